This is an optimization exercise on Yosys and OpenROAD, whose aim is small area, not a production implementation.
Only simulation tests tie the RTL to the original design; equivalence was not proved.
Order is by start time. A run may have started before the one above it ended, and the first run may already hold edits.
The series may have gaps, and a smaller design here may also do less where the tests do not look.
The clock cells of runs 3 to 9 come from the design's own scripts or RTL, not from TritonCTS.
No driver is modelled on the clock port, so clock power and skew are understated where the tree is cut down; a real chip needs a root buffer or a tree.
Power and IR drop assume default switching activity.

==> design.v <==
package dispatch_pkg;
    localparam int INST_WIDTH     = 32;
    localparam int ADDR_WIDTH     = 32;
    localparam int REG_WIDTH      = 32;
    localparam int INST_IDX_WIDTH = 5;
    localparam int REG_NUM        = 32;
    localparam int REG_IDX_WIDTH  = 5;
    localparam int UNIT_NUM       = 5;
    localparam int WB_NUM         = 4;
    localparam logic [31:0] MCAUSE_ILLEGAL_INSTR = 32'd2;
    localparam logic [4:0] OPC_LOAD     = 5'b00000;
    localparam logic [4:0] OPC_MISC_MEM = 5'b00011;
    localparam logic [4:0] OPC_OP_IMM   = 5'b00100;
    localparam logic [4:0] OPC_AUIPC    = 5'b00101;
    localparam logic [4:0] OPC_STORE    = 5'b01000;
    localparam logic [4:0] OPC_OP       = 5'b01100;
    localparam logic [4:0] OPC_LUI      = 5'b01101;
    localparam logic [4:0] OPC_BRANCH   = 5'b11000;
    localparam logic [4:0] OPC_JALR     = 5'b11001;
    localparam logic [4:0] OPC_JAL      = 5'b11011;
    localparam logic [4:0] OPC_SYSTEM   = 5'b11100;
    localparam logic [2:0] UNIT_ALU  = 3'd0;
    localparam logic [2:0] UNIT_LSU  = 3'd1;
    localparam logic [2:0] UNIT_MEXT = 3'd2;
    localparam logic [2:0] UNIT_CSR  = 3'd3;
    localparam logic [2:0] UNIT_SPU  = 3'd4;
endpackage
`timescale 1ns/1ps
module inst_decoder (
    input  logic [31:0] inst,
    output logic [4:0]  unit_oh,
    output logic        rd_en,
    output logic        use_rs1,
    output logic        use_rs2,
    output logic [31:0] imm
);
    logic [31:0] w;
    logic [4:0]  opcode;
    assign w      = inst;
    assign opcode = w[6:2];
    always_comb begin
        unit_oh = 5'b10000;
        rd_en   = 1'b1;
        use_rs1 = 1'b1;
        use_rs2 = 1'b0;
        imm     = '0;
        case (opcode)
            dispatch_pkg::OPC_LUI, dispatch_pkg::OPC_AUIPC: begin
                unit_oh = 5'b00001;
                use_rs1 = 1'b0;
                imm     = {w[31:12], 12'b0};
            end
            dispatch_pkg::OPC_JAL: begin
                unit_oh = 5'b00001;
                use_rs1 = 1'b0;
                imm     = {{11{w[31]}}, w[31], w[19:12], w[20], w[30:21], 1'b0};
            end
            dispatch_pkg::OPC_JALR, dispatch_pkg::OPC_OP_IMM, dispatch_pkg::OPC_MISC_MEM: begin
                unit_oh = 5'b00001;
                imm     = {{20{w[31]}}, w[31:20]};
            end
            dispatch_pkg::OPC_BRANCH: begin
                unit_oh = 5'b00001;
                rd_en   = 1'b0;
                use_rs2 = 1'b1;
                imm     = {{19{w[31]}}, w[31], w[7], w[30:25], w[11:8], 1'b0};
            end
            dispatch_pkg::OPC_LOAD: begin
                unit_oh = 5'b00010;
                imm     = {{20{w[31]}}, w[31:20]};
            end
            dispatch_pkg::OPC_STORE: begin
                unit_oh = 5'b00010;
                rd_en   = 1'b0;
                use_rs2 = 1'b1;
                imm     = {{20{w[31]}}, w[31:25], w[11:7]};
            end
            dispatch_pkg::OPC_OP: begin
                unit_oh = w[25] ? 5'b00100 : 5'b00001;
                use_rs2 = 1'b1;
            end
            dispatch_pkg::OPC_SYSTEM: begin
                unit_oh = 5'b01000;
                rd_en   = (w[14:12] != 3'b000);
                imm     = {{20{w[31]}}, w[31:20]};
            end
            default: begin
                rd_en = 1'b0;
            end
        endcase
    end
endmodule
`timescale 1ns/1ps
module reg_scoreboard (
    input  logic         clk,
    input  logic         rst_n,
    input  logic [31:1]  rel,
    input  logic [31:1]  set,
    output logic [31:1]  lock
);
    always_ff @(posedge clk or negedge rst_n) begin
        if (!rst_n) begin
            lock <= '0;
        end else begin
            lock <= ~rel & (lock | set);
        end
    end
endmodule
`timescale 1ns/1ps
module reg_file (
    input  logic         clk,
    input  logic         rst_n,
    input  logic [31:1]  wr0,
    input  logic [31:1]  wr1,
    input  logic [31:1]  wr2,
    input  logic [31:1]  wr3,
    input  logic [127:0] wb_data,
    input  logic [4:0]   rs1,
    input  logic [4:0]   rs2,
    output logic [31:0]  rs1_val,
    output logic [31:0]  rs2_val
);
    logic [31:0] regs [1:31];
    logic [31:1] vld;
    logic [31:1] wr_any;
    logic [31:1] sel1;
    logic [31:1] sel2;
    assign wr_any = wr0 | wr1 | wr2 | wr3;
    always_ff @(posedge clk or negedge rst_n) begin
        if (!rst_n) begin
            vld <= '0;
        end else begin
            vld <= vld | wr_any;
        end
    end
    for (genvar i = 1; i < 32; i++) begin : g_reg
        always_ff @(posedge clk) begin
            regs[i] <= ({32{wr0[i]}}    & wb_data[31:0])
                     | ({32{wr1[i]}}    & wb_data[63:32])
                     | ({32{wr2[i]}}    & wb_data[95:64])
                     | ({32{wr3[i]}}    & wb_data[127:96])
                     | ({32{~wr_any[i]}} & regs[i]);
        end
        assign sel1[i] = vld[i] && (rs1 == 5'(i));
        assign sel2[i] = vld[i] && (rs2 == 5'(i));
    end
    always_comb begin
        rs1_val = '0;
        rs2_val = '0;
        for (int i = 1; i < 32; i++) begin
            rs1_val = rs1_val | ({32{sel1[i]}} & regs[i]);
            rs2_val = rs2_val | ({32{sel2[i]}} & regs[i]);
        end
    end
endmodule
`timescale 1ns/1ps
module dispatch_top (
    input  logic         clk,
    input  logic         rst_n,
    input  logic         fetch_vld,
    input  logic [31:0]  fetch_inst,
    input  logic [31:0]  fetch_pc,
    input  logic [4:0]   fetch_tag,
    output logic         fetch_rdy,
    output logic [31:0]  issue_inst,
    output logic [31:0]  issue_pc,
    output logic [4:0]   issue_tag,
    output logic [4:0]   issue_rd,
    output logic         issue_rd_en,
    output logic [31:0]  issue_imm,
    output logic [31:0]  issue_rs1_val,
    output logic [31:0]  issue_rs2_val,
    output logic [4:0]   issue_vld,
    input  logic [4:0]   issue_rdy,
    output logic         trap_en,
    output logic [31:0]  trap_cause,
    input  logic [3:0]   wb_en,
    input  logic [19:0]  wb_idx,
    input  logic [127:0] wb_data,
    input  logic         instret_we,
    input  logic [63:0]  instret_wdata,
    output logic [63:0]  instret
);
    logic        s_vld;
    logic [31:0] s_inst;
    logic [31:0] s_pc;
    logic [4:0]  s_tag;
    logic        run_q;
    logic [4:0]  s_unit;
    logic        s_rd_en;
    logic        s_use_rs1_unused;
    logic        s_use_rs2_unused;
    logic [4:0]  s_rd;
    logic [4:0]  f_unit_unused;
    logic        f_rd_en;
    logic        f_use_rs1;
    logic        f_use_rs2;
    logic [31:0] f_imm_unused;
    logic [4:0]  f_rs1;
    logic [4:0]  f_rs2;
    logic [4:0]  f_rd;
    logic        s_rdy;
    logic        s_free;
    logic        fire;
    logic        accept;
    logic [31:1] lock;
    logic [31:1] pend;       
    logic [31:1] s_dst;      
    logic [31:1] wr0, wr1, wr2, wr3;
    logic [31:1] rel;
    logic        hz1, hz2, hzd;
    inst_decoder u_sdec (
        .inst    (s_inst),
        .unit_oh (s_unit),
        .rd_en   (s_rd_en),
        .use_rs1 (s_use_rs1_unused),
        .use_rs2 (s_use_rs2_unused),
        .imm     (issue_imm)
    );
    inst_decoder u_fdec (
        .inst    (fetch_inst),
        .unit_oh (f_unit_unused),
        .rd_en   (f_rd_en),
        .use_rs1 (f_use_rs1),
        .use_rs2 (f_use_rs2),
        .imm     (f_imm_unused)
    );
    assign s_rd  = s_inst[11:7];
    assign f_rs1 = fetch_inst[19:15];
    assign f_rs2 = fetch_inst[24:20];
    assign f_rd  = fetch_inst[11:7];
    assign issue_vld   = s_vld ? s_unit : 5'b0;
    assign s_rdy       = |(issue_rdy & s_unit);
    assign fire        = s_vld && s_rdy;
    assign s_free      = !s_vld || s_rdy;
    assign issue_inst  = s_inst;
    assign issue_pc    = s_pc;
    assign issue_tag   = s_tag;
    assign issue_rd    = s_rd;
    assign issue_rd_en = s_rd_en;
    assign trap_en    = s_unit[4];
    assign trap_cause = {30'b0, s_unit[4], 1'b0};
    for (genvar i = 1; i < 32; i++) begin : g_dec
        assign s_dst[i] = s_vld && s_rd_en && (s_rd == 5'(i));
        assign wr0[i]   = wb_en[0] && (wb_idx[4:0]   == 5'(i));
        assign wr1[i]   = wb_en[1] && (wb_idx[9:5]   == 5'(i));
        assign wr2[i]   = wb_en[2] && (wb_idx[14:10] == 5'(i));
        assign wr3[i]   = wb_en[3] && (wb_idx[19:15] == 5'(i));
    end
    assign rel  = wr0 | wr1 | wr2 | wr3;
    assign pend = lock | s_dst;
    assign hz1 = f_use_rs1 && (f_rs1 != 5'd0) && pend[f_rs1];
    assign hz2 = f_use_rs2 && (f_rs2 != 5'd0) && pend[f_rs2];
    assign hzd = f_rd_en   && (f_rd  != 5'd0) && pend[f_rd];
    always_ff @(posedge clk or negedge rst_n) begin
        if (!rst_n) begin
            run_q <= 1'b0;
        end else begin
            run_q <= 1'b1;
        end
    end
    assign fetch_rdy = run_q && s_free && !hz1 && !hz2 && !hzd;
    assign accept    = fetch_vld && fetch_rdy;
    always_ff @(posedge clk or negedge rst_n) begin
        if (!rst_n) begin
            s_vld <= 1'b0;
        end else begin
            s_vld <= accept || (s_vld && !s_rdy);
        end
    end
    always_ff @(posedge clk) begin
        if (s_free) begin
            s_inst <= fetch_inst;
            s_pc   <= fetch_pc;
            s_tag  <= fetch_tag;
        end
    end
    always_ff @(posedge clk or negedge rst_n) begin
        if (!rst_n) begin
            instret <= 64'd0;
        end else if (instret_we) begin
            instret <= instret_wdata;
        end else begin
            instret <= instret + {63'd0, accept};
        end
    end
    reg_scoreboard u_sb (
        .clk   (clk),
        .rst_n (rst_n),
        .rel   (rel),
        .set   (s_dst & {31{s_rdy}}),
        .lock  (lock)
    );
    reg_file u_rf (
        .clk     (clk),
        .rst_n   (rst_n),
        .wr0     (wr0),
        .wr1     (wr1),
        .wr2     (wr2),
        .wr3     (wr3),
        .wb_data (wb_data),
        .rs1     (s_inst[19:15]),
        .rs2     (s_inst[24:20]),
        .rs1_val (issue_rs1_val),
        .rs2_val (issue_rs2_val)
    );
endmodule
==> run.sh <==
#!/bin/bash
# synth_recipe.tcl (not shown) runs the flow's synth.tcl, then flattens the netlist and writes it again
# the make line also repeats each setting of config.mk as NAME=value (left out here)
make -C /OpenROAD-flow-scripts/flow DESIGN_CONFIG=/design/flow/config.mk WORK_HOME=/design/flow/orfs CLKGATE_MAP_FILE= SYNTH_SCRIPT=/design/flow/synth_recipe.tcl finish
==> config.mk <==
export PLATFORM = sky130hd
export DESIGN_NAME = dispatch_top
export DESIGN_NICKNAME = dispatch_top
export VERILOG_FILES = /design/flow/design.v
export SDC_FILE = /design/flow/constraint.sdc
export NUM_CORES = 8
export LEC_CHECK = 0
export CAP_MARGIN = 20
export CORE_MARGIN = 2
export CORE_UTILIZATION = 60
export PLACE_DENSITY = 0.7
export SLEW_MARGIN = 20
==> constraint.sdc <==
create_clock -name core_clock -period 9.0 [get_ports {clk}]
set_input_delay 1.8000 -clock core_clock [delete_from_list [all_inputs] [get_ports {clk}]]
set_output_delay 1.8000 -clock core_clock [all_outputs]
set_load 0.01 [all_outputs]
==> reports/results.txt, run 1 <==
Sink Count - 1189
GRT Overall Usage - 0.894
Error - [ERROR GRT-0116] Global routing finished with congestion. Check the congestion regions in the DRC Viewer.
status - did not finish
EDFF count, synth - 69
CTS root buf - clkbuf_16
cell row count - 124
number of CTS-inserted buffers - 132
Setup Buffers After CTS - 0
Synth cell types - 92
Synth Instances - 8775
syn avg cell area - 7.91 um2
width of the die - 344 um
initial core utilization - 0.606
Exit stage - global routing
CTS Hold Bufs - 0
IO buf count - 536
largest net degree at the start of global routing - 127
height of the die - 344 um
num ports - 568
Seq cells post-synth - 1189
first-pass GRT wire length - 776000 um
sequential cell area fraction in the yosys report - 0.362
Post-CTS Resized - 0
CTS H-Tree Depth - 4
RePlAce Congestion - 1.15
Setup WS pre-CTS - 1480 ps
commonest register cell after synthesis - dfxtp_1
number of synthesis warnings - 5
DP Wirelength - 270000 um
clk buf depth - 3
grt total ovfl - 806
fraction of registers with async set/reset - 0.108
Mapped Area - 0.0694 mm2
vias in the first global route - 95969
## stage by stage
step           power, mW  std cells  instance area [um2]
4_1_cts             17.9      10211                80300
3_5_place_dp        12.3       9976                75800
3_3_place_gp        12.2       9969                75700
2_1_floorplan       9.96       8805                69500
## power groups by stage
stage                     clock, mW  sequential (mW)  combinational [mW]
after floorplan                   0             7.62                2.34
after global placement            0             8.12                4.04
after detailed placement          0             8.14                4.14
after CTS                      5.71             8.05                4.17
## kinds of logic after synthesis
kind of cell	after synthesis	share of synthesized area
AOI/OAI and AO/OA	3168	0.350
xor gates and xnor gates	76	0.00959
adders and majority gates	5	0.000901
buffers and inverters	1229	0.0687
DFF	1189	0.362
muxes	9	0.00173
other	2	0.000108
and+or+nand+nor	3097	0.207
## how the worst max path moves through the flow
stage / from / endpoint / slack (ps) / cells past startpoint
global placement: fetch_inst[7] / instret[62] / 1520 / 23
detailed placement: fetch_inst[7] / instret[56] / 1480 / 23
CTS: fetch_inst[7] / fetch_rdy / 1530 / 14
floorplan: fetch_inst[15] / instret[60] / 2860 / 23
## cells in the mapped netlist (4+ instances only)
cell	n	share of area
a22o_1	181	0.023
o31ai_1	4	0.00043
inv_1	24	0.0013
dfrtp_1	128	0.046
nor3_1	61	0.0044
nand2b_1	53	0.0048
buf_1	22	0.0012
o21a_1	8	0.00087
a221oi_1	176	0.022
a211oi_1	5	0.00054
nor2b_1	66	0.0059
dfxtp_1	992	0.29
edfxtp_1	69	0.030
ha_1	5	0.00090
xor2_1	44	0.0056
or4_1	32	0.0035
xnor2_1	32	0.0040
nand3_1	1189	0.086
and3_1	82	0.0074
a222oi_1	96	0.014
buf_2	6	0.00043
o211ai_1	4	0.00043
nand4_1	101	0.0091
a311oi_1	6	0.00076
and2_1	11	0.00099
a31oi_1	10	0.00090
a311o_1	8	0.0012
mux2_2	4	0.00065
nor4_1	40	0.0036
nand2_1	1222	0.066
nor2_1	196	0.011
buf_4	38	0.0041
or2_2	9	0.00081
a21o_1	9	0.00097
o21ai_0	89	0.0064
clkbuf_1	1135	0.061
nor3b_1	10	0.0011
a21oi_1	44	0.0032
a31o_1	4	0.00050
a22oi_1	2476	0.27
## metal layers
metal	GRT usage	overflow
met3	0.848	173
met2	0.959	248
met4	0.847	216
met1	0.903	135
met5	0.702	34
==> run 2: changes to the inputs <==
--- a/config.mk
+++ b/config.mk
@@ -9,4 +9,4 @@
 export CORE_MARGIN = 2
-export CORE_UTILIZATION = 60
-export PLACE_DENSITY = 0.7
+export CORE_UTILIZATION = 25
+export PLACE_DENSITY = 0.35
 export SLEW_MARGIN = 20
==> reports/results.txt, run 2 <==
Worst-Margin Slew - 1430 ps
Routed WL - 693000 um
cell row count - 193 (+56%)
Layout Skew - 76.0 ps
leading cell type in the layout, fill and taps excluded - a22oi_1
DP Wirelength - 388000 um (+44%)
first-pass GRT wire length - 880000 um
total die area - 0.282 mm2
CTS Hold Bufs - 0 (unchanged)
routed length per instance - 54.4 um
most frequent cells in the layout - a22oi_1, nand2_1, nand3_1
fraction of registers with async set/reset - 0.108 (unchanged)
busiest grt layer - met2
fin util - 0.309
slew margin rel. - 0.0479
sequential cell area fraction in the yosys report - 0.362 (unchanged)
GRT Overall Usage - 0.469
clock latency on the worst-skew pair - 900 ps
Finished Layout Cells - 12735
grt total ovfl - 0
number of CTS-inserted buffers - 167 (+27%)
DR vias - 98847
Clock power frac - 0.341
largest area contributor in the netlist - dfxtp_1
Final Hold Vio Count - 0
antenna violations before repair - 113
M1 GR Usage - 0.549
pwr dens - 237 mW/mm2
Synth top area share - 0.286 (unchanged)
core area - 0.276 mm2
period utilization - 0.847
commonest register cell after synthesis - dfxtp_1
setup_tns - 0 ps
setup ws final - 1380 ps
initial core utilization - 0.251 (-0.355)
number of max-cap violations - 0
Layout Area Growth over Synthesis - 23.1%
Post-CTS Resized - 0 (unchanged)
CTS H-Tree Depth - 4 (unchanged)
clk buf depth - 4 (+1)
RSZ-0062 raised after global routing - no
vias in the first global route - 85574
launching element type of the critical path - primary input
Clk pin slew, worst setup/hold paths - 60 ps
IO buf count - 536 (unchanged)
Critical Path Sink Type - output pin
placed cell count - 12279 (+23%)
WS Path Type - primary input to output pin
First-pass DRT Iterations - 11
RePlAce Congestion - 1.00 (-12%)
Power, Total - 20.2 mW
worst-path maximum fanout - 23
met2 usage - 0.614
Pint - 12.4 mW
max reg flops - 992
Setup WS pre-CTS - 831 ps (-653 ps)
largest net degree at the start of global routing - 71
worst-case vdd ir drop - 0.000126 V
status - complete, no violations
DRC - 0
Setup Buffers After CTS - 0 (unchanged)
Comb pwr share - 0.241
Largest regs - u_rf.regs (992), instret (64)
Max Clk Rate - 0.131 GHz
num ports - 568 (unchanged)
synth cell count leaders - a22oi_1, nand2_1, nand3_1
Mapped Area - 0.0694 mm2 (unchanged)
met3 Use GR - 0.258
CTS tree - done
Final min period - 7620 ps
Post-DP Area - 0.0796 mm2 (+5.0%)
synth top area cells - dfxtp_1, a22oi_1, nand3_1, nand2_1, clkbuf_1
Leakage - 31.1 nW
number of synthesis warnings - 5 (unchanged)
switching power - 7.84 mW
CTS root buf - clkbuf_16
EDFF count, synth - 69 (unchanged)
Sequential Power Share - 0.418
width of the die - 531 um (+54%)
nets@finish - 9050
Pins Over Slew Limit - 0
sw frac - 0.387
crit path DAT - 5820 ps
Starting DRT DRC Count - 22674
DR vias/cell - 7.76
final instance area - 0.0855 mm2
Synth Instances - 8775 (unchanged)
height of the die - 531 um (+54%)
Sink Count - 1189 (unchanged)
number of setup violations in the final report - 0
syn avg cell area - 7.91 um2 (unchanged)
Seq cells post-synth - 1189 (unchanged)
Synth cell types - 92 (unchanged)
WP data required - 7200 ps
fraction of layout cells with a size suffix above 1 - 0.107
largest reg by FF count - u_rf.regs
Hold WS - 494 ps
Hold WC Path Type - flop to flop
top-count cell post-synth - a22oi_1
ANT nets after route - 0
-- run 2: cell counts after synthesis --
No cell type changed its count.
-- run 2: kinds of logic (layout without fill, tap and decap cells) --
| logic type | count (synthesis) | in the layout | share of synthesized area |
|---|---|---|---|
| compound gates | 3168 | 3168 | 0.350 |
| other cells | 2 | 190 | 0.000108 |
| xor+xnor | 76 | 76 | 0.00959 |
| buf+inv | 1229 | 1296 | 0.0687 |
| mux | 9 | 9 | 0.00173 |
| flops | 1189 | 1189 | 0.362 |
| fa+ha+maj | 5 | 5 | 0.000901 |
| simple gates | 3097 | 3097 | 0.207 |
-- run 2: layer usage --
metal,share of wire,vias to the layer above
met1,0.36,48467
met5,0.0016,-
met2,0.38,12326
met4,0.10,59
li1,-,33967
met3,0.15,4028
-- run 2: layout make-up --
| class | count | area, um2 |
|---|---|---|
| fillers | 29225 | 191000 |
| multi-input cells | 6387 | 41100 |
| flip-flops and latches | 1189 | 25100 |
| repair buffers | 980 | 8800 |
| clock buffers | 252 | 4850 |
| well taps | 3705 | 4640 |
| clock inverters | 38 | 447 |
| diodes | 158 | 395 |
| inverters | 26 | 97.6 |
-- run 2: worst max-delay path, cell delays in order --
cell and delay [ps]:
clkdlybuf4s50_1 460, buf_4 270, inv_1 240, ha_1 320, xnor2_1 160, buf_4 230, mux4_2 310, or2_2 280
o311ai_0 340, a31oi_1 90, a221oi_1 410, o221ai_2 260, inv_1 90, clkdlybuf4s50_1 560
-- run 2: path summary, 6_finish.rpt --
path | from | endpoint | slack, ps | cells after the start
max | fetch_inst[7] | fetch_rdy | 1380 | 14
min | u_rf.regs[4][16] | u_rf.regs[4][16] | 490 | 2
max reg2reg | s_inst[6] | instret[56] | 1980 | 20
min reg2reg | u_rf.regs[4][16] | u_rf.regs[4][16] | 490 | 2
max in group asynchronous | rst_n | u_rf.vld[11] | 6620 | 2
min in group asynchronous | rst_n | instret[52] | 930 | 1
-- run 2: power groups by stage --
stage	logic, mW	clock network (mW)	registers [mW]
2_1_floorplan	2.34	0	7.62
3_3_place_gp	4.52	0	8.40
3_5_place_dp	4.56	0	8.39
4_1_cts	4.59	6.86	8.30
5_1_grt	5.01	7.05	8.46
6_report	4.88	6.91	8.46
==> run 3: changes to the inputs <==
--- a/design.v
+++ b/design.v
@@ -112,7 +112,6 @@
     input  logic         rst_n,
-    input  logic [31:1]  wr0,
-    input  logic [31:1]  wr1,
-    input  logic [31:1]  wr2,
-    input  logic [31:1]  wr3,
+    input  logic [3:0]   wb_en,
+    input  logic [19:0]  wb_idx,
     input  logic [127:0] wb_data,
+    output logic [31:1]  wr_any,
     input  logic [4:0]   rs1,
@@ -123,7 +122,38 @@
     logic [31:0] regs [1:31];
+    logic [31:0] nxt  [1:31];
+    logic [991:0] q;       
     logic [31:1] vld;
-    logic [31:1] wr_any;
+    logic [31:1] keep;
+    logic [31:1] nwr0;
+    logic [31:1] nwr1;
+    logic [31:1] wr2;
+    logic [31:1] wr3;
+    logic [31:0] nd0;
+    logic [31:0] nd1;
     logic [31:1] sel1;
     logic [31:1] sel2;
-    assign wr_any = wr0 | wr1 | wr2 | wr3;
+    logic [31:1] wr0;
+    logic [31:1] wr1;
+    logic [31:1] nwr2;
+    logic [31:1] nwr3;
+    logic [31:1] nsel1;
+    logic [31:1] nsel2;
+    for (genvar i = 1; i < 32; i++) begin : g_dec
+        assign wr0[i]  =   wb_en[0] && (wb_idx[4:0]   == 5'(i));
+        assign wr1[i]  =   wb_en[1] && (wb_idx[9:5]   == 5'(i));
+        assign nwr2[i] = !(wb_en[2] && (wb_idx[14:10] == 5'(i)));
+        assign nwr3[i] = !(wb_en[3] && (wb_idx[19:15] == 5'(i)));
+        assign wr_any[i] = wr0[i] || wr1[i] || !nwr2[i] || !nwr3[i];
+        assign nsel1[i] = !(vld[i] && (rs1 == 5'(i)));
+        assign nsel2[i] = !(vld[i] && (rs2 == 5'(i)));
+        rf_inv u_i0 (.a(wr0[i]),    .y(nwr0[i]));
+        rf_inv u_i1 (.a(wr1[i]),    .y(nwr1[i]));
+        rf_inv u_i2 (.a(nwr2[i]),   .y(wr2[i]));
+        rf_inv u_i3 (.a(nwr3[i]),   .y(wr3[i]));
+        rf_inv u_ik (.a(wr_any[i]), .y(keep[i]));
+        rf_inv u_s1 (.a(nsel1[i]),  .y(sel1[i]));
+        rf_inv u_s2 (.a(nsel2[i]),  .y(sel2[i]));
+    end
+    assign nd0 = ~wb_data[31:0];
+    assign nd1 = ~wb_data[63:32];
     always_ff @(posedge clk or negedge rst_n) begin
@@ -136,21 +166,61 @@
     for (genvar i = 1; i < 32; i++) begin : g_reg
+        logic [31:0] x;
+        for (genvar b = 0; b < 32; b++) begin : g_bit
+            rf_aoi222 u_a (
+                .a1 (wr2[i]), .a2 (wb_data[64 + b]),
+                .b1 (wr3[i]), .b2 (wb_data[96 + b]),
+                .c1 (keep[i]), .c2 (regs[i][b]),
+                .y  (x[b])
+            );
+            rf_oai221 u_o (
+                .a1 (nwr0[i]), .a2 (nd0[b]),
+                .b1 (nwr1[i]), .b2 (nd1[b]),
+                .c1 (x[b]),
+                .y  (nxt[i][b])
+            );
+        end
         always_ff @(posedge clk) begin
-            regs[i] <= ({32{wr0[i]}}    & wb_data[31:0])
-                     | ({32{wr1[i]}}    & wb_data[63:32])
-                     | ({32{wr2[i]}}    & wb_data[95:64])
-                     | ({32{wr3[i]}}    & wb_data[127:96])
-                     | ({32{~wr_any[i]}} & regs[i]);
+            regs[i] <= nxt[i];
         end
-        assign sel1[i] = vld[i] && (rs1 == 5'(i));
-        assign sel2[i] = vld[i] && (rs2 == 5'(i));
+        assign q[(i-1)*32 +: 32] = regs[i];
     end
-    always_comb begin
-        rs1_val = '0;
-        rs2_val = '0;
-        for (int i = 1; i < 32; i++) begin
-            rs1_val = rs1_val | ({32{sel1[i]}} & regs[i]);
-            rs2_val = rs2_val | ({32{sel2[i]}} & regs[i]);
+    rf_read u_r1 (.sel(sel1), .q(q), .val(rs1_val));
+    rf_read u_r2 (.sel(sel2), .q(q), .val(rs2_val));
+endmodule
+module rf_read (
+    input  logic [31:1] sel,
+    input  logic [991:0] q,      
+    output logic [31:0] val
+);
+    for (genvar b = 0; b < 32; b++) begin : g_bit
+        logic [9:0] p;
+        for (genvar k = 0; k < 10; k++) begin : g_grp
+            rf_aoi222 u_a (
+                .a1 (sel[3*k + 1]), .a2 (q[(3*k + 0)*32 + b]),
+                .b1 (sel[3*k + 2]), .b2 (q[(3*k + 1)*32 + b]),
+                .c1 (sel[3*k + 3]), .c2 (q[(3*k + 2)*32 + b]),
+                .y  (p[k])
+            );
         end
+        assign val[b] = ~(&p) | (sel[31] & q[30*32 + b]);
     end
 endmodule
+module rf_aoi222 (
+    input  logic a1, a2, b1, b2, c1, c2,
+    output logic y
+);
+    assign y = ~((a1 & a2) | (b1 & b2) | (c1 & c2));
+endmodule
+module rf_oai221 (
+    input  logic a1, a2, b1, b2, c1,
+    output logic y
+);
+    assign y = ~((a1 | a2) & (b1 | b2) & c1);
+endmodule
+module rf_inv (
+    input  logic a,
+    output logic y
+);
+    assign y = ~a;
+endmodule
 `timescale 1ns/1ps
@@ -193,3 +263,2 @@
     logic [4:0]  s_rd;
-    logic [4:0]  f_unit_unused;
     logic        f_rd_en;
@@ -197,3 +266,2 @@
     logic        f_use_rs2;
-    logic [31:0] f_imm_unused;
     logic [4:0]  f_rs1;
@@ -208,4 +276,3 @@
     logic [31:1] s_dst;      
-    logic [31:1] wr0, wr1, wr2, wr3;
-    logic [31:1] rel;
+    logic [31:1] rel;        
     logic        hz1, hz2, hzd;
@@ -219,10 +286,20 @@
     );
-    inst_decoder u_fdec (
-        .inst    (fetch_inst),
-        .unit_oh (f_unit_unused),
-        .rd_en   (f_rd_en),
-        .use_rs1 (f_use_rs1),
-        .use_rs2 (f_use_rs2),
-        .imm     (f_imm_unused)
-    );
+    logic [4:0] f_op;
+    assign f_op      = fetch_inst[6:2];
+    assign f_use_rs1 = !(f_op == dispatch_pkg::OPC_LUI || f_op == dispatch_pkg::OPC_AUIPC
+                      || f_op == dispatch_pkg::OPC_JAL);
+    assign f_use_rs2 =  (f_op == dispatch_pkg::OPC_OP || f_op == dispatch_pkg::OPC_STORE
+                      || f_op == dispatch_pkg::OPC_BRANCH);
+    always_comb begin
+        case (f_op)
+            dispatch_pkg::OPC_LUI, dispatch_pkg::OPC_AUIPC, dispatch_pkg::OPC_JAL,
+            dispatch_pkg::OPC_JALR, dispatch_pkg::OPC_OP_IMM, dispatch_pkg::OPC_MISC_MEM,
+            dispatch_pkg::OPC_LOAD, dispatch_pkg::OPC_OP:
+                f_rd_en = 1'b1;
+            dispatch_pkg::OPC_SYSTEM:
+                f_rd_en = (fetch_inst[14:12] != 3'b000);
+            default:
+                f_rd_en = 1'b0;
+        endcase
+    end
     assign s_rd  = s_inst[11:7];
@@ -244,8 +321,3 @@
         assign s_dst[i] = s_vld && s_rd_en && (s_rd == 5'(i));
-        assign wr0[i]   = wb_en[0] && (wb_idx[4:0]   == 5'(i));
-        assign wr1[i]   = wb_en[1] && (wb_idx[9:5]   == 5'(i));
-        assign wr2[i]   = wb_en[2] && (wb_idx[14:10] == 5'(i));
-        assign wr3[i]   = wb_en[3] && (wb_idx[19:15] == 5'(i));
     end
-    assign rel  = wr0 | wr1 | wr2 | wr3;
     assign pend = lock | s_dst;
@@ -277,2 +349,16 @@
     end
+    logic [7:0]  ir_all;     
+    logic [8:0]  ir_cb;      
+    logic [63:0] ir_c;       
+    logic [63:0] ir_sum;
+    assign ir_cb[0] = accept;
+    for (genvar k = 0; k < 8; k++) begin : g_irblk
+        assign ir_all[k]  = &instret[k*8 +: 8];
+        assign ir_cb[k+1] = ir_cb[k] && ir_all[k];
+        assign ir_c[k*8]  = ir_cb[k];
+        for (genvar i = 1; i < 8; i++) begin : g_irbit
+            assign ir_c[k*8 + i] = ir_c[k*8 + i - 1] && instret[k*8 + i - 1];
+        end
+    end
+    assign ir_sum = instret ^ ir_c;
     always_ff @(posedge clk or negedge rst_n) begin
@@ -283,3 +369,3 @@
         end else begin
-            instret <= instret + {63'd0, accept};
+            instret <= ir_sum;
         end
@@ -296,7 +382,6 @@
         .rst_n   (rst_n),
-        .wr0     (wr0),
-        .wr1     (wr1),
-        .wr2     (wr2),
-        .wr3     (wr3),
+        .wb_en   (wb_en),
+        .wb_idx  (wb_idx),
         .wb_data (wb_data),
+        .wr_any  (rel),
         .rs1     (s_inst[19:15]),
==> flow/run.sh (new file) <==
#!/bin/bash
# The standard synthesis and layout, with these changes:
#  - before floorplan, every cell at its smallest drive strength (repair sizes up what
#    needs it) and each inverter that drives many gates as inv_2 (flow/pre_fp.tcl)
#  - minimum-size port buffers
#  - global routing keeps more of met1/met2 free for pin access (flow/fastroute.tcl)
#  - a clock tree built by flow/cts.tcl in place of the cts step
# Each step's output goes to a log of its own here; ORFS keeps its per-step logs under orfs/logs.
set -euo pipefail
W=$PWD
R=$W/orfs/results/sky130hd/dispatch_top/base
OPENROAD=$FLOW_HOME/../tools/install/OpenROAD/bin/openroad
[[ -x $OPENROAD ]] || OPENROAD=$(command -v openroad)
KNOBS=(
  PRE_FLOORPLAN_TCL=$W/flow/pre_fp.tcl
  "BUFFER_PORTS_ARGS=-buffer_cell sky130_fd_sc_hd__buf_1"
  FASTROUTE_TCL=$W/flow/fastroute.tcl
)
bash standard.sh synth > synth.log 2>&1
bash standard.sh "${KNOBS[@]}" place > place.log 2>&1
RESULTS_DIR=$R PLATFORM_DIR=$FLOW_HOME/platforms/sky130hd \
  LEAF_CMAX=80 LEAF_BUF=sky130_fd_sc_hd__clkbuf_16 \
  MID_CMAX=80 MID_BUF=sky130_fd_sc_hd__clkbuf_16 \
  $OPENROAD -no_init -exit $W/flow/cts.tcl > cts.log 2>&1
cp $R/4_1_cts.odb $R/4_cts.odb
touch $R/4_cts.sdc
bash standard.sh "${KNOBS[@]}" finish > route.log 2>&1
==> flow/cts.tcl (new file) <==
# Clock tree for the placed design, in place of the flow's cts step.
# Recursive bisection: leaf buffers drive compact groups of flip-flops, upper
# levels drive groups of buffers, each buffer at its group's centroid. Then
# the same clean-up the flow's cts step does: legalize, repair timing, legalize.
# env: RESULTS_DIR PLATFORM_DIR LEAF_CMAX LEAF_BUF MID_CMAX MID_BUF (loads in fF)
set R $::env(RESULTS_DIR)
set P $::env(PLATFORM_DIR)
read_liberty $P/lib/sky130_fd_sc_hd__tt_025C_1v80.lib
read_db $R/3_place.odb
read_sdc $R/3_place.sdc
source $P/setRC.tcl
set_dont_use {sky130_fd_sc_hd__probe_p_8 sky130_fd_sc_hd__probec_p_8 sky130_fd_sc_hd__lpflow_*}

set block [ord::get_db_block]
set clknet [$block findNet clk]

set sinks {}
foreach it [$clknet getITerms] {
  set bb [[$it getInst] getBBox]
  lappend sinks [list $it [expr {([$bb xMin]+[$bb xMax])/2}] [expr {([$bb yMin]+[$bb yMax])/2}] 1.8]
}
puts "cts: [llength $sinks] sinks"

# estimated load of a group in fF: its pins plus a Steiner estimate of its wire
proc est_cap {items} {
  set xs [lmap i $items {lindex $i 1}]
  set ys [lmap i $items {lindex $i 2}]
  set h [expr {([tcl::mathfunc::max {*}$xs] - [tcl::mathfunc::min {*}$xs] + [tcl::mathfunc::max {*}$ys] - [tcl::mathfunc::min {*}$ys]) / 1000.0}]
  set c 0.0
  foreach i $items { set c [expr {$c + [lindex $i 3]}] }
  return [expr {$c + 0.215 * (0.35 * sqrt([llength $items]) * $h + 10.0)}]
}

# split {obj x y cap} items into groups of estimated load at most cmax fF,
# by median cuts across the wider side
proc bisect {items cmax} {
  if {[llength $items] <= 1 || [est_cap $items] <= $cmax} { return [list $items] }
  set xs [lmap i $items {lindex $i 1}]
  set ys [lmap i $items {lindex $i 2}]
  set dx [expr {[tcl::mathfunc::max {*}$xs] - [tcl::mathfunc::min {*}$xs]}]
  set dy [expr {[tcl::mathfunc::max {*}$ys] - [tcl::mathfunc::min {*}$ys]}]
  set k [expr {$dx >= $dy ? 1 : 2}]
  set sorted [lsort -integer -index $k $items]
  set half [expr {[llength $items] / 2}]
  return [concat [bisect [lrange $sorted 0 [expr {$half-1}]] $cmax] [bisect [lrange $sorted $half end] $cmax]]
}

set cnt 0
proc add_buf {master items level} {
  global block cnt
  incr cnt
  set m [[ord::get_db] findMaster $master]
  set inst [odb::dbInst_create $block $m "ctsbuf_L${level}_$cnt"]
  set net [odb::dbNet_create $block "ctsnet_L${level}_$cnt"]
  $net setSigType CLOCK
  set sx 0; set sy 0
  foreach i $items {
    set it [lindex $i 0]
    $it disconnect
    $it connect $net
    set sx [expr {$sx + [lindex $i 1]}]; set sy [expr {$sy + [lindex $i 2]}]
  }
  set cx [expr {$sx / [llength $items]}]; set cy [expr {$sy / [llength $items]}]
  [$inst findITerm X] connect $net
  $inst setLocation [expr {$cx - [$m getWidth]/2}] [expr {$cy - [$m getHeight]/2}]
  $inst setPlacementStatus PLACED
  return [list [$inst findITerm A] $cx $cy [expr {$master eq "sky130_fd_sc_hd__clkbuf_16" ? 7.4 : 3.9}]]
}

set level 0
set items $sinks
set cmax $::env(LEAF_CMAX)
set buf $::env(LEAF_BUF)
while {[llength $items] > 1} {
  set groups [bisect $items $cmax]
  if {[llength $groups] >= [llength $items]} { set groups [list $items] }
  set next {}
  foreach g $groups { lappend next [add_buf $buf $g $level] }
  puts "cts: level $level: [llength $groups] x $buf"
  set items $next
  incr level
  set cmax $::env(MID_CMAX)
  set buf $::env(MID_BUF)
}
# the root buffer's input stays on the clock port's net
[lindex [lindex $items 0] 0] connect $clknet

set_propagated_clock [all_clocks]
detailed_placement
estimate_parasitics -placement

proc clk_slew {} {
  set worst 0
  foreach pin [get_pins -hierarchical */CLK] {
    foreach e {rise fall} {
      foreach a {min max} {
        set ps [expr {[sta::time_ui_sta [get_property $pin slew_${a}_$e]]*1e12}]
        if {$ps > $worst} {set worst $ps}
      }
    }
  }
  return $worst
}
puts "cts: worst clock pin slew [clk_slew] ps"
report_clock_skew
report_worst_slack -min
report_worst_slack -max

repair_timing -verbose
detailed_placement
check_placement -verbose
estimate_parasitics -placement
puts "cts: after repair, worst clock pin slew [clk_slew] ps"
report_worst_slack -min
report_worst_slack -max
report_design_area

write_db $R/4_1_cts.odb
write_sdc -no_timestamp $R/4_cts.sdc
==> flow/fastroute.tcl (new file) <==
# The platform's global routing setup, with less of met1 and met2 offered to the
# global router so that the detailed router keeps room there for pin access.
set_global_routing_layer_adjustment met1 0.5
set_global_routing_layer_adjustment met2 0.3
set_global_routing_layer_adjustment met3-$::env(MAX_ROUTING_LAYER) 0.2

set_routing_layers -clock $::env(MIN_CLK_ROUTING_LAYER)-$::env(MAX_ROUTING_LAYER)
set_routing_layers -signal $::env(MIN_ROUTING_LAYER)-$::env(MAX_ROUTING_LAYER)
==> flow/pre_fp.tcl (new file) <==
# Before floorplanning: set every combinational cell to its smallest drive strength
# (timing repair later sizes up whatever needs it), except that an inverter driving
# many gates starts as inv_2.
set db [ord::get_db]
set n 0
set big 0
set inv4 [$db findMaster sky130_fd_sc_hd__inv_2]
foreach inst [[ord::get_db_block] getInsts] {
  set m [[$inst getMaster] getName]
  if {![regexp {^(sky130_fd_sc_hd__([a-z0-9]+))_([0-9]+)$} $m -> base fam sz]} continue
  if {[regexp {^(s?e?df|dl|conb|tap|fill|decap|diode)} $fam]} continue
  if {$fam eq "inv" || $fam eq "clkinv"} {
    set out [$inst findITerm Y]
    set net [$out getNet]
    if {$net ne "NULL" && [llength [$net getITerms]] > 16} {
      $inst swapMaster $inv4
      incr big
      continue
    }
  }
  if {$sz <= 1 || [regexp {^(clk|buf)} $fam]} continue
  set small [$db findMaster ${base}_1]
  if {$small eq "NULL"} continue
  $inst swapMaster $small
  incr n
}
puts "pre_fp: downsized $n cells, $big inverters set to inv_2"
==> standard.sh (new file) <==
#!/bin/bash
# synth_recipe.tcl (not shown) runs the flow's synth.tcl, then flattens the netlist and writes it again
# the make line also repeats each setting of config.mk as NAME=value (left out here)
make -C /OpenROAD-flow-scripts/flow DESIGN_CONFIG=/design/flow/config.mk WORK_HOME=/design/flow/orfs CLKGATE_MAP_FILE= SYNTH_SCRIPT=/design/flow/synth_recipe.tcl "${@:-finish}"
--- a/config.mk
+++ b/config.mk
@@ -7,6 +7,8 @@
 export LEC_CHECK = 0
-export CAP_MARGIN = 20
+export CAP_MARGIN = 10
 export CORE_MARGIN = 2
-export CORE_UTILIZATION = 25
-export PLACE_DENSITY = 0.35
-export SLEW_MARGIN = 20
+export CORE_UTILIZATION = 35
+export PLACE_DENSITY = 0.45
+export SLEW_MARGIN = 10
+export SYNTH_HIERARCHICAL = 1
+export SYNTH_MINIMUM_KEEP_SIZE = 0
removed: run.sh
==> reports/results.txt, run 3 <==
antenna violations before repair - 44 (-61%)
clock latency on the worst-skew pair - 890 ps (about the same)
First-pass DRT Iterations - 17 (+6)
fraction of layout cells with a size suffix above 1 - 0.0824 (-0.0246)
GRT Overall Usage - 0.578 (+0.109)
Hold WC Path Type - flop to flop
Largest regs - u_rf.regs (992), instret (64)
DP Wirelength - 251000 um (-35%)
total die area - 0.176 mm2 (-37%)
slew margin rel. - 0.0519 (+0.00406)
Starting DRT DRC Count - 17155 (-24%)
Leakage - 23.3 nW (-25%)
Mapped Area - 0.0606 mm2 (-13%)
setup_tns - 0 ps (unchanged)
DRC - 0 (unchanged)
status - complete, no violations
cell row count - 152 (-21%)
nets@finish - 6460 (-29%)
CP max stage cell - inv_2
worst-case vdd ir drop - 0.000126 V (+0.35%)
WS Path Type - flop to output pin
core area - 0.172 mm2 (-38%)
Hold WS - 494 ps (-0.314 ps)
DR vias - 76393 (-23%)
IO buf count - 536 (unchanged)
cell mode on critical path - nor2b_1
width of the die - 420 um (-21%)
largest net degree at the start of global routing - 73 (+2.8%)
launching element type of the critical path - flop
pwr dens - 251 mW/mm2 (+5.9%)
WP data required - 7200 ps (about the same)
syn avg cell area - 11.0 um2 (+40%)
Max Clk Rate - 0.129 GHz (-1.5%)
num ports - 568 (unchanged)
crit path DAT - 5940 ps (+120 ps)
most frequent cells in the layout - a222oi_1, o221ai_1, dfxtp_1
Cell Chain, Critical Path - buf_4 > nor2b_1 > nor2b_1 > nand3_1 > inv_2 > a222oi_1 > nand4_1 > a2111o_1 > buf_1
Layout Skew - 29.1 ps (-46.9 ps)
number of max-cap violations - 0 (unchanged)
Final Hold Vio Count - 0 (unchanged)
worst-path maximum fanout - 32 (+39%)
Routed WL - 447000 um (-35%)
Layout Area Growth over Synthesis - 12.2%
number of setup violations in the final report - 0 (unchanged)
grt total ovfl - 0 (unchanged)
Pins Over Slew Limit - 0 (unchanged)
Critical Path Sink Type - output pin
largest reg by FF count - u_rf.regs
fin util - 0.396 (+0.0865)
period utilization - 0.860 (+0.0132)
leading cell type in the layout, fill and taps excluded - a222oi_1
number of synthesis warnings - 13 (+8)
RSZ-0062 raised after global routing - no
Synth Instances - 5485 (-37%)
vias in the first global route - 77888 (-9.0%)
routed length per instance - 53.0 um (-2.6%)
initial core utilization - 0.353 (+0.102)
Worst-Margin Slew - 1420 ps (-6.09 ps)
Clk pin slew, worst setup/hold paths - 80 ps (+20 ps)
first-pass GRT wire length - 608000 um (-31%)
DR vias/cell - 9.05 (+17%)
max reg flops - 992 (unchanged)
slowest stage delay, CP - 970 ps (+410 ps)
Final min period - 7740 ps (+119 ps)
height of the die - 420 um (-21%)
RePlAce Congestion - 1.09 (+9.0%)
ANT nets after route - 0 (unchanged)
[run 3: changes by cell type in the layout (fill, tap and decap cells not counted), sizes merged, moves of 524 or more]
| cell | previous run | this run |
|---|---|---|
| nand2 | 1222 | 196 |
| nand3 | 1189 | 88 |
| a22oi | 2476 | 29 |
| o221ai | 4 | 994 |
| clkdlybuf4s50 | 524 | 0 |
| a222oi | 96 | 1633 |
[run 3: path summary, 6_finish.rpt]
kind	start	end	slack [ps]	cells after the start
worst min register to register	u_sb.lock[1]	u_sb.lock[1]	490	1
worst max-delay path	s_inst[20]	issue_rs2_val[10]	1260	9
worst max register to register	s_inst[4]	instret[14]	2490	19
min in group asynchronous	rst_n	instret[51]	830	1
max in group asynchronous	rst_n	u_sb.lock[23]	6950	2
worst min-delay path	u_sb.lock[1]	u_sb.lock[1]	490	1
[run 3: layer usage]
metal,global-route usage,part of all wire,up-vias
met5,0.155,0.0071,-
met2,0.715,0.38,8114
met4,0.362,0.080,96
met3,0.455,0.20,2256
met1,0.734,0.34,37499
li1,-,-,28428
[run 3: critical path, delay by kind of cell (launching register included)]
family | cells | cell delay (ps)
DFF | 1 | 750
AOI/OAI and AO/OA | 2 | 690
buffers and inverters | 3 | 1510
and+or+nand+nor | 4 | 2040
[run 3: where the power goes]
part	internal (mW)	total (mW)	switching, mW
Clock	1.80	3.99	2.20
Sequential	6.73	7.95	1.21
Combinational	1.90	5.12	3.21
Total	10.4	17.1	6.62
[run 3: cell type report]
cell class | count | area [um2]
diodes | 26 | 65.1
fillers | 17269 | 104000
repair buffers | 621 | 2720
well taps | 2310 | 2890
flip-flops and latches | 1189 | 25100
plain buffers | 90 | 2250
multi-input cells | 3904 | 33800
inverters | 301 | 1130
[run 3: stage by stage]
step	worst slack [ps]	area (um2)	instances	total power [mW]
global placement	2110	65600	8324	12.6
floorplan	2370	60700	5515	10.5
detailed placement	2090	65600	8324	12.7
global route	1450	67900	8429	17.5
finish	1260	68000	8441	17.1
==> run 4: changes to the inputs <==
--- a/flow/run.sh
+++ b/flow/run.sh
@@ -6,3 +6,5 @@
 #  - global routing keeps more of met1/met2 free for pin access (flow/fastroute.tcl)
-#  - a clock tree built by flow/cts.tcl in place of the cts step
+#  - a clock tree of buf_12 built by flow/cts.tcl in place of the cts step; there, an
+#    input port buffer that drives a single buffer takes over that buffer
+#  - antennas repaired with margin after global routing (flow/post_grt.tcl)
 # Each step's output goes to a log of its own here; ORFS keeps its per-step logs under orfs/logs.
@@ -17,2 +19,3 @@
   FASTROUTE_TCL=$W/flow/fastroute.tcl
+  POST_GLOBAL_ROUTE_TCL=$W/flow/post_grt.tcl
 )
@@ -21,4 +24,4 @@
 RESULTS_DIR=$R PLATFORM_DIR=$FLOW_HOME/platforms/sky130hd \
-  LEAF_CMAX=80 LEAF_BUF=sky130_fd_sc_hd__clkbuf_16 \
-  MID_CMAX=80 MID_BUF=sky130_fd_sc_hd__clkbuf_16 \
+  LEAF_CMAX=80 LEAF_BUF=sky130_fd_sc_hd__buf_12 \
+  MID_CMAX=120 MID_BUF=sky130_fd_sc_hd__buf_12 \
   $OPENROAD -no_init -exit $W/flow/cts.tcl > cts.log 2>&1
--- a/flow/cts.tcl
+++ b/flow/cts.tcl
@@ -15,2 +15,30 @@
 set clknet [$block findNet clk]
+
+# An input port's buffer whose only load is another buffer: the port buffer takes that
+# buffer's size and its loads, and the second buffer goes.
+set merged 0
+foreach b [$block getInsts] {
+  set bm [$b getMaster]
+  if {![string match "sky130_fd_sc_hd__buf_*" [$bm getName]]} continue
+  set nin [[$b findITerm A] getNet]
+  if {$nin eq "NULL" || [llength [$nin getBTerms]] > 0 || [llength [$nin getITerms]] != 2} continue
+  set drv [$nin getFirstOutput]
+  if {$drv eq "NULL"} continue
+  set a [$drv getInst]
+  if {![string match "sky130_fd_sc_hd__buf_*" [[$a getMaster] getName]]} continue
+  set ain [[$a findITerm A] getNet]
+  if {$ain eq "NULL" || [llength [$ain getBTerms]] == 0} continue
+  set nout [[$b findITerm X] getNet]
+  if {$nout eq "NULL" || [llength [$nout getBTerms]] > 0} continue
+  if {[$bm getWidth] > [[$a getMaster] getWidth]} { $a swapMaster $bm }
+  foreach it [$nout getITerms] {
+    if {[$it getInst] eq $b} continue
+    $it disconnect
+    $it connect $nin
+  }
+  odb::dbInst_destroy $b
+  odb::dbNet_destroy $nout
+  incr merged
+}
+puts "cts: merged $merged buffers into input port buffers"
 
@@ -33,6 +61,8 @@
 
-# split {obj x y cap} items into groups of estimated load at most cmax fF,
-# by median cuts across the wider side
+# split {obj x y cap} items into groups of estimated load at most cmax fF: cut
+# across the wider side into two parts sized for a whole number of groups each
 proc bisect {items cmax} {
-  if {[llength $items] <= 1 || [est_cap $items] <= $cmax} { return [list $items] }
+  set c [est_cap $items]
+  if {[llength $items] <= 1 || $c <= $cmax} { return [list $items] }
+  set k [expr {max(2, int(ceil($c / $cmax)))}]
   set xs [lmap i $items {lindex $i 1}]
@@ -41,6 +71,5 @@
   set dy [expr {[tcl::mathfunc::max {*}$ys] - [tcl::mathfunc::min {*}$ys]}]
-  set k [expr {$dx >= $dy ? 1 : 2}]
-  set sorted [lsort -integer -index $k $items]
-  set half [expr {[llength $items] / 2}]
-  return [concat [bisect [lrange $sorted 0 [expr {$half-1}]] $cmax] [bisect [lrange $sorted $half end] $cmax]]
+  set sorted [lsort -integer -index [expr {$dx >= $dy ? 1 : 2}] $items]
+  set cut [expr {max(1, min([llength $items] - 1, ([llength $items] * ($k / 2)) / $k))}]
+  return [concat [bisect [lrange $sorted 0 [expr {$cut-1}]] $cmax] [bisect [lrange $sorted $cut end] $cmax]]
 }
@@ -66,3 +95,5 @@
   $inst setPlacementStatus PLACED
-  return [list [$inst findITerm A] $cx $cy [expr {$master eq "sky130_fd_sc_hd__clkbuf_16" ? 7.4 : 3.9}]]
+  set incap [dict create sky130_fd_sc_hd__clkbuf_8 3.9 sky130_fd_sc_hd__clkbuf_16 7.4 \
+    sky130_fd_sc_hd__buf_8 7.0 sky130_fd_sc_hd__buf_12 9.2 sky130_fd_sc_hd__buf_16 13.6]
+  return [list [$inst findITerm A] $cx $cy [dict get $incap $master]]
 }
==> flow/post_grt.tcl (new file) <==
# After global routing: repair antennas once more, with margin, so that the detailed
# router's own antenna repair rarely has to route again. Diodes are not logic cells.
repair_antennas -iterations 3 -ratio_margin 20
check_placement -verbose
==> reports/results.txt, run 4 <==
Clock power frac - 0.212 (-0.022)
GRT Overall Usage - 0.578 (about the same)
Final min period - 7760 ps (+18.7 ps)
DR vias - 76276 (-0.15%)
FF/Latch Area - 0.0251 mm2 (unchanged)
Post-DP Area - 0.0656 mm2 (unchanged)
most frequent cells in the layout - a222oi_1, o221ai_1, dfxtp_1
leading cell type in the layout, fill and taps excluded - a222oi_1
Hold WS - 483 ps (-10.6 ps)
grt total ovfl - 0 (unchanged)
Critical Path Sink Type - output pin
number of setup violations in the final report - 0 (unchanged)
total die area - 0.176 mm2 (unchanged)
Largest regs - u_rf.regs (992), instret (64)
syn avg cell area - 11.0 um2 (unchanged)
setup_tns - 0 ps (unchanged)
setup ws final - 1240 ps (-18.8 ps)
pwr dens - 247 mW/mm2 (-1.7%)
Max Clk Rate - 0.129 GHz (-0.24%)
Multi-input gate area - 0.0338 mm2 (unchanged)
Pint - 9.98 mW (-4.4%)
final instance area - 0.0672 mm2 (-1.1%)
clock latency on the worst-skew pair - 740 ps (-150 ps)
width of the die - 420 um (unchanged)
Pins Over Slew Limit - 0 (unchanged)
IO buf count - 536 (unchanged)
vias in the first global route - 77603 (-0.37%)
number of synthesis warnings - 13 (unchanged)
WS Path Type - flop to output pin
WP buf/inv - 3 (unchanged)
First-pass DRT Iterations - 20 (+3)
Synth Instances - 5485 (unchanged)
Mapped Area - 0.0606 mm2 (unchanged)
DP Wirelength - 251000 um (unchanged)
Cell Chain, Critical Path - buf_4 > nor2b_1 > nor2b_1 > nand3_1 > inv_2 > a222oi_1 > nand4_1 > a2111o_1 > buf_1
initial core utilization - 0.353 (unchanged)
status - complete, no violations
crit path DAT - 5960 ps (+20 ps)
fillcell total - 17363 (+0.54%)
slew margin rel. - 0.0658 (+0.0139)
Leakage - 22.9 nW (-1.7%)
WP data required - 7200 ps (about the same)
ANT nets after route - 0 (unchanged)
RePlAce Congestion - 1.09 (unchanged)
routed length per instance - 53.0 um (about the same)
CP max stage cell - inv_2
first-pass GRT wire length - 608000 um (about the same)
largest reg by FF count - u_rf.regs
height of the die - 420 um (unchanged)
fraction of layout cells with a size suffix above 1 - 0.0811 (-0.00131)
launching element type of the critical path - flop
num ports - 568 (unchanged)
Top Family by Delay on Critical Path - simple AND/OR/NAND/NOR gates
cell mode on critical path - nor2b_1
cell row count - 152 (unchanged)
Layout Area Growth over Synthesis - 11.0%
Worst-Margin Slew - 1380 ps (-40.3 ps)
Setup WS pre-CTS - 2090 ps (unchanged)
worst-case vdd ir drop - 0.000177 V (+40%)
Hold WC Path Type - flop to flop
nets@finish - 6423 (-0.57%)
Final Hold Vio Count - 0 (unchanged)
largest net degree at the start of global routing - 73 (unchanged)
DR vias/cell - 9.06 (about the same)
period utilization - 0.862 (+0.00208)
fin util - 0.392 (-0.00420)
sw frac - 0.398 (+0.00984)
Comb pwr share - 0.309 (+0.009)
core area - 0.172 mm2 (unchanged)
Starting DRT DRC Count - 17742 (+3.4%)
number of max-cap violations - 0 (unchanged)
DRC - 0 (unchanged)
worst-path maximum fanout - 32 (unchanged)
max reg flops - 992 (unchanged)
Routed WL - 446000 um (-0.25%)
slowest stage delay, CP - 990 ps (+20 ps)
Sequential Power Share - 0.479 (+0.013)
Layout Skew - 92.1 ps (+63.0 ps)
Clk pin slew, worst setup/hold paths - 60 ps (-20 ps)
antenna violations before repair - 48 (+9.1%)
switching power - 6.60 mW (-0.33%)
run 4: metal layers:
metal	global-route usage	vias up	share of wire
li1	-	28379	-
met1	0.735	37621	0.34
met2	0.714	7998	0.38
met3	0.451	2172	0.20
met4	0.366	106	0.079
met5	0.166	-	0.0085
run 4: final timing paths:
path	slack (ps)	startpoint	depth (start not counted)	endpoint
max	1240	s_inst[20]	9	issue_rs2_val[0]
min	480	u_sb.lock[1]	1	u_sb.lock[1]
max reg2reg	2400	s_inst[4]	19	instret[30]
min reg2reg	480	u_sb.lock[1]	1	u_sb.lock[1]
max in group asynchronous	6770	rst_n	2	u_sb.lock[14]
min in group asynchronous	1010	rst_n	1	instret[49]
run 4: metrics by stage:
stage | power, mW | std cells
finish | 16.6 | 8422
detailed placement | 12.7 | 8324
global placement | 12.6 | 8324
floorplan | 10.5 | 5515
run 4: cell type report:
cell class / count / area share
multi-input combinational: 3904 / 0.502
sequential: 1189 / 0.374
tap: 2310 / 0.0430
timing repair buffer: 597 / 0.0396
buffer: 77 / 0.0229
inverter: 301 / 0.0168
antenna: 44 / 0.00164
run 4: power groups by stage:
stage          Sequential (mW)  Combinational (mW)  Clock (mW)
2_1_floorplan             7.63                2.84           0
3_3_place_gp              7.95                4.70           0
3_5_place_dp              7.96                4.77           0
6_report                  7.95                5.12        3.51
==> run 5: changes to the inputs <==
--- a/design.v
+++ b/design.v
@@ -95,3 +95,3 @@
     input  logic         clk,
-    input  logic         rst_n,
+    input  logic         clr,
     input  logic [31:1]  rel,
@@ -100,4 +100,4 @@
 );
-    always_ff @(posedge clk or negedge rst_n) begin
-        if (!rst_n) begin
+    always_ff @(posedge clk) begin
+        if (clr) begin
             lock <= '0;
@@ -111,3 +111,3 @@
     input  logic         clk,
-    input  logic         rst_n,
+    input  logic         clr,
     input  logic [3:0]   wb_en,
@@ -124,3 +124,2 @@
     logic [991:0] q;       
-    logic [31:1] vld;
     logic [31:1] keep;
@@ -140,2 +139,3 @@
     logic [31:1] nsel2;
+    logic [31:1] nkeep;
     for (genvar i = 1; i < 32; i++) begin : g_dec
@@ -146,4 +146,5 @@
         assign wr_any[i] = wr0[i] || wr1[i] || !nwr2[i] || !nwr3[i];
-        assign nsel1[i] = !(vld[i] && (rs1 == 5'(i)));
-        assign nsel2[i] = !(vld[i] && (rs2 == 5'(i)));
+        assign nkeep[i] = wr_any[i] || clr;
+        assign nsel1[i] = !(rs1 == 5'(i));
+        assign nsel2[i] = !(rs2 == 5'(i));
         rf_inv u_i0 (.a(wr0[i]),    .y(nwr0[i]));
@@ -152,3 +153,3 @@
         rf_inv u_i3 (.a(nwr3[i]),   .y(wr3[i]));
-        rf_inv u_ik (.a(wr_any[i]), .y(keep[i]));
+        rf_inv u_ik (.a(nkeep[i]),  .y(keep[i]));
         rf_inv u_s1 (.a(nsel1[i]),  .y(sel1[i]));
@@ -158,9 +159,2 @@
     assign nd1 = ~wb_data[63:32];
-    always_ff @(posedge clk or negedge rst_n) begin
-        if (!rst_n) begin
-            vld <= '0;
-        end else begin
-            vld <= vld | wr_any;
-        end
-    end
     for (genvar i = 1; i < 32; i++) begin : g_reg
@@ -374,3 +368,3 @@
         .clk   (clk),
-        .rst_n (rst_n),
+        .clr   (!run_q),
         .rel   (rel),
@@ -381,3 +375,3 @@
         .clk     (clk),
-        .rst_n   (rst_n),
+        .clr     (!run_q),
         .wb_en   (wb_en),
--- a/flow/run.sh
+++ b/flow/run.sh
@@ -6,4 +6,6 @@
 #  - global routing keeps more of met1/met2 free for pin access (flow/fastroute.tcl)
-#  - a clock tree of buf_12 built by flow/cts.tcl in place of the cts step; there, an
-#    input port buffer that drives a single buffer takes over that buffer
+#  - flow/cts.tcl in place of the cts step: it removes the buffers that timing-driven
+#    placement added inside the design and repairs slew and capacitance again; an input
+#    port buffer that drives a single buffer takes over that buffer; then it builds a
+#    clock tree of buf_12
 #  - antennas repaired with margin after global routing (flow/post_grt.tcl)
@@ -23,3 +25,3 @@
 bash standard.sh "${KNOBS[@]}" place > place.log 2>&1
-RESULTS_DIR=$R PLATFORM_DIR=$FLOW_HOME/platforms/sky130hd \
+RESULTS_DIR=$R PLATFORM_DIR=$FLOW_HOME/platforms/sky130hd SLEW_MARGIN=10 CAP_MARGIN=10 \
   LEAF_CMAX=80 LEAF_BUF=sky130_fd_sc_hd__buf_12 \
--- a/flow/cts.tcl
+++ b/flow/cts.tcl
@@ -15,2 +15,26 @@
 set clknet [$block findNet clk]
+
+# Buffers that timing-driven placement left on nets that neither come from nor go to a
+# port: remove them, then let repair_design put back only what slew and capacitance need.
+set removed 0
+foreach b [$block getInsts] {
+  set mn [[$b getMaster] getName]
+  if {![regexp {^sky130_fd_sc_hd__(clk)?buf_\d+$} $mn]} continue
+  set nin [[$b findITerm A] getNet]
+  set nout [[$b findITerm X] getNet]
+  if {$nin eq "NULL" || $nout eq "NULL"} continue
+  if {[llength [$nin getBTerms]] > 0 || [llength [$nout getBTerms]] > 0} continue
+  if {$nin eq $clknet || $nout eq $clknet} continue
+  foreach it [$nout getITerms] {
+    if {[$it getInst] eq $b} continue
+    $it disconnect
+    $it connect $nin
+  }
+  odb::dbInst_destroy $b
+  odb::dbNet_destroy $nout
+  incr removed
+}
+puts "cts: removed $removed buffers"
+estimate_parasitics -placement
+repair_design -slew_margin $::env(SLEW_MARGIN) -cap_margin $::env(CAP_MARGIN)
 
==> flow/post_grt.tcl (replaced) <==
# After global routing: repair antennas once more, with margin, so that the detailed
# router's own antenna repair rarely has to route again. Diodes are not logic cells.
repair_antennas -iterations 3 -ratio_margin 50
check_placement -verbose
==> reports/results.txt, run 5 <==
Hold WC Path Type - flop to flop
DRC - 0 (unchanged)
vias in the first global route - 77589 (-0.018%)
GRT Overall Usage - 0.583 (+0.00498)
worst-case vdd ir drop - 0.000107 V (-39%)
worst r2r dst - instret[6]
core area - 0.169 mm2 (-1.3%)
WS Path Type - primary input to output pin
Reg2Reg Depth - 19 (unchanged)
DR vias/cell - 9.00 (-0.61%)
Max Clk Rate - 0.125 GHz (-3.2%)
RePlAce Congestion - 1.05 (-4.3%)
setup_tns - 0 ps (unchanged)
Pins Over Slew Limit - 0 (unchanged)
Setup WS pre-CTS - 1180 ps (-914 ps)
Clock power frac - 0.294 (+0.082)
cell row count - 151 (-0.66%)
slew margin rel. - 0.0397 (-0.0261)
Layout Skew - 62.7 ps (-29.3 ps)
Starting DRT DRC Count - 17679 (-0.36%)
Critical Path Sink Type - output pin
pwr dens - 181 mW/mm2 (-27%)
num ports - 568 (unchanged)
Worst-Margin Slew - 1440 ps (+55.6 ps)
routed length per instance - 52.8 um (-0.31%)
initial core utilization - 0.353 (about the same)
ANT nets after route - 0 (unchanged)
Largest regs - u_rf.regs (992), instret (64)
largest net degree at the start of global routing - 73 (unchanged)
Min-Delay Startpoint - u_sb.lock[13]
syn avg cell area - 10.9 um2 (-1.6%)
IO buf count - 536 (unchanged)
DR vias - 75864 (-0.54%)
fraction of layout cells with a size suffix above 1 - 0.0767 (-0.00437)
Post-DP Area - 0.0649 mm2 (-1.2%)
hold depth - 2 (+1)
number of setup violations in the final report - 0 (unchanged)
Reg2Reg Setup Slack - 2440 ps (+40 ps)
Synth Instances - 5501 (+0.29%)
grt total ovfl - 0 (unchanged)
placed cell count - 8277 (-0.56%)
first-pass GRT wire length - 606000 um (-0.24%)
Clk pin slew, worst setup/hold paths - 80 ps (+20 ps)
Final Hold Vio Count - 0 (unchanged)
period utilization - 0.891 (+0.0286)
antenna violations before repair - 49 (+2.1%)
fillcell total - 16947 (-2.4%)
hold endpoint - u_sb.lock[13]
final instance area - 0.0667 mm2 (-0.84%)
Final min period - 8020 ps (+258 ps)
Power, Total - 12.1 mW (-27%)
crit path DAT - 6220 ps (+260 ps)
most frequent cells in the layout - a222oi_1, dfxtp_1, o221ai_1
switching power - 4.56 mW (-31%)
Comb pwr share - 0.219 (-0.090)
WP data required - 7200 ps (about the same)
number of max-cap violations - 0 (unchanged)
Leakage - 22.2 nW (-3.1%)
Sequential Power Share - 0.487 (+0.008)
Layout Area Growth over Synthesis - 11.6%
Hold WS - 493 ps (+10.0 ps)
worst-path maximum fanout - 14 (-56%)
total die area - 0.174 mm2 (-1.3%)
DP Wirelength - 244000 um (-2.8%)
fin util - 0.394 (+0.00192)
Pint - 7.51 mW (-25%)
Mapped Area - 0.0598 mm2 (-1.4%)
Routed WL - 445000 um (-0.24%)
width of the die - 417 um (-0.67%)
largest reg by FF count - u_rf.regs
launching element type of the critical path - primary input
setup ws final - 982 ps (-258 ps)
r2r startpoint - s_inst[5]
leading cell type in the layout, fill and taps excluded - a222oi_1
height of the die - 417 um (-0.67%)
max reg flops - 992 (unchanged)
Finished Layout Cells - 8428 (+0.071%)
First-pass DRT Iterations - 15 (-25%)
sw frac - 0.378 (-0.0206)
status - complete, no violations
clock latency on the worst-skew pair - 730 ps (about the same)
number of synthesis warnings - 13 (unchanged)
nets@finish - 6404 (-0.30%)
[run 5: cell count changes in the layout (fill, tap and decap cells not counted), sizes merged, moves of 37 or more]
cell and change:
buf -49, dfrtp -62, diode +117, nand2 +38
nor2 +47, nor3 +37
[run 5: final cells by class]
class	instances	area, um2	share of cell area
Timing Repair Buffer	567	2740	0.0411
Tap cell	2218	2780	0.0416
Inverter	299	1130	0.0169
Multi-Input combinational cell	3944	33800	0.507
Sequential cell	1158	24200	0.363
Antenna cell	161	403	0.00604
Buffer	81	1620	0.0243
[run 5: power by group through the flow]
stage	clock network [mW]	registers, mW	logic (mW)
after global placement	0	5.93	2.49
final	3.55	5.88	2.65
after detailed placement	0	5.93	2.50
after floorplan	0	5.88	1.14
[run 5: metal layers]
metal  GRT usage  vias to the layer above  part of all wire
met5       0.169                        -            0.0055
met4       0.396                       94             0.086
met3       0.463                     2364              0.20
met2       0.714                     8018              0.38
met1       0.725                    36945              0.33
li1            -                    28443                 -
[run 5: worst max-delay path by stage]
stage / to / slack [ps] / from
after detailed placement: fetch_rdy / 1180 / fetch_inst[7]
after floorplan: fetch_rdy / 1920 / issue_rdy[0]
final: fetch_rdy / 980 / fetch_inst[7]
after global placement: fetch_rdy / 1160 / fetch_inst[7]
[run 5: worst max-delay path: stages]
cell,delay (ps)
buf_1,510
clkinv_1,480
ha_1,440
xor2_1,640
mux2_1,370
o21ai_0,150
a221oi_1,120
a211oi_1,860
o32ai_1,440
nor2_1,190
buf_1,190
==> run 6: changes to the inputs <==
--- a/flow/cts.tcl
+++ b/flow/cts.tcl
@@ -17,3 +17,4 @@
 # Buffers that timing-driven placement left on nets that neither come from nor go to a
-# port: remove them, then let repair_design put back only what slew and capacitance need.
+# port: remove them, then let repair_design put back only what slew and capacitance need,
+# with buffers no larger than buf_4.
 set removed 0
@@ -38,3 +39,5 @@
 estimate_parasitics -placement
+set_dont_use {sky130_fd_sc_hd__buf_6 sky130_fd_sc_hd__buf_8 sky130_fd_sc_hd__buf_12 sky130_fd_sc_hd__buf_16 sky130_fd_sc_hd__clkbuf_8 sky130_fd_sc_hd__clkbuf_16 sky130_fd_sc_hd__bufbuf_8 sky130_fd_sc_hd__bufbuf_16}
 repair_design -slew_margin $::env(SLEW_MARGIN) -cap_margin $::env(CAP_MARGIN)
+unset_dont_use {sky130_fd_sc_hd__buf_6 sky130_fd_sc_hd__buf_8 sky130_fd_sc_hd__buf_12 sky130_fd_sc_hd__buf_16 sky130_fd_sc_hd__clkbuf_8 sky130_fd_sc_hd__clkbuf_16 sky130_fd_sc_hd__bufbuf_8 sky130_fd_sc_hd__bufbuf_16}
 
==> reports/results.txt, run 6 <==
status - complete, no violations
Hold WC Path Type - flop to flop
Min-Delay Startpoint - u_sb.lock[13]
worst-path maximum fanout - 14 (unchanged)
number of max-cap violations - 0 (unchanged)
routed length per instance - 52.7 um (-0.18%)
Final Hold Vio Count - 0 (unchanged)
height of the die - 417 um (unchanged)
nets@finish - 6402 (-0.031%)
final instance area - 0.0664 mm2 (-0.47%)
Reg2Reg Depth - 19 (unchanged)
number of synthesis warnings - 13 (unchanged)
hold depth - 2 (unchanged)
Reg2Reg Setup Slack - 1910 ps (-530 ps)
First-pass DRT Iterations - 15 (unchanged)
placed cell count - 8277 (unchanged)
GRT Overall Usage - 0.583 (about the same)
Clk pin slew, worst setup/hold paths - 80 ps (about the same)
vias in the first global route - 77630 (+0.053%)
DR vias - 76400 (+0.71%)
grt total ovfl - 0 (unchanged)
DRC - 0 (unchanged)
WS Path Type - primary input to output pin
Layout Skew - 55.4 ps (-7.31 ps)
setup_tns - 0 ps (unchanged)
worst-case vdd ir drop - 0.000108 V (+0.12%)
Starting DRT DRC Count - 18077 (+2.3%)
Pins Over Slew Limit - 0 (unchanged)
Post-DP Area - 0.0649 mm2 (unchanged)
initial core utilization - 0.353 (unchanged)
Layout Area Growth over Synthesis - 11.0%
max reg flops - 992 (unchanged)
slew margin rel. - 0.0338 (-0.00590)
launching element type of the critical path - primary input
setup ws final - 1010 ps (+29.9 ps)
Critical Path Sink Type - output pin
fin util - 0.392 (-0.00184)
crit path DAT - 6190 ps (-30 ps)
Final min period - 7990 ps (-29.9 ps)
antenna violations before repair - 48 (-2.0%)
Routed WL - 446000 um (+0.24%)
Setup WS pre-CTS - 1180 ps (unchanged)
largest reg by FF count - u_rf.regs
IO buf count - 536 (unchanged)
syn avg cell area - 10.9 um2 (unchanged)
hold endpoint - u_sb.lock[13]
Worst-Margin Slew - 1450 ps (+12.0 ps)
Synth Instances - 5501 (unchanged)
largest net degree at the start of global routing - 73 (unchanged)
worst r2r dst - instret[30]
clock latency on the worst-skew pair - 750 ps (+20 ps)
cell row count - 151 (unchanged)
r2r startpoint - s_inst[6]
Largest regs - u_rf.regs (992), instret (64)
WP data required - 7200 ps (about the same)
fillcell total - 16992 (+0.27%)
number of setup violations in the final report - 0 (unchanged)
DP Wirelength - 244000 um (unchanged)
first-pass GRT wire length - 606000 um (about the same)
fraction of layout cells with a size suffix above 1 - 0.0764 (-0.000305)
Max Clk Rate - 0.125 GHz (+0.37%)
Finished Layout Cells - 8463 (+0.42%)
DR vias/cell - 9.03 (+0.29%)
Leakage - 22.0 nW (-0.68%)
leading cell type in the layout, fill and taps excluded - a222oi_1
RePlAce Congestion - 1.05 (unchanged)
pwr dens - 182 mW/mm2 (+0.27%)
ANT nets after route - 0 (unchanged)
period utilization - 0.888 (-0.00332)
core area - 0.169 mm2 (unchanged)
width of the die - 417 um (unchanged)
total die area - 0.174 mm2 (unchanged)
Mapped Area - 0.0598 mm2 (unchanged)
most frequent cells in the layout - a222oi_1, dfxtp_1, o221ai_1
num ports - 568 (unchanged)
[run 6: final cells by class]
| class | instances | area [um2] | share of cell area |
|---|---|---|---|
| sequential | 1158 | 24200 | 0.365 |
| tap | 2218 | 2780 | 0.0418 |
| antenna | 198 | 495 | 0.00746 |
| multi-input combinational | 3944 | 33800 | 0.509 |
| buffer | 81 | 1620 | 0.0244 |
| timing repair buffer | 565 | 2340 | 0.0352 |
| inverter | 299 | 1130 | 0.0170 |
[run 6: power by group]
group	total (mW)	internal, mW	switching (mW)
clock network	3.54	1.41	2.14
logic	2.63	0.557	2.07
registers	5.88	5.53	0.349
total	12.0	7.49	4.55
[run 6: routing by layer]
layer | global-route usage | vias up | wire length [um]
met5 | 0.182 | - | 2360
met4 | 0.398 | 104 | 37300
met3 | 0.460 | 2369 | 89200
met2 | 0.713 | 8180 | 169000
met1 | 0.727 | 37255 | 148000
li1 | - | 28492 | -
[run 6: worst max-delay path, stage by stage]
cell	delay (ps)
buf_1	520
clkinv_1	490
ha_1	440
xor2_1	630
mux2_1	370
o21ai_0	140
a221oi_1	120
a211oi_1	850
o32ai_1	430
nor2_1	190
buf_1	190
[run 6: worst max-delay path by stage]
stage | start | endpoint | cells past startpoint
final | fetch_inst[7] | fetch_rdy | 11
after detailed placement | fetch_inst[7] | fetch_rdy | 11
after global placement | fetch_inst[7] | fetch_rdy | 11
after floorplan | issue_rdy[0] | fetch_rdy | 7
[run 6: stage by stage]
step	hold WS (ps)	total power, mW
3_3_place_gp	483	8.42
6_report	494	12.0
2_1_floorplan	453	7.02
3_5_place_dp	486	8.43
==> run 7: changes to the inputs <==
--- a/flow/run.sh
+++ b/flow/run.sh
@@ -26,3 +26,3 @@
 RESULTS_DIR=$R PLATFORM_DIR=$FLOW_HOME/platforms/sky130hd SLEW_MARGIN=10 CAP_MARGIN=10 \
-  LEAF_CMAX=80 LEAF_BUF=sky130_fd_sc_hd__buf_12 \
+  LEAF_CMAX=88 LEAF_BUF=sky130_fd_sc_hd__buf_12 \
   MID_CMAX=120 MID_BUF=sky130_fd_sc_hd__buf_12 \
==> reports/results.txt, run 7 <==
status - complete, no violations
width of the die - 417 um (unchanged)
RePlAce Congestion - 1.05 (unchanged)
ANT nets after route - 0 (unchanged)
Reg2Reg Setup Slack - 2170 ps (+260 ps)
WP data required - 7200 ps (about the same)
Pins Over Slew Limit - 0 (unchanged)
pwr dens - 179 mW/mm2 (-1.5%)
height of the die - 417 um (unchanged)
Power, Total - 11.8 mW (-1.8%)
cell row count - 151 (unchanged)
Max Clk Rate - 0.126 GHz (+0.90%)
Layout Skew - 77.8 ps (+22.4 ps)
num ports - 568 (unchanged)
max reg flops - 992 (unchanged)
Starting DRT DRC Count - 17872 (-1.1%)
initial core utilization - 0.353 (unchanged)
Clk pin slew, worst setup/hold paths - 70 ps (about the same)
WP buf/inv - 3 (unchanged)
Final Hold Vio Count - 0 (unchanged)
routed length per instance - 52.8 um (+0.28%)
Top Family by Delay on Critical Path - compound AO/OA/AOI/OAI gates
Leakage - 22.0 nW (-0.24%)
Reg2Reg Depth - 19 (unchanged)
Largest regs - u_rf.regs (992), instret (64)
slew margin rel. - 0.0281 (-0.00562)
first-pass GRT wire length - 606000 um (-0.10%)
worst-path maximum fanout - 14 (unchanged)
GRT Overall Usage - 0.582 (-0.00107)
fillcell total - 17014 (+0.13%)
number of synthesis warnings - 13 (unchanged)
DRC - 0 (unchanged)
Hold WC Path Type - flop to flop
WS Path Type - primary input to output pin
Cell Chain, Critical Path - buf_1 > clkinv_1 > ha_1 > xor2_1 > mux2_1 > o21ai_0 > a221oi_1 > a211oi_1 > o32ai_1 > nor2_1 > buf_1
Layout Area Growth over Synthesis - 10.7%
slowest stage delay, CP - 800 ps (-50 ps)
r2r startpoint - s_inst[6]
largest net degree at the start of global routing - 73 (unchanged)
largest reg by FF count - u_rf.regs
CP max stage cell - a211oi_1
core area - 0.169 mm2 (unchanged)
worst r2r dst - instret[6]
DR vias/cell - 9.03 (about the same)
DR vias - 76039 (-0.47%)
First-pass DRT Iterations - 19 (+4)
fraction of layout cells with a size suffix above 1 - 0.0756 (-0.000752)
DP Wirelength - 244000 um (unchanged)
most frequent cells in the layout - a222oi_1, dfxtp_1, o221ai_1
cell mode on critical path - buf_1
grt total ovfl - 0 (unchanged)
setup_tns - 0 ps (unchanged)
period utilization - 0.880 (-0.00790)
hold depth - 2 (unchanged)
antenna violations before repair - 48 (unchanged)
worst-case vdd ir drop - 0.000151 V (+40%)
Min-Delay Startpoint - u_sb.lock[13]
hold endpoint - u_sb.lock[13]
syn avg cell area - 10.9 um2 (unchanged)
Mapped Area - 0.0598 mm2 (unchanged)
launching element type of the critical path - primary input
Hold WS - 495 ps (+0.664 ps)
clock latency on the worst-skew pair - 760 ps (about the same)
total die area - 0.174 mm2 (unchanged)
number of setup violations in the final report - 0 (unchanged)
Critical Path Sink Type - output pin
Routed WL - 445000 um (-0.21%)
nets@finish - 6396 (-0.094%)
Worst-Margin Slew - 1460 ps (+6.31 ps)
IO buf count - 536 (unchanged)
leading cell type in the layout, fill and taps excluded - a222oi_1
Final min period - 7920 ps (-71.1 ps)
number of max-cap violations - 0 (unchanged)
crit path DAT - 6120 ps (-70 ps)
Synth Instances - 5501 (unchanged)
vias in the first global route - 77453 (-0.23%)
run 7: cell types whose count changed in the layout (fill, tap and decap cells not counted):
cell,delta
buf_12,-6
buf_16,+1
clkbuf_4,-1
diode_2,-35
o21ai_1,-1
o21ai_2,+1
run 7: worst min-delay path, delay by kind of cell, from the launching register on:
family | cells | cell delay (ps)
simple gates | 2 | 140
flops | 1 | 320
run 7: layer usage:
metal / wire length [um] / share of wire / vias up / global-route usage
met3: 89000 / 0.20 / 2388 / 0.461
met2: 167000 / 0.38 / 8159 / 0.708
met1: 148000 / 0.33 / 36976 / 0.726
met4: 38400 / 0.086 / 100 / 0.398
li1: - / - / 28416 / -
met5: 2800 / 0.0063 / - / 0.192
run 7: area by class of cell:
class,instances,area [um2],area share
multi-input cells,3944,33800,0.511
flip-flops and latches,1158,24200,0.366
well taps,2218,2780,0.0419
repair buffers,568,2420,0.0365
plain buffers,72,1440,0.0218
inverters,299,1130,0.0171
diodes,163,408,0.00616
run 7: power breakdown:
group	total (mW)	internal, mW	switching [mW]	leakage, nW
sequential	5.88	5.53	0.350	9.80
clock	3.33	1.25	2.08	0.677
combinational	2.63	0.562	2.07	11.5
total	11.8	7.34	4.49	22.0
run 7: stage by stage:
stage               utilization  setup WS, ps  area, um2  std cells
global placement          0.383          1160      64900       8277
finish                    0.391          1080      66200       8422
floorplan                     -          1920      59900       5531
detailed placement        0.383          1180      64900       8277
run 7: worst max-delay path by stage:
| stage | startpoint | end | slack (ps) | cells past startpoint |
|---|---|---|---|---|
| 2_1_floorplan | issue_rdy[0] | fetch_rdy | 1920 | 7 |
| 3_3_place_gp | fetch_inst[7] | fetch_rdy | 1160 | 11 |
| 3_5_place_dp | fetch_inst[7] | fetch_rdy | 1180 | 11 |
| 6_report | fetch_inst[7] | fetch_rdy | 1080 | 11 |
==> run 8: changes to the inputs <==
--- a/flow/run.sh
+++ b/flow/run.sh
@@ -9,3 +9,3 @@
 #    port buffer that drives a single buffer takes over that buffer; then it builds a
-#    clock tree of buf_12
+#    clock tree of buf_12 (buf_6 or buf_8 for lightly loaded leaves)
 #  - antennas repaired with margin after global routing (flow/post_grt.tcl)
--- a/flow/cts.tcl
+++ b/flow/cts.tcl
@@ -1,3 +1,4 @@
 # Clock tree for the placed design, in place of the flow's cts step.
-# Recursive bisection: leaf buffers drive compact groups of flip-flops, upper
+# Recursive bisection: leaf buffers drive compact groups of flip-flops (a lightly
+# loaded group gets a smaller buffer), upper
 # levels drive groups of buffers, each buffer at its group's centroid. Then
@@ -122,3 +123,3 @@
   $inst setPlacementStatus PLACED
-  set incap [dict create sky130_fd_sc_hd__clkbuf_8 3.9 sky130_fd_sc_hd__clkbuf_16 7.4 \
+  set incap [dict create sky130_fd_sc_hd__clkbuf_8 3.9 sky130_fd_sc_hd__clkbuf_16 7.4 sky130_fd_sc_hd__buf_6 4.6 \
     sky130_fd_sc_hd__buf_8 7.0 sky130_fd_sc_hd__buf_12 9.2 sky130_fd_sc_hd__buf_16 13.6]
@@ -135,3 +136,15 @@
   set next {}
-  foreach g $groups { lappend next [add_buf $buf $g $level] }
+  foreach g $groups {
+    # a leaf whose load is well under the limit gets a smaller buffer
+    set b $buf
+    if {$level == 0} {
+      set c [est_cap $g]
+      if {$c <= 0.55 * $cmax} {
+        set b sky130_fd_sc_hd__buf_6
+      } elseif {$c <= 0.7 * $cmax} {
+        set b sky130_fd_sc_hd__buf_8
+      }
+    }
+    lappend next [add_buf $b $g $level]
+  }
   puts "cts: level $level: [llength $groups] x $buf"
==> reports/results.txt, run 8 <==
slew margin rel. - -0.00425 (-0.0324)
Sequential Power Share - 0.501 (+0.004)
WP buf/inv - 2 (-1)
width of the die - 417 um (unchanged)
Clock power frac - 0.275 (-0.006)
initial core utilization - 0.353 (unchanged)
GRT Overall Usage - 0.583 (+0.00117)
sw frac - 0.384 (+0.00465)
IO buf count - 536 (unchanged)
fraction of layout cells with a size suffix above 1 - 0.0752 (-0.000472)
vias in the first global route - 77464 (+0.014%)
clock latency on the worst-skew pair - 730 ps (-30 ps)
Leakage - 21.9 nW (-0.38%)
most frequent cells in the layout - a222oi_1, dfxtp_1, o221ai_1
cell row count - 151 (unchanged)
launching element type of the critical path - flop
DRC - 0 (unchanged)
worst-case vdd ir drop - 0.000146 V (-3.4%)
total die area - 0.174 mm2 (unchanged)
core area - 0.169 mm2 (unchanged)
first-pass GRT wire length - 607000 um (+0.21%)
Starting DRT DRC Count - 18000 (+0.72%)
crit path DAT - 6260 ps (+140 ps)
DR vias - 76099 (+0.079%)
antenna violations before repair - 44 (-8.3%)
worst-path maximum fanout - 14 (unchanged)
DP Wirelength - 244000 um (unchanged)
Setup WS pre-CTS - 1180 ps (unchanged)
DR vias/cell - 9.02 (-0.12%)
leading cell type in the layout, fill and taps excluded - a222oi_1
number of max-cap violations - 3 (+3)
Comb pwr share - 0.224 (+0.002)
Failed Checks - capacitance limit, slew limit
syn avg cell area - 10.9 um2 (unchanged)
fin util - 0.390 (-0.000953)
nets@finish - 6394 (-0.031%)
Pins Over Slew Limit - 33 (+33)
period utilization - 0.896 (+0.0165)
switching power - 4.50 mW (+0.26%)
Synth Instances - 5501 (unchanged)
Clk pin slew, worst setup/hold paths - 110 ps (+40 ps)
height of the die - 417 um (unchanged)
number of synthesis warnings - 13 (unchanged)
pwr dens - 178 mW/mm2 (-0.71%)
num ports - 568 (unchanged)
status - complete, but fails checks
WP data required - 7200 ps (about the same)
Max Clk Rate - 0.124 GHz (-1.8%)
Top Family by Delay on Critical Path - compound AO/OA/AOI/OAI gates
slowest stage delay, CP - 1160 ps (+360 ps)
max reg flops - 992 (unchanged)
Mapped Area - 0.0598 mm2 (unchanged)
Hold WS - 494 ps (-1.09 ps)
ANT nets after route - 0 (unchanged)
RePlAce Congestion - 1.05 (unchanged)
Layout Skew - 58.4 ps (-19.4 ps)
routed length per instance - 52.8 um (-0.15%)
largest reg by FF count - u_rf.regs
Hold WC Path Type - flop to flop
First-pass DRT Iterations - 17 (-2)
Pint - 7.22 mW (-1.7%)
number of setup violations in the final report - 0 (unchanged)
CP max stage cell - o21ai_1
setup_tns - 0 ps (unchanged)
grt total ovfl - 0 (unchanged)
Worst-Margin Slew - 1510 ps (+50.7 ps)
WS Path Type - flop to output pin
largest net degree at the start of global routing - 73 (unchanged)
Layout Area Growth over Synthesis - 10.5%
setup ws final - 935 ps (-148 ps)
Largest regs - u_rf.regs (992), instret (64)
Critical Path Sink Type - output pin
Final Hold Vio Count - 0 (unchanged)
Routed WL - 445000 um (about the same)
Cell Chain, Critical Path - inv_1 > or4_1 > a311oi_1 > o21ai_1 > nor3b_2 > a21oi_1 > mux4_1 > and2_1 > o211a_1 > o32ai_1 > nor2_1 > buf_1
Final min period - 8060 ps (+148 ps)
run 8: changes by cell type in the layout (fill, tap and decap cells not counted), moves of 4 or more:
cell / change
inv_2: -4
buf_6: +14
buf_8: +7
buf_12: -24
clkinv_2: +4
diode_2: +19
run 8: worst paths after layout:
check,cells past startpoint,from,slack (ps),end
worst max-delay path,12,s_inst[6],940,fetch_rdy
worst min-delay path,2,u_sb.lock[13],490,u_sb.lock[13]
worst max register to register,19,s_inst[6],1710,instret[6]
worst min register to register,2,u_sb.lock[13],490,u_sb.lock[13]
max in group asynchronous,2,rst_n,7150,s_vld
min in group asynchronous,1,rst_n,890,instret[53]
run 8: routing by layer:
metal,vias up,track usage,part of all wire
li1,28451,-,-
met1,37180,0.723,0.33
met2,8059,0.711,0.38
met3,2298,0.463,0.20
met4,111,0.398,0.083
met5,-,0.202,0.0072
run 8: worst min-delay path: cells and delay by family (launching register included):
kind,cells,cell delay [ps]
simple gates,2,130
flops,1,330
run 8: per-stage QoR:
| stage | area [um2] | total power [mW] | cells |
|---|---|---|---|
| after floorplan | 59900 | 7.02 | 5531 |
| after global placement | 64900 | 8.42 | 8277 |
| after detailed placement | 64900 | 8.43 | 8277 |
| final | 66000 | 11.7 | 8439 |
run 8: cell type report:
class | instances | area [um2]
Multi-Input combinational cell | 3944 | 33800
Fill cell | 17033 | 103000
Antenna cell | 182 | 455
Tap cell | 2218 | 2780
Timing Repair Buffer | 564 | 2320
Sequential cell | 1158 | 24200
Buffer | 74 | 1320
Inverter | 299 | 1130
run 8: power by group through the flow:
stage                     sequential (mW)  combinational, mW  clock, mW
final                                5.87               2.63       3.22
after detailed placement             5.93               2.50          0
after global placement               5.93               2.49          0
after floorplan                      5.88               1.14          0
==> run 9: changes to the inputs <==
--- a/flow/run.sh
+++ b/flow/run.sh
@@ -26,3 +26,3 @@
 RESULTS_DIR=$R PLATFORM_DIR=$FLOW_HOME/platforms/sky130hd SLEW_MARGIN=10 CAP_MARGIN=10 \
-  LEAF_CMAX=88 LEAF_BUF=sky130_fd_sc_hd__buf_12 \
+  LEAF_CMAX=80 LEAF_BUF=sky130_fd_sc_hd__buf_12 \
   MID_CMAX=120 MID_BUF=sky130_fd_sc_hd__buf_12 \
==> reports/results.txt, run 9 <==
status - complete, no violations
DR top layer - met5
IO buf count - 536 (unchanged)
initial core utilization - 0.353 (unchanged)
Final min period - 8030 ps (-37.3 ps)
Worst-Margin Slew - 1460 ps (-44.9 ps)
slowest stage delay, CP - 830 ps (-330 ps)
DR vias/cell - 9.03 (+0.17%)
worst-path maximum fanout - 14 (unchanged)
DR vias - 76536 (+0.57%)
Synth Instances - 5501 (unchanged)
nets@finish - 6398 (+0.063%)
num ports - 568 (unchanged)
Leakage - 21.9 nW (+0.17%)
routed length per instance - 52.5 um (-0.44%)
Pins Over Slew Limit - 0 (-100%)
cell row count - 151 (unchanged)
max reg flops - 992 (unchanged)
DP Wirelength - 244000 um (unchanged)
grt total ovfl - 0 (unchanged)
syn avg cell area - 10.9 um2 (unchanged)
crit path launch - fetch_inst[7]
Critical Path Sink Type - output pin
r2r startpoint - s_inst[6]
ANT nets after route - 0 (unchanged)
first-pass GRT wire length - 606000 um (-0.20%)
worst-case vdd ir drop - 0.000127 V (-13%)
worst r2r dst - instret[6]
fraction of layout cells with a size suffix above 1 - 0.0758 (+0.000612)
RePlAce Congestion - 1.05 (unchanged)
CP max stage cell - a211oi_1
most frequent cells in the layout - a222oi_1, dfxtp_1, o221ai_1
Clk pin slew, worst setup/hold paths - 80 ps (-30 ps)
setup_tns - 0 ps (unchanged)
Layout Skew - 111 ps (+52.6 ps)
largest net degree at the start of global routing - 73 (unchanged)
height of the die - 417 um (unchanged)
fin util - 0.391 (+0.000894)
largest reg by FF count - u_rf.regs
width of the die - 417 um (unchanged)
number of setup violations in the final report - 0 (unchanged)
core area - 0.169 mm2 (unchanged)
launching element type of the critical path - primary input
DRC - 0 (unchanged)
Routed WL - 445000 um (about the same)
Cell Chain, Critical Path - buf_1 > clkinv_1 > ha_1 > xor2_1 > mux2_1 > o21ai_0 > a221oi_1 > a211oi_1 > o32ai_1 > nor2_1 > buf_1
pwr dens - 178 mW/mm2 (+0.17%)
wire length on met3 - 88800 um (-0.59%)
cell mode on critical path - buf_1
crit path DAT - 6230 ps (-30 ps)
total die area - 0.174 mm2 (unchanged)
number of synthesis warnings - 13 (unchanged)
WL met2 - 168000 um (-0.17%)
GRT Overall Usage - 0.583 (-0.000591)
leading cell type in the layout, fill and taps excluded - a222oi_1
wl on met1 - 149000 um (+0.72%)
number of max-cap violations - 0 (-3)
clock latency on the worst-skew pair - 780 ps (+50 ps)
Mapped Area - 0.0598 mm2 (unchanged)
Starting DRT DRC Count - 17224 (-4.3%)
slew margin rel. - 0.0256 (+0.0299)
Final Hold Vio Count - 0 (unchanged)
Max Clk Rate - 0.125 GHz (+0.46%)
fillcell total - 17015 (-0.11%)
Hold WC Path Type - flop to flop
WS Path Type - primary input to output pin
Largest regs - u_rf.regs (992), instret (64)
vias in the first global route - 77450 (-0.018%)
CP endpoint - fetch_rdy
First-pass DRT Iterations - 15 (-2)
Reg2Reg Setup Slack - 1680 ps (-30 ps)
period utilization - 0.892 (-0.00414)
WP data required - 7200 ps (about the same)
Layout Area Growth over Synthesis - 10.7%
Reg2Reg Depth - 19 (unchanged)
antenna violations before repair - 50 (+14%)
==> run 9: area by class of cell <==
cell class / count / area [um2] / share of cell area
flip-flops and latches: 1158 / 24200 / 0.366
multi-input cells: 3944 / 33800 / 0.511
diodes: 212 / 531 / 0.00802
inverters: 299 / 1130 / 0.0171
repair buffers: 564 / 2330 / 0.0352
well taps: 2218 / 2780 / 0.0419
plain buffers: 78 / 1400 / 0.0211
==> run 9: through the flow <==
stage               worst slack [ps]  hold slack (ps)  cells  instance area (um2)  total power [mW]
finish                           972              492   8473                66200              11.8
floorplan                       1920              453   5531                59900              7.02
global placement                1160              483   8277                64900              8.42
detailed placement              1180              486   8277                64900              8.43
==> run 9: critical path: cells and delay by family <==
family | cells | cell delay (ps)
adders and majority gates | 1 | 440
muxes | 1 | 370
buffers and inverters | 3 | 1170
xor gates and xnor gates | 1 | 670
and+or+nand+nor | 1 | 200
AOI/OAI and AO/OA | 4 | 1560
==> run 9: layer usage <==
| metal | vias up | global-route usage |
|---|---|---|
| met3 | 2341 | 0.460 |
| li1 | 28502 | - |
| met5 | - | 0.185 |
| met2 | 8176 | 0.713 |
| met1 | 37401 | 0.728 |
| met4 | 116 | 0.392 |
==> run 9: worst min path at each step <==
stage                             start            end  cells past startpoint  slack (ps)
final                     u_sb.lock[13]  u_sb.lock[13]                      2         490
after detailed placement  u_sb.lock[13]  u_sb.lock[13]                      2         490
after global placement    u_sb.lock[13]  u_sb.lock[13]                      2         480
after floorplan           u_sb.lock[10]  u_sb.lock[10]                      2         450
==> run 9: power by group <==
group	internal, mW	switching, mW	leakage [nW]
combinational	0.558	2.07	11.4
clock	1.19	2.08	0.670
sequential	5.53	0.350	9.80

## what the ideal ports hide
No port has a modelled driver above. Below, the same layouts with a new extraction and two added sets of constraints.
Step 1 (the two cells are an assumption about what drives the block):
set clk [get_ports {clk}]
set_driving_cell -lib_cell sky130_fd_sc_hd__clkbuf_16 $clk
set_driving_cell -lib_cell sky130_fd_sc_hd__buf_2 [delete_from_list [all_inputs] $clk]
Step 2 moves the port delays by t, midway between the first and last clock arrival at a register: inputs arrive t later, outputs are due t later. That takes back most of the time a late clock gives input paths.
Three values: no drivers, after step 1, after step 2; two values: the first two.
| run | t, ns | slack for setup (ns) | hold WS [ns] | worst data-port slew with drivers (ns) | pins driven straight from the clock port |
|---|---|---|---|---|---|
| run 2 | 0.976 | 1.378 / 1.321 / 0.758 | 0.494 / 0.494 / 0.494 | 0.11 | 1 |
| run 3 | 1.000 | 1.259 / 1.154 / 1.982 | 0.494 / 0.494 / 0.494 | 0.10 | 1 |
| run 4 | 0.821 | 1.240 / 1.136 / 1.957 | 0.483 / 0.483 / 0.483 | 0.10 | 1 |
| run 5 | 0.815 | 0.982 / 0.926 / 0.926 | 0.493 / 0.493 / 0.493 | 0.13 | 1 |
| run 6 | 0.824 | 1.012 / 0.953 / 0.953 | 0.494 / 0.494 / 0.494 | 0.14 | 1 |
| run 7 | 0.821 | 1.083 / 1.029 / 1.029 | 0.495 / 0.495 / 0.495 | 0.13 | 1 |
| run 8 | 0.830 | 0.935 / 0.835 / 1.014 | 0.494 / 0.494 / 0.494 | 0.15 | 1 |
| run 9 | 0.813 | 0.972 / 0.883 / 0.918 | 0.492 / 0.492 / 0.492 | 0.14 | 1 |
For run 2, which loses most, drivers alone change the setup slack by -0.057 ns; drivers and shift together by -0.620 ns.
